Background: an optimization exercise with open tools, aiming at small area. Do not read the settings as production practice.
Only simulation tests tie the RTL to the original design; equivalence was not proved.
Order is by start time. A run may have started before the one above it ended, and the first run may already hold edits.
Not every run is shown, and edits may drop behaviour that the tests do not exercise.
Power figures rest on the tool's default switching activity, not on a simulated workload. No driver is modelled on the clock port, so clocking that relies on it looks cheaper here than on a real chip.

### flow/design.v
module serial_sipo_fifo #(
  parameter int MAXLEN    = 64,
  parameter int LANES     = 1,
  parameter int DEPTH     = 32,
  parameter bit LSB_FIRST = 1'b0,
  localparam int LENW = $clog2(MAXLEN + 1),
  localparam int LCW  = (LANES > 1) ? $clog2(LANES) : 1,
  localparam int CNTW = $clog2(DEPTH + 1)
) (
  input  logic              clk,
  input  logic              rst,
  input  logic              pushin,
  input  logic              lastin,
  input  logic [LANES-1:0]  datain,
  input  logic [LCW-1:0]    lastcnt,
  output logic              stopin,
  input  logic              pullout,
  output logic              stopout,
  output logic [MAXLEN-1:0] dataout,
  output logic [LENW-1:0]   lenout,
  output logic [CNTW-1:0]   count,
  output logic              errlen
);
  localparam int PTRW = (DEPTH > 1) ? $clog2(DEPTH) : 1;
  localparam int BW   = $clog2(LANES + 1);
  localparam int WW   = LENW + MAXLEN;
  localparam logic [LENW-1:0]   LEN_ZERO  = LENW'(0);
  localparam logic [LENW-1:0]   LEN_ONE   = LENW'(1);
  localparam logic [LENW-1:0]   LEN_MAX   = LENW'(MAXLEN);
  localparam logic [CNTW-1:0]   CNT_ZERO  = CNTW'(0);
  localparam logic [CNTW-1:0]   CNT_ONE   = CNTW'(1);
  localparam logic [CNTW-1:0]   CNT_FULL  = CNTW'(DEPTH);
  localparam logic [PTRW-1:0]   PTR_ZERO  = PTRW'(0);
  localparam logic [PTRW-1:0]   PTR_ONE   = PTRW'(1);
  localparam logic [PTRW-1:0]   PTR_LAST  = PTRW'(DEPTH - 1);
  localparam logic [BW-1:0]     BW_ONE    = BW'(1);
  localparam logic [BW-1:0]     BEAT_FULL = BW'(LANES);
  localparam logic [MAXLEN-1:0] DATA_ZERO = MAXLEN'(0);
  localparam logic [MAXLEN-1:0] DATA_ONE  = MAXLEN'(1);
  function automatic logic [PTRW-1:0] ptr_inc(input logic [PTRW-1:0] p);
    if (p == PTR_LAST) begin
      ptr_inc = PTR_ZERO;
    end else begin
      ptr_inc = p + PTR_ONE;
    end
  endfunction
  logic [MAXLEN-1:0] asm_data_r;
  logic [LENW-1:0]   asm_len_r;
  logic              errlen_r;
  logic [WW-1:0]     mem_r [DEPTH];
  logic [PTRW-1:0]   wr_ptr_r;
  logic [PTRW-1:0]   rd_ptr_r;
  logic [CNTW-1:0]   mem_cnt_r;
  logic [CNTW-1:0]   count_r;
  logic              stopin_r;
  logic              stopout_r;
  logic [MAXLEN-1:0] dataout_r;
  logic [LENW-1:0]   lenout_r;
  logic              acc_s;
  logic              commit_s;
  logic              xfer_s;
  logic              load_s;
  logic [BW-1:0]     beat_bits_s;
  logic [MAXLEN-1:0] nxt_data_s;
  logic [LENW-1:0]   nxt_len_s;
  logic              ovf_s;
  logic [LANES-1:0]  beat_sh_s;
  logic [CNTW-1:0]   count_nxt_s;
  logic [CNTW-1:0]   mem_cnt_nxt_s;
  logic [WW-1:0]     rd_word_s;
  assign acc_s     = pushin & ~stopin_r;
  assign commit_s  = acc_s & lastin;
  assign xfer_s    = ~stopout_r & pullout;
  assign load_s    = (mem_cnt_r != CNT_ZERO) & (stopout_r | xfer_s);
  assign rd_word_s = mem_r[rd_ptr_r];
  always_comb begin
    beat_bits_s = BEAT_FULL;
    if ((LANES > 1) && lastin) begin
      beat_bits_s = BW'(lastcnt) + BW_ONE;
    end else begin
      beat_bits_s = BEAT_FULL;
    end
  end
  always_comb begin
    nxt_data_s = asm_data_r;
    nxt_len_s  = asm_len_r;
    ovf_s      = 1'b0;
    beat_sh_s  = datain;
    for (int i = 0; i < LANES; i++) begin
      if (acc_s && (i < int'(beat_bits_s))) begin
        if (nxt_len_s < LEN_MAX) begin
          if (LSB_FIRST) begin
            if (beat_sh_s[LANES-1]) begin
              nxt_data_s = nxt_data_s | (DATA_ONE << nxt_len_s);
            end else begin
              nxt_data_s = nxt_data_s;
            end
          end else begin
            nxt_data_s = {nxt_data_s[MAXLEN-2:0], beat_sh_s[LANES-1]};
          end
          nxt_len_s = nxt_len_s + LEN_ONE;
        end else begin
          ovf_s = 1'b1;
        end
      end else begin
        ovf_s = ovf_s;
      end
      beat_sh_s = beat_sh_s << 1'b1;
    end
  end
  always_comb begin
    count_nxt_s   = count_r;
    mem_cnt_nxt_s = mem_cnt_r;
    if (commit_s && !xfer_s) begin
      count_nxt_s = count_r + CNT_ONE;
    end else if (xfer_s && !commit_s) begin
      count_nxt_s = count_r - CNT_ONE;
    end else begin
      count_nxt_s = count_r;
    end
    if (commit_s && !load_s) begin
      mem_cnt_nxt_s = mem_cnt_r + CNT_ONE;
    end else if (load_s && !commit_s) begin
      mem_cnt_nxt_s = mem_cnt_r - CNT_ONE;
    end else begin
      mem_cnt_nxt_s = mem_cnt_r;
    end
  end
  always_ff @(posedge clk or negedge rst) begin
    if (!rst) begin
      asm_data_r <= DATA_ZERO;
      asm_len_r  <= LEN_ZERO;
      errlen_r   <= 1'b0;
    end else begin
      if (commit_s) begin
        asm_data_r <= DATA_ZERO;
        asm_len_r  <= LEN_ZERO;
      end else if (acc_s) begin
        asm_data_r <= nxt_data_s;
        asm_len_r  <= nxt_len_s;
      end
      errlen_r <= errlen_r | ovf_s;
    end
  end
  always_ff @(posedge clk) begin
    if (commit_s) begin
      mem_r[wr_ptr_r] <= {nxt_len_s, nxt_data_s};
    end
  end
  always_ff @(posedge clk or negedge rst) begin
    if (!rst) begin
      wr_ptr_r  <= PTR_ZERO;
      rd_ptr_r  <= PTR_ZERO;
      mem_cnt_r <= CNT_ZERO;
      count_r   <= CNT_ZERO;
      stopin_r  <= 1'b0;
    end else begin
      if (commit_s) begin
        wr_ptr_r <= ptr_inc(wr_ptr_r);
      end
      if (load_s) begin
        rd_ptr_r <= ptr_inc(rd_ptr_r);
      end
      mem_cnt_r <= mem_cnt_nxt_s;
      count_r   <= count_nxt_s;
      stopin_r  <= (count_nxt_s == CNT_FULL);
    end
  end
  always_ff @(posedge clk or negedge rst) begin
    if (!rst) begin
      stopout_r <= 1'b1;
      dataout_r <= DATA_ZERO;
      lenout_r  <= LEN_ZERO;
    end else begin
      if (load_s) begin
        stopout_r <= 1'b0;
        dataout_r <= rd_word_s[MAXLEN-1:0];
        lenout_r  <= rd_word_s[WW-1:MAXLEN];
      end else if (xfer_s) begin
        stopout_r <= 1'b1;
      end
    end
  end
  assign stopin  = stopin_r;
  assign stopout = stopout_r;
  assign dataout = dataout_r;
  assign lenout  = lenout_r;
  assign count   = count_r;
  assign errlen  = errlen_r;
endmodule
module sipo_msg_fifo (
  input  logic        clk,
  input  logic        rst,
  input  logic        pushin,
  input  logic        lastin,
  input  logic [3:0]  datain,
  input  logic [1:0]  lastcnt,
  output logic        stopin,
  input  logic        pullout,
  output logic        stopout,
  output logic [63:0] dataout,
  output logic [6:0]  lenout,
  output logic [5:0]  count,
  output logic        errlen
);
  serial_sipo_fifo #(
    .MAXLEN   (64),
    .LANES    (4),
    .DEPTH    (32),
    .LSB_FIRST(1'b0)
  ) u_fifo (
    .clk    (clk),
    .rst    (rst),
    .pushin (pushin),
    .lastin (lastin),
    .datain (datain),
    .lastcnt(lastcnt),
    .stopin (stopin),
    .pullout(pullout),
    .stopout(stopout),
    .dataout(dataout),
    .lenout (lenout),
    .count  (count),
    .errlen (errlen)
  );
endmodule
### flow/run.sh
#!/bin/bash
# synth_recipe.tcl (not shown) runs the flow's synth.tcl, then flattens the netlist and writes it again
# the make line also repeats each setting of config.mk as NAME=value (left out here)
make -C /OpenROAD-flow-scripts/flow DESIGN_CONFIG=/design/flow/config.mk WORK_HOME=/design/flow/orfs CLKGATE_MAP_FILE= SYNTH_SCRIPT=/design/flow/synth_recipe.tcl finish
### flow/config.mk
export PLATFORM = sky130hd
export DESIGN_NAME = sipo_msg_fifo
export DESIGN_NICKNAME = sipo_msg_fifo
export VERILOG_FILES = /design/flow/design.v
export SDC_FILE = /design/flow/constraint.sdc
export NUM_CORES = 4
export LEC_CHECK = 0
export CAP_MARGIN = 20
export CORE_MARGIN = 2
export CORE_UTILIZATION = 40
export SLEW_MARGIN = 20
### flow/constraint.sdc
create_clock -name core_clock -period 5.0 [get_ports {clk}]
set_input_delay 1.0000 -clock core_clock [delete_from_list [all_inputs] [get_ports {clk}]]
set_output_delay 1.0000 -clock core_clock [all_outputs]
set_load 0.01 [all_outputs]
==> key figures, run 1 <==
Place
  – Global placement routability congestion: 0.8182
  – Post-detailed-placement cell area: 104,200 um^2
  – Pre-CTS setup slack: -0.01768 ns
  – Detailed placement HPWL: 130,900 um
  – IO buf count: 90

Die
  – Effective utilization at floorplan: 40.25%
  – Die boundary width: 493.2 um
  – Vertical die dimension: 493.2 um
  – CORE AREA: 237,900 um^2
  – Site Rows: 179
  – Ports: 91
  – Total Die Area: 243,300 um^2

Logic synthesis
  – Ys async rst share: 6.847%
  – Fraction of post-synthesis cell area in the top cell type by area: 71.26%
  – Cell type with the highest aggregate area in the netlist: edfxtp_1
  – Number of flops mapped to enable cells by yosys: 2,272
  – Register bit total from synthesis: 2,439
  – Gate count of the mapped netlist: 4,502
  – Count of warnings emitted by yosys: 1
  – Dominant cells by area after synthesis: edfxtp_1 71%, mux4_2 17%, dfrtp_1 4.3%
  – Cell area after synthesis: 95,740 um^2
  – Dominant synthesized flop cell: edfxtp_1
  – Average cell area after synthesis: 21.27 um^2
  – Distinct cell type count of the synthesized netlist: 73
  – Most common library cells after synthesis: 2,272 x edfxtp_1, 710 x mux4_2, 317 x nor2_1
  – Net Count, Synth: 4,533
  – Leading cell type by number of instances after synthesis: edfxtp_1
  – Share of synthesized area occupied by flip-flops and latches: 75.63%

Routing
  – DR pass1 iterations: 18
  – Aggregate routed wire length: 255,500 um
  – Drt via density: 5.897
  – Total length of routed met3 wires: 18,290 um
  – Number of violations reported at the end of detailed-routing iteration 0: 5,665
  – Antenna-violating nets left: 0
  – DRC viols: 0
  – Max layer used: met4
  – Routed length on met1: 107,800 um
  – Total number of vias: 48,610
  – Wirelength per Cell: 31.00 um
  – WL met2: 124,600 um

Power and ir drop
  – Total leakage power: 0.03614 uW
  – Power, Total: 64,590 uW
  – Power density over the cells: 575.9 nW/um^2
  – Max VDD drop: 0.3504 mV

Final layout
  – Area growth from synthesis to final layout: 17.13%
  – Fillers: 19,520
  – Area of the multi-input gates: 22,820 um^2
  – Post-layout net count: 4,891
  – Final std cell area, no fill: 112,100 um^2
  – Area taken by flip-flops and latches: 72,420 um^2
  – Share of layout cells above drive strength 1: 29.54%

Worst setup path
  – Setup slack of the most critical reg-to-reg path: 1.10 ns
  – FF-to-FF End: u_fifo.mem_r[13][19]
  – Dominant cell type by count on the critical path: buf_4
  – Crit path max fanout: 32
  – Largest stage delay, worst path: 0.44 ns
  – Slowest cell on the critical path: clkdlybuf4s50_1
  – Startpoint of the most critical register-to-register path: u_fifo.stopin_r
  – Sort of element at the start of the critical path: input pin
  – Cells along the critical path: clkdlybuf4s50_1, buf_12, ha_1, buf_4, or3b_1, buf_4, o211ai_1, buf_4, a31oi_1, ha_1, o211ai_1, a21oi_1, buf_4, o32ai_4, buf_4, buf_12, a21oi_1, a21oi_2, buf_12
  – Worst endpoint data arrival time: 4.92 ns
  – Required time at the worst-slack endpoint: 5.68 ns
  – Endpoint kind of the worst setup timing path: register
  – Cell count of the worst reg-to-reg path: 17
  – Category of the most critical setup path: input pin to register
  – Worst setup path start: lastcnt[1]

STA
  – Final setup margin: 0.7598 ns
  – Shortest period the worst path allows: 4.240 ns
  – Final setup violation count: 0
  – Post-Route Setup TNS: 0 ns
  – Period utilisation layout: 84.80%
  – Least-Margin Pin Slew: 0.9466 ns
  – Worst clock skew: 0.04595 ns
  – Worst hold-check slack: 0.4855 ns
  – Final count of hold timing violations: 0
  – Rel. slew slack: 36.89%
  – Number of max-slew violations in the final report: 0
  – F_max: 0.2358 GHz
  – RSZ-0062 raised after global routing: no

Clock network
  – Number of CTS-inserted buffers: 234
  – TritonCTS clock tree: done
  – Clock root cell: clkbuf_16
  – Number of levels the H-tree was split into: 4
  – Sinks on Clock Net: 2,439
  – Bufs on Longest Clock Path: 3
  – Later-pin clock latency in the skew report: 0.87 ns
  – Post-CTS setup buffer count: 0
  – Clock transition at the registers of the reported paths: 0.06 ns

Status
  – Result of the run: timing/DRC/antenna clean

Global route
  – Global-route wire length before repair: 362,900 um
  – Number of global-route vias before repair: 48,570
  – Total Routing Usage GR: 20.87%
  – Number of antenna violations at the first check in global routing: 6
  – Pin count of the biggest net entering global routing: 97
  – Aggregate global routing overflow: 0

Run
  – Max Cap Violations: 0

Hold path
  – Path category of the worst min-delay check: register to register
  – Worst hold endpoint: u_fifo.mem_cnt_r[5]
  – Critical hold path startpoint: u_fifo.mem_cnt_r[5]
  – Min-Delay Path Depth: 1
-- layout by cell type (no fill, tap or decap), types with 6 or more instances in the layout --
cell type and count:
clkinv_2 45, bufinv_16 23, mux2i_1 74, nor2_4 33, a21oi_1 145, o22ai_1 62
clkinvlp_4 9, clkbuf_8 23, nand2_1 47, nand3_1 11, clkdlybuf4s50_1 89, clkbuf_1 57
xnor2_1 13, a31o_1 58, buf_4 151, a21oi_2 59, nor2_1 282, and2_1 62
clkbuf_16 240, xor2_1 12, buf_12 147, xnor2_2 6, o31ai_1 8, inv_1 8
o21ai_0 20, clkinv_1 36, clkinv_4 6, ha_1 19, nor3_1 12, a22o_1 7
edfxtp_1 2272, mux4_2 710, o21ai_1 58, dfrtp_1 161
-- final cells by class --
cell class | count | share of cell area [%]
clock inverter | 127 | 1.204
sequential | 2439 | 64.58
tap | 3167 | 3.534
antenna | 4 | 0.008926
clock buffer | 320 | 5.829
inverter | 11 | 0.03682
timing repair buffer | 389 | 4.452
multi-input combinational | 1785 | 20.35
-- worst max path at each step --
| stage | to | cells past startpoint |
|---|---|---|
| 2_1_floorplan | u_fifo.mem_r[31][0] | 7 |
| 3_3_place_gp | u_fifo.mem_r[28][69] | 18 |
| 3_5_place_dp | u_fifo.mem_r[29][2] | 18 |
| 4_1_cts | u_fifo.mem_r[29][19] | 19 |
| 5_1_grt | u_fifo.mem_r[19][69] | 18 |
| 6_report | u_fifo.mem_r[13][19] | 19 |
-- worst max-delay path: cells and delay by family --
family	cells	cell delay [ns]
fa+ha+maj	2	0.52
simple gates	1	0.36
buf+inv	9	1.84
compound gates	7	1.16
-- cell families (layout without fill, tap and decap cells) --
family,Yosys count,after routing,share of synthesized area (%)
simple gates,492,492,2.312
buf+inv,278,847,1.113
flops,2439,2439,75.63
other cells,0,4,0
compound gates,456,456,2.879
mux,785,785,17.49
fa+ha+maj,20,20,0.2692
xor+xnor,32,32,0.3084
-- per-layer routing --
metal | global-route usage [%] | up-vias
met3 | 3.084 | 315
met4 | 4.562 | 0
li1 | - | 19530
met2 | 33.81 | 2056
met1 | 30.13 | 26700
met5 | 0 | -
-- through the flow --
stage / util, % / instances
2_1_floorplan: - / 4502
3_3_place_gp: 43.82 / 7790
3_5_place_dp: 43.82 / 7790
4_1_cts: 47.14 / 8238
5_1_grt: 47.15 / 8242
6_report: 47.15 / 8242
-- timing repair --
item,4_1_cts,5_1_grt
gates resized for setup,0,0
hold buffers,1,0
hold endpoints to repair,5,0
-- power breakdown --
group          switching (uW)  internal [uW]  total, uW
combinational           10400           9110      19500
sequential               1060          26000      27000
clock                    7650          10300      18000
total                   19100          45500      64600
-- registers in the layout, summed over array words and instances, names as in the netlist --
name               cells
u_fifo.stopout_r       1
u_fifo.wr_ptr_r        5
u_fifo.asm_len_r       7
u_fifo.dataout_r      64
u_fifo.mem_r        2272
u_fifo.count_r         6
u_fifo.lenout_r        7
u_fifo.mem_cnt_r       6
u_fifo.asm_data_r     64
u_fifo.rd_ptr_r        5
u_fifo.errlen_r        1
u_fifo.stopin_r        1
==> run 2, diff against run 1 <==
==> flow/design.v (replaced) <==
module serial_sipo_fifo #(
  parameter int MAXLEN    = 64,
  parameter int LANES     = 4,
  parameter int DEPTH     = 32,
  parameter bit LSB_FIRST = 1'b0
) (
  input  logic        clk,
  input  logic        rst,
  input  logic        pushin,
  input  logic        lastin,
  input  logic [3:0]  datain,
  input  logic [1:0]  lastcnt,
  output logic        stopin,
  input  logic        pullout,
  output logic        stopout,
  output logic [63:0] dataout,
  output logic [6:0]  lenout,
  output logic [5:0]  count,
  output logic        errlen
);
  logic [64:0] asm_r;           
  logic [64:0] mem_r [32];      
  logic [4:0]  wr_ptr_r;
  logic [4:0]  hd_ptr_r;        
  logic [5:0]  count_r;
  logic        stopout_r;
  logic        errlen_r;
  logic        acc_s, commit_s, xfer_s, sat_s;
  logic [64:0] nxt_s;
  logic [64:0] rd_s;
  assign acc_s    = pushin & ~count_r[5];
  assign commit_s = acc_s & lastin;
  assign xfer_s   = ~stopout_r & pullout;
  assign sat_s    = asm_r[64];
  always_comb begin
    if (sat_s) begin
      nxt_s = asm_r;
    end else if (!lastin) begin
      nxt_s = {asm_r[60:0], datain};
    end else begin
      case (lastcnt)
        2'd0:    nxt_s = {asm_r[63:0], datain[3]};
        2'd1:    nxt_s = {asm_r[62:0], datain[3:2]};
        2'd2:    nxt_s = {asm_r[61:0], datain[3:1]};
        default: nxt_s = {asm_r[60:0], datain};
      endcase
    end
  end
  always_ff @(posedge clk or negedge rst) begin
    if (!rst) begin
      asm_r    <= 65'd1;
      errlen_r <= 1'b0;
    end else begin
      if (commit_s) begin
        asm_r <= 65'd1;
      end else if (acc_s) begin
        asm_r <= nxt_s;
      end
      if (acc_s & sat_s) begin
        errlen_r <= 1'b1;
      end
    end
  end
  always_ff @(posedge clk) begin
    if (commit_s) begin
      mem_r[wr_ptr_r] <= nxt_s;
    end
  end
  always_ff @(posedge clk or negedge rst) begin
    if (!rst) begin
      wr_ptr_r  <= 5'd0;
      hd_ptr_r  <= 5'd0;
      count_r   <= 6'd0;
      stopout_r <= 1'b1;
    end else begin
      if (commit_s) begin
        wr_ptr_r <= wr_ptr_r + 5'd1;
      end
      if (xfer_s) begin
        hd_ptr_r <= hd_ptr_r + 5'd1;
      end
      if (commit_s & ~xfer_s) begin
        count_r <= count_r + 6'd1;
      end else if (xfer_s & ~commit_s) begin
        count_r <= count_r - 6'd1;
      end
      if (stopout_r) begin
        stopout_r <= (count_r == 6'd0);
      end else begin
        stopout_r <= xfer_s & (count_r == 6'd1);
      end
    end
  end
  always_comb begin
    rd_s = 65'd0;
    for (int j = 0; j < 32; j++) begin
      rd_s = rd_s | (mem_r[j] & {65{hd_ptr_r == 5'(j)}});
    end
  end
  always_comb begin
    logic above;
    above  = 1'b0;
    lenout = 7'd0;
    for (int i = 64; i >= 0; i--) begin
      if (i < 64) begin
        dataout[i] = rd_s[i] & above;
      end
      if (rd_s[i] & ~above) begin
        lenout = 7'(i);
      end
      above = above | rd_s[i];
    end
  end
  assign stopin  = count_r[5];
  assign stopout = stopout_r;
  assign count   = count_r;
  assign errlen  = errlen_r;
endmodule
module sipo_msg_fifo (
  input  logic        clk,
  input  logic        rst,
  input  logic        pushin,
  input  logic        lastin,
  input  logic [3:0]  datain,
  input  logic [1:0]  lastcnt,
  output logic        stopin,
  input  logic        pullout,
  output logic        stopout,
  output logic [63:0] dataout,
  output logic [6:0]  lenout,
  output logic [5:0]  count,
  output logic        errlen
);
  serial_sipo_fifo #(
    .MAXLEN   (64),
    .LANES    (4),
    .DEPTH    (32),
    .LSB_FIRST(1'b0)
  ) u_fifo (
    .clk    (clk),
    .rst    (rst),
    .pushin (pushin),
    .lastin (lastin),
    .datain (datain),
    .lastcnt(lastcnt),
    .stopin (stopin),
    .pullout(pullout),
    .stopout(stopout),
    .dataout(dataout),
    .lenout (lenout),
    .count  (count),
    .errlen (errlen)
  );
endmodule
--- a/flow/config.mk
+++ b/flow/config.mk
@@ -7,2 +7,3 @@
 export LEC_CHECK = 0
+export ABC_AREA = 1
 export CAP_MARGIN = 20
==> key figures, run 2 <==
STA
  – Rel. slew slack: 20.80%
  – Final count of hold timing violations: 0
  – Final setup violation count: 59
  – Post-Route Setup TNS: -118.54 ns
  – Final setup margin: -3.431 ns
  – Worst hold-check slack: 0.1902 ns
  – Worst clock skew: 0.02926 ns
  – F_max: 0.1186 GHz
  – Number of max-slew violations in the final report: 0
  – Period utilisation layout: 168.6%
  – RSZ-0062 raised after global routing: yes
  – Least-Margin Pin Slew: 1.185 ns
  – Shortest period the worst path allows: 8.431 ns

Status
  – Layout Check Fails: negative setup slack
  – Result of the run: finished with violations

Clock network
  – Number of CTS-inserted buffers: 214
  – CTS hold repair buffers: 0
  – Later-pin clock latency in the skew report: 0.88 ns
  – Number of levels the H-tree was split into: 4
  – Sinks on Clock Net: 2,163
  – Clock root cell: clkbuf_16
  – TritonCTS clock tree: done
  – Bufs on Longest Clock Path: 3
  – Clock transition at the registers of the reported paths: 0.06 ns

Die
  – Vertical die dimension: 461.3 um
  – CORE AREA: 207,500 um^2
  – Total Die Area: 212,800 um^2
  – Die boundary width: 461.3 um
  – Site Rows: 167
  – Effective utilization at floorplan: 40.31%
  – Ports: 91

Worst setup path
  – Slowest cell on the critical path: nor4_1
  – Endpoint kind of the worst setup timing path: output port
  – FF-to-FF End: u_fifo.mem_r[17][40]
  – Worst endpoint data arrival time: 7.43 ns
  – CP delay by family, top: simple AND/OR/NAND/NOR gates
  – Category of the most critical setup path: register to output port
  – Setup slack of the most critical reg-to-reg path: 1.37 ns
  – Critical path depth in cells: 33
  – Startpoint of the most critical register-to-register path: u_fifo.count_r[5]
  – Required time at the worst-slack endpoint: 4.00 ns
  – Largest stage delay, worst path: 0.70 ns
  – Crit path max fanout: 8
  – Worst setup path start: u_fifo.hd_ptr_r[0]
  – Worst setup path endpoint: dataout[8]
  – CP Buf/Inv Count: 11
  – Cell count of the worst reg-to-reg path: 7
  – Sort of element at the start of the critical path: register

Final layout
  – Share of layout cells above drive strength 1: 20.10%
  – Most common cell after layout, fill and taps aside: edfxtp_1
  – Largest register FFs: 2,080
  – Top Registers: u_fifo.mem_r x2080, u_fifo.asm_r x65, u_fifo.count_r x6
  – Most frequent cells in the layout: 2,080 x edfxtp_1, 1,291 x nand2_1, 575 x buf_4
  – Post-layout net count: 6,627
  – Area growth from synthesis to final layout: 21.61%
  – Biggest register: u_fifo.mem_r
  – Fraction of the core area covered by cells at the end of the flow: 49.03%

Logic synthesis
  – Gate count of the mapped netlist: 5,902
  – Register bit total from synthesis: 2,163
  – Leading cell type by number of instances after synthesis: edfxtp_1
  – Net Count, Synth: 5,928
  – Distinct cell type count of the synthesized netlist: 61
  – Count of warnings emitted by yosys: 1
  – Number of flops mapped to enable cells by yosys: 2,080
  – Dominant cells by area after synthesis: edfxtp_1 75%, nand2_1 5.9%, dfrtp_1 2.4%
  – Most common library cells after synthesis: 2,080 x edfxtp_1, 1,318 x nand2_1, 290 x nand4_1
  – Fraction of post-synthesis cell area in the top cell type by area: 74.67%
  – Cell type with the highest aggregate area in the netlist: edfxtp_1
  – Ys async rst share: 3.837%
  – Cell area after synthesis: 83,650 um^2
  – Share of synthesized area occupied by flip-flops and latches: 77.16%
  – Dominant synthesized flop cell: edfxtp_1
  – Average cell area after synthesis: 14.17 um^2

Routing
  – Number of violations reported at the end of detailed-routing iteration 0: 9,232
  – Total number of vias: 56,780
  – Drt via density: 5.930
  – Antenna-violating nets left: 0
  – Wirelength per Cell: 30.81 um
  – DR pass1 iterations: 6
  – Aggregate routed wire length: 295,000 um
  – DRC viols: 0

Power and ir drop
  – Max VDD drop: 0.5200 mV
  – Internal portion of total power: 39,920 uW
  – Combinational share of power: 37.0%
  – Fraction of power spent switching nets: 35.50%
  – Part of the power in registers: 36.6%
  – Net Switching: 21,970 uW
  – Power density over the cells: 608.5 nW/um^2
  – Proportion of power drawn by the clock network: 26.4%
  – Total leakage power: 0.03525 uW

Place
  – Detailed placement HPWL: 172,700 um
  – Global placement routability congestion: 0.9037
  – IO buf count: 90

Global route
  – Global-route wire length before repair: 407,700 um
  – Number of antenna violations at the first check in global routing: 8
  – Pin count of the biggest net entering global routing: 82
  – Aggregate global routing overflow: 0
  – Number of global-route vias before repair: 53,240
  – Total Routing Usage GR: 27.33%

Hold path
  – Path category of the worst min-delay check: input pin to async pin

Run
  – Max Cap Violations: 0
==> run 2: cell types whose count changed in the layout (fill, tap and decap cells not counted), moves of 84 or more <==
cell      change
buf_4       +424
a21oi_1      -89
inv_1       +260
a22o_1      +163
nand4_1     +288
nor2_1      -115
nand3_1     +210
edfxtp_1    -192
nand2_1    +1244
a221oi_1    +145
mux4_2      -710
dfrtp_1      -84
o21ai_0     +132
==> run 2: cell type report <==
cell class | instances | area, um^2
diodes | 1 | 2.502
clock buffers | 273 | 5759
clock inverters | 128 | 1369
fillers | 17520 | 105800
inverters | 308 | 1216
multi-input cells | 3141 | 18320
flip-flops and latches | 2163 | 64540
well taps | 2788 | 3488
repair buffers | 773 | 7023
==> run 2: cell families after synthesis <==
family                   count (synthesis)  synth area share [%]
XOR/XNOR                                13                0.1361
AND/OR/NAND/NOR                       2257                 12.24
flip-flops                            2163                 77.16
adder cells (fa/ha/maj)                 15                0.2244
AO/OA/AOI/OAI                          856                 7.436
buffers and inverters                  598                 2.805
==> run 2: how the worst min path moves through the flow <==
stage | from | end | slack, ns | cells past startpoint
after floorplan | u_fifo.stopout_r | u_fifo.stopout_r | 0.51 | 2
after global routing | rst | u_fifo.count_r[3] | 0.22 | 1
after detailed placement | u_fifo.stopout_r | u_fifo.stopout_r | 0.51 | 2
after CTS | rst | u_fifo.count_r[3] | 0.17 | 1
after global placement | u_fifo.stopout_r | u_fifo.stopout_r | 0.51 | 2
final | rst | u_fifo.count_r[3] | 0.19 | 1
==> run 2: timing repair <==
action                                  4_1_cts  5_1_grt
gates resized for setup                     295       81
endpoints found under the hold margin         0        0
setup buffers                                36       18
pin swaps                                    45       42
endpoints found under the setup margin       69       69
==> run 2: routing by layer <==
metal	wire length [um]	up-vias	track usage, %
met1	116700	28800	38.91
li1	-	23650	-
met3	35050	527	5.711
met2	132700	3796	41.84
met4	10430	10	8.968
met5	55	-	0
==> run 2: power by group through the flow <==
stage                     combinational, uW  clock (uW)  sequential, uW
after detailed placement              21900           0           23000
final                                 22900       16400           22600
after global routing                  24200       17100           22700
after floorplan                        9240           0           23000
after global placement                21800           0           23000
after CTS                             22200       16500           22600
==> run 2: per-stage QoR <==
stage                     instance area, um^2  setup WS (ns)  total power, uW  instances
after floorplan                         83810         -2.334            32280       5902
after global placement                  93360         -3.172            44740       9125
after detailed placement                93430         -3.235            44890       9126
after CTS                              101200         -3.611            61290       9559
after global routing                   101700         -3.701            63950       9575
final                                  101700         -3.431            61890       9575
==> run 3, diff against run 2 <==
--- a/flow/design.v
+++ b/flow/design.v
@@ -20,12 +20,18 @@
 );
+  localparam int NS = 31;       
   logic [64:0] asm_r;           
-  logic [64:0] mem_r [32];      
+  logic        fresh_r;         
+  logic [64:0] mem_r [NS];      
   logic [4:0]  wr_ptr_r;
-  logic [4:0]  hd_ptr_r;        
-  logic [5:0]  count_r;
+  logic [4:0]  rd_ptr_r;        
+  logic [5:0]  count_r;         
   logic        stopout_r;
   logic        errlen_r;
-  logic        acc_s, commit_s, xfer_s, sat_s;
+  logic [64:0] out_r;           
+  logic        acc_s, commit_s, xfer_s, load_s, sat_s, mem_ne_s;
+  logic [64:0] cur_s;
   logic [64:0] nxt_s;
   logic [64:0] rd_s;
+  logic [63:0] out_data_s;
+  logic [6:0]  out_len_s;
   assign acc_s    = pushin & ~count_r[5];
@@ -33,15 +39,23 @@
   assign xfer_s   = ~stopout_r & pullout;
-  assign sat_s    = asm_r[64];
+  assign mem_ne_s = stopout_r ? (count_r != 6'd0) : (count_r[5:1] != 5'd0);
+  assign load_s   = mem_ne_s & (stopout_r | xfer_s);
+  assign cur_s = fresh_r ? 65'd1 : asm_r;
+  assign sat_s = cur_s[64];
   always_comb begin
     if (sat_s) begin
-      nxt_s = asm_r;
+      nxt_s = cur_s;
     end else if (!lastin) begin
-      nxt_s = {asm_r[60:0], datain};
+      nxt_s = {cur_s[60:0], datain};
     end else begin
       case (lastcnt)
-        2'd0:    nxt_s = {asm_r[63:0], datain[3]};
-        2'd1:    nxt_s = {asm_r[62:0], datain[3:2]};
-        2'd2:    nxt_s = {asm_r[61:0], datain[3:1]};
-        default: nxt_s = {asm_r[60:0], datain};
+        2'd0:    nxt_s = {cur_s[63:0], datain[3]};
+        2'd1:    nxt_s = {cur_s[62:0], datain[3:2]};
+        2'd2:    nxt_s = {cur_s[61:0], datain[3:1]};
+        default: nxt_s = {cur_s[60:0], datain};
       endcase
+    end
+  end
+  always_ff @(posedge clk) begin
+    if (acc_s & ~lastin) begin
+      asm_r <= nxt_s;
     end
@@ -50,9 +64,7 @@
     if (!rst) begin
-      asm_r    <= 65'd1;
+      fresh_r  <= 1'b1;
       errlen_r <= 1'b0;
     end else begin
-      if (commit_s) begin
-        asm_r <= 65'd1;
-      end else if (acc_s) begin
-        asm_r <= nxt_s;
+      if (acc_s) begin
+        fresh_r <= lastin;
       end
@@ -63,5 +75,13 @@
   end
+  logic [NS-1:0] wsel_s;
+  always_comb begin
+    for (int j = 0; j < NS; j++) begin
+      wsel_s[j] = (wr_ptr_r == 5'(j));
+    end
+  end
   always_ff @(posedge clk) begin
-    if (commit_s) begin
-      mem_r[wr_ptr_r] <= nxt_s;
+    for (int j = 0; j < NS; j++) begin
+      if (commit_s & wsel_s[j]) begin
+        mem_r[j] <= nxt_s;
+      end
     end
@@ -71,3 +91,3 @@
       wr_ptr_r  <= 5'd0;
-      hd_ptr_r  <= 5'd0;
+      rd_ptr_r  <= 5'd0;
       count_r   <= 6'd0;
@@ -76,6 +96,6 @@
       if (commit_s) begin
-        wr_ptr_r <= wr_ptr_r + 5'd1;
-      end
-      if (xfer_s) begin
-        hd_ptr_r <= hd_ptr_r + 5'd1;
+        wr_ptr_r <= (wr_ptr_r == 5'(NS - 1)) ? 5'd0 : wr_ptr_r + 5'd1;
+      end
+      if (load_s) begin
+        rd_ptr_r <= (rd_ptr_r == 5'(NS - 1)) ? 5'd0 : rd_ptr_r + 5'd1;
       end
@@ -86,27 +106,69 @@
       end
-      if (stopout_r) begin
-        stopout_r <= (count_r == 6'd0);
+      if (load_s) begin
+        stopout_r <= 1'b0;
+      end else if (xfer_s) begin
+        stopout_r <= 1'b1;
+      end
+    end
+  end
+  logic [NS+1:0] rsel_s;
+  always_comb begin
+    rsel_s = '0;
+    for (int j = 0; j < NS; j++) begin
+      rsel_s[j] = (rd_ptr_r == 5'(j));
+    end
+  end
+  for (genvar i = 0; i < 65; i++) begin : g_rd
+    logic [10:0] grp_n;
+    for (genvar k = 0; k < 10; k++) begin : g_grp
+      sipo_aoi222 u_aoi (
+        .a1(rsel_s[3*k]),   .a2(mem_r[3*k][i]),
+        .b1(rsel_s[3*k+1]), .b2(mem_r[3*k+1][i]),
+        .c1(rsel_s[3*k+2]), .c2(mem_r[3*k+2][i]),
+        .y (grp_n[k])
+      );
+    end
+    assign grp_n[10] = ~(rsel_s[30] & mem_r[30][i]);
+    assign rd_s[i] = ~&grp_n;
+  end
+  always_ff @(posedge clk) begin
+    if (load_s) begin
+      out_r <= rd_s;
+    end
+  end
+  logic [16:0] nz_s, hi_s, top_s;
+  always_comb begin
+    for (int n = 0; n < 16; n++) begin
+      nz_s[n] = |out_r[4*n +: 4];
+    end
+    nz_s[16] = out_r[64];
+    for (int n = 0; n <= 16; n++) begin
+      hi_s[n] = |(nz_s & ~((17'd2 << n) - 17'd1));
+    end
+    top_s = nz_s & ~hi_s;       
+  end
+  always_comb begin
+    for (int n = 0; n < 16; n++) begin
+      out_data_s[4*n+3] = out_r[4*n+3] & hi_s[n];
+      out_data_s[4*n+2] = out_r[4*n+2] & (hi_s[n] | out_r[4*n+3]);
+      out_data_s[4*n+1] = out_r[4*n+1] & (hi_s[n] | (|out_r[4*n+2 +: 2]));
+      out_data_s[4*n]   = out_r[4*n]   & (hi_s[n] | (|out_r[4*n+1 +: 3]));
+    end
+  end
+  always_comb begin
+    logic [1:0] off;
+    out_len_s = 7'd0;
+    for (int n = 0; n <= 16; n++) begin
+      if (n == 16) begin
+        off = 2'd0;
+      end else if (out_r[4*n+3]) begin
+        off = 2'd3;
+      end else if (out_r[4*n+2]) begin
+        off = 2'd2;
+      end else if (out_r[4*n+1]) begin
+        off = 2'd1;
       end else begin
-        stopout_r <= xfer_s & (count_r == 6'd1);
-      end
-    end
-  end
-  always_comb begin
-    rd_s = 65'd0;
-    for (int j = 0; j < 32; j++) begin
-      rd_s = rd_s | (mem_r[j] & {65{hd_ptr_r == 5'(j)}});
-    end
-  end
-  always_comb begin
-    logic above;
-    above  = 1'b0;
-    lenout = 7'd0;
-    for (int i = 64; i >= 0; i--) begin
-      if (i < 64) begin
-        dataout[i] = rd_s[i] & above;
-      end
-      if (rd_s[i] & ~above) begin
-        lenout = 7'(i);
-      end
-      above = above | rd_s[i];
+        off = 2'd0;
+      end
+      out_len_s = out_len_s | ({7{top_s[n]}} & {5'(n), off});
     end
@@ -115,4 +177,12 @@
   assign stopout = stopout_r;
+  assign dataout = out_data_s;
+  assign lenout  = out_len_s;
   assign count   = count_r;
   assign errlen  = errlen_r;
+endmodule
+module sipo_aoi222 (
+  input  logic a1, a2, b1, b2, c1, c2,
+  output logic y
+);
+  assign y = ~((a1 & a2) | (b1 & b2) | (c1 & c2));
 endmodule
==> flow/flow/run.sh (new file) <==
#!/bin/bash
# Own layout flow: the standard ORFS flow (standard.sh, unchanged
# synthesis), with three changes passed to ORFS through its environment:
#  - CTS without dummy loads (sink clusters and buffer as in config.mk),
#  - port buffers of the smallest buffer cell,
#  - power recovery (downsizing of non-critical cells) after global routing.
# The full output of the flow goes to flow.log in the work folder; ORFS keeps
# each step's log under orfs/logs/.
set -euo pipefail
export CTS_ARGS="-sink_clustering_enable -repair_clock_nets -dont_use_dummy_load -sink_clustering_size 30 -sink_clustering_max_diameter 100 -buf_list sky130_fd_sc_hd__clkbuf_16"
export BUFFER_PORTS_ARGS="-buffer_cell sky130_fd_sc_hd__buf_1"
export RECOVER_POWER=100
bash standard.sh finish > flow.log 2>&1
==> flow/standard.sh (new file) <==
#!/bin/bash
# synth_recipe.tcl (not shown) runs the flow's synth.tcl, then flattens the netlist and writes it again
# the make line also repeats each setting of config.mk as NAME=value (left out here)
make -C /OpenROAD-flow-scripts/flow DESIGN_CONFIG=/design/flow/config.mk WORK_HOME=/design/flow/orfs CLKGATE_MAP_FILE= SYNTH_SCRIPT=/design/flow/synth_recipe.tcl "${@:-finish}"
--- a/flow/config.mk
+++ b/flow/config.mk
@@ -7,6 +7,11 @@
 export LEC_CHECK = 0
-export ABC_AREA = 1
 export CAP_MARGIN = 20
 export CORE_MARGIN = 2
-export CORE_UTILIZATION = 40
+export CORE_UTILIZATION = 60
+export CTS_BUF_LIST = sky130_fd_sc_hd__clkbuf_16
+export CTS_CLUSTER_DIAMETER = 100
+export CTS_CLUSTER_SIZE = 30
+export SETUP_SLACK_MARGIN = 0.1
 export SLEW_MARGIN = 20
+export SYNTH_HIERARCHICAL = 1
+export SYNTH_MINIMUM_KEEP_SIZE = 0
removed: flow/run.sh
==> key figures, run 3 <==
STA
  – Worst hold-check slack: 0.06052 ns
  – Final setup violation count: 0
  – Rel. slew slack: -128.3%
  – Shortest period the worst path allows: 4.931 ns
  – Period utilisation layout: 98.62%
  – F_max: 0.2028 GHz
  – Least-Margin Pin Slew: 3.424 ns
  – Post-Route Setup TNS: 0 ns
  – Number of max-slew violations in the final report: 1,535
  – Worst clock skew: 0.05954 ns
  – Final count of hold timing violations: 0
  – RSZ-0062 raised after global routing: no

Worst setup path
  – Slowest cell on the critical path: clkbuf_1
  – Endpoint kind of the worst setup timing path: register
  – Cells along the critical path: nand2b_1, nor2_1, clkbuf_1, a222oi_1, nand4_1, a2111o_1
  – Worst endpoint data arrival time: 5.49 ns
  – Required time at the worst-slack endpoint: 5.56 ns
  – Setup slack of the most critical reg-to-reg path: 0.07 ns
  – Crit path max fanout: 31
  – Sort of element at the start of the critical path: register
  – Largest stage delay, worst path: 1.68 ns
  – Category of the most critical setup path: register to register

Routing
  – Number of violations reported at the end of detailed-routing iteration 0: 10,180
  – Wirelength per Cell: 39.68 um
  – DRC viols: 0
  – Antenna-violating nets left: 0
  – Drt via density: 7.684
  – DR pass1 iterations: 8
  – Aggregate routed wire length: 238,800 um
  – Total number of vias: 46,240

Run
  – Max Cap Violations: 37

Clock network
  – Bufs on Longest Clock Path: 3
  – Number of CTS-inserted buffers: 83
  – Sinks on Clock Net: 2,164
  – Later-pin clock latency in the skew report: 0.75 ns
  – TritonCTS clock tree: done
  – CTS hold repair buffers: 0
  – Clock transition at the registers of the reported paths: 0.11 ns
  – Clock root cell: clkbuf_16
  – Number of levels the H-tree was split into: 3
  – Post-CTS setup buffer count: 0

Logic synthesis
  – Fraction of post-synthesis cell area in the top cell type by area: 82.03%
  – Leading cell type by number of instances after synthesis: edfxtp_1
  – Cell area after synthesis: 78,530 um^2
  – Gate count of the mapped netlist: 3,966
  – Share of synthesized area occupied by flip-flops and latches: 82.63%
  – Cell type with the highest aggregate area in the netlist: edfxtp_1
  – Ys async rst share: 0.8780%
  – Net Count, Synth: 3,993
  – Register bit total from synthesis: 2,164
  – Distinct cell type count of the synthesized netlist: 67
  – Count of warnings emitted by yosys: 9
  – Number of flops mapped to enable cells by yosys: 2,145
  – Average cell area after synthesis: 19.80 um^2
  – Dominant synthesized flop cell: edfxtp_1
  – Dominant cells by area after synthesis: edfxtp_1 82%, a222oi_1 8.3%, nand4_1 1.1%
  – Most common library cells after synthesis: 2,145 x edfxtp_1, 650 x a222oi_1, 153 x nor2_1

Global route
  – Pin count of the biggest net entering global routing: 119
  – Number of global-route vias before repair: 43,360
  – Total Routing Usage GR: 35.00%
  – Aggregate global routing overflow: 0
  – Global-route wire length before repair: 329,800 um
  – Number of antenna violations at the first check in global routing: 14

Final layout
  – Most common cell after layout, fill and taps aside: edfxtp_1
  – Most frequent cells in the layout: 2,145 x edfxtp_1, 650 x a222oi_1, 133 x nand4_1
  – Biggest register: u_fifo.mem_r
  – Fillers: 8,836
  – Largest register FFs: 2,015
  – Area growth from synthesis to final layout: 8.336%
  – Share of layout cells above drive strength 1: 8.874%
  – Top Registers: u_fifo.mem_r x2015, u_fifo.asm_r x65, u_fifo.out_r x65
  – Area taken by flip-flops and latches: 64,890 um^2
  – Area of the multi-input gates: 13,930 um^2
  – Post-layout net count: 4,300
  – Final std cell area, no fill: 85,070 um^2

Power and ir drop
  – Total leakage power: 0.02615 uW
  – Power density over the cells: 494.3 nW/um^2
  – Max VDD drop: 0.3458 mV

Die
  – Total Die Area: 133,800 um^2
  – Ports: 91
  – CORE AREA: 129,600 um^2
  – Effective utilization at floorplan: 60.57%
  – Site Rows: 132
  – Die boundary width: 365.8 um
  – Vertical die dimension: 365.8 um

Status
  – Layout Check Fails: max-capacitance violations, max-slew violations
  – Result of the run: finished with violations

Place
  – IO buf count: 90
  – Detailed placement HPWL: 130,900 um
  – Post-detailed-placement cell area: 83,730 um^2
  – Global placement routability congestion: 0.9540

Hold path
  – Path category of the worst min-delay check: input pin to async pin
run 3: logic make-up (layout without fill, tap and decap cells):
family          after synthesis  count (layout)  share of synthesized area [%]
xor+xnor                      5               5                        0.05578
compound gates             1035            1035                          11.87
other cells                   0               5                              0
simple gates                580             580                          3.896
fa+ha+maj                    16              16                         0.2645
buf+inv                     107             412                         0.5258
mux                          59              59                         0.7552
flops                      2164            2164                          82.63
run 3: layer usage:
metal	vias up	part of all wire, %	global-route usage (%)
met2	3358	46	54.03
met4	8	4.8	15.04
met1	23950	37	49.56
met3	472	13	6.634
met5	-	0.020	0
li1	18460	-	-
run 3: final timing paths:
| check | from | to | cells past startpoint |
|---|---|---|---|
| worst max-delay path | u_fifo.rd_ptr_r[3] | u_fifo.out_r[37] | 6 |
| worst min-delay path | rst | u_fifo.count_r[2] | 1 |
| worst max register to register | u_fifo.rd_ptr_r[3] | u_fifo.out_r[37] | 6 |
| worst min register to register | u_fifo.errlen_r | u_fifo.errlen_r | 1 |
| max in group asynchronous | rst | u_fifo.wr_ptr_r[0] | 2 |
| min in group core_clock | u_fifo.errlen_r | u_fifo.errlen_r | 1 |
run 3: worst max-delay path, delay by kind of cell, from the launching register on:
family                 cells  cell delay, ns
AO/OA/AOI/OAI              2            0.70
AND/OR/NAND/NOR            3            1.84
flip-flops                 1            0.47
buffers and inverters      1            1.68
run 3: area by class of cell:
| cell class | count | share of cell area [%] |
|---|---|---|
| Inverter | 34 | 0.1500 |
| Timing Repair Buffer | 295 | 2.181 |
| Multi-Input combinational cell | 1695 | 16.37 |
| Sequential cell | 2164 | 76.28 |
| Clock buffer | 83 | 2.441 |
| Antenna cell | 5 | 0.01471 |
| Tap cell | 1742 | 2.562 |
run 3: timing repair:
| item | in CTS | in global routing |
|---|---|---|
| resized for setup | 1 | 2 |
| gates cloned | 0 | 0 |
| endpoints found under the setup margin | 4 | 2 |
| hold endpoints to repair | 0 | 0 |
run 3: stage by stage:
step / instances / util [%] / power [uW] / setup WS (ns)
2_1_floorplan: 3966 / - / 28750 / -0.03430
3_3_place_gp: 5929 / 64.58 / 34020 / 0.7954
4_1_cts: 6012 / 66.19 / 41880 / 0.1550
3_5_place_dp: 5929 / 64.58 / 34080 / 0.7688
5_1_grt: 6015 / 65.61 / 43110 / 0.08487
6_report: 6018 / 65.62 / 42050 / 0.06917
run 3: power by group:
part	total, uW	switching [uW]	leakage (uW)	internal, uW
Combinational	10500	7650	0.00540	2820
Clock	8110	5110	0.00102	3010
Sequential	23500	684	0.0197	22800
==> run 4, diff against run 3 <==
==> flow/run.sh (new file) <==
#!/bin/bash
# synth_recipe.tcl (not shown) runs the flow's synth.tcl, then flattens the netlist and writes it again
# the make line also repeats each setting of config.mk as NAME=value (left out here)
make -C /OpenROAD-flow-scripts/flow DESIGN_CONFIG=/design/flow/config.mk WORK_HOME=/design/flow/orfs CLKGATE_MAP_FILE= SYNTH_SCRIPT=/design/flow/synth_recipe.tcl finish
--- a/flow/config.mk
+++ b/flow/config.mk
@@ -11,4 +11,4 @@
 export CTS_BUF_LIST = sky130_fd_sc_hd__clkbuf_16
-export CTS_CLUSTER_DIAMETER = 100
-export CTS_CLUSTER_SIZE = 30
+export CTS_CLUSTER_DIAMETER = 80
+export CTS_CLUSTER_SIZE = 22
 export SETUP_SLACK_MARGIN = 0.1
removed: flow/flow/run.sh
removed: flow/standard.sh
==> key figures, run 4 <==
Die
  – Vertical die dimension: 365.8 um
  – Site Rows: 132
  – CORE AREA: 129,600 um^2
  – Die boundary width: 365.8 um
  – Total Die Area: 133,800 um^2
  – Ports: 91
  – Effective utilization at floorplan: 60.57%

Clock network
  – Number of levels the H-tree was split into: 3
  – CTS hold repair buffers: 0
  – Clock transition at the registers of the reported paths: 0.09 ns
  – Later-pin clock latency in the skew report: 0.76 ns
  – TritonCTS clock tree: done
  – Number of CTS-inserted buffers: 111
  – Clock root cell: clkbuf_16
  – Sinks on Clock Net: 2,164
  – Bufs on Longest Clock Path: 3

Power and ir drop
  – Part of the power in registers: 53.0%
  – Combinational share of power: 25.5%
  – Internal portion of total power: 30,300 uW
  – Net Switching: 13,970 uW
  – Max VDD drop: 0.3980 mV
  – Power density over the cells: 503.9 nW/um^2
  – Total leakage power: 0.02739 uW
  – Proportion of power drawn by the clock network: 21.5%
  – Fraction of power spent switching nets: 31.55%
  – Power, Total: 44,270 uW

STA
  – RSZ-0062 raised after global routing: yes
  – Period utilisation layout: 97.97%
  – Shortest period the worst path allows: 4.899 ns
  – Worst clock skew: 0.04481 ns
  – Worst hold-check slack: 0.4669 ns
  – Post-Route Setup TNS: 0 ns
  – Number of max-slew violations in the final report: 0
  – Least-Margin Pin Slew: 1.267 ns
  – Final count of hold timing violations: 0
  – Rel. slew slack: 15.51%
  – Final setup margin: 0.1015 ns
  – Final setup violation count: 0
  – F_max: 0.2041 GHz

Final layout
  – Top Registers: u_fifo.mem_r x2015, u_fifo.asm_r x65, u_fifo.out_r x65
  – Largest register FFs: 2,015
  – Most frequent cells in the layout: 2,145 x edfxtp_1, 650 x a222oi_1, 155 x buf_4
  – Share of layout cells above drive strength 1: 11.45%
  – Area growth from synthesis to final layout: 11.88%
  – Most common cell after layout, fill and taps aside: edfxtp_1
  – Post-layout net count: 4,340
  – Biggest register: u_fifo.mem_r
  – Final instance count without filler cells: 6,089

Logic synthesis
  – Number of flops mapped to enable cells by yosys: 2,145
  – Dominant synthesized flop cell: edfxtp_1
  – Dominant cells by area after synthesis: edfxtp_1 82%, a222oi_1 8.3%, nand4_1 1.1%
  – Cell type with the highest aggregate area in the netlist: edfxtp_1
  – Leading cell type by number of instances after synthesis: edfxtp_1
  – Distinct cell type count of the synthesized netlist: 67
  – Fraction of post-synthesis cell area in the top cell type by area: 82.03%
  – Gate count of the mapped netlist: 3,966
  – Register bit total from synthesis: 2,164
  – Count of warnings emitted by yosys: 9
  – Average cell area after synthesis: 19.80 um^2
  – Most common library cells after synthesis: 2,145 x edfxtp_1, 650 x a222oi_1, 153 x nor2_1
  – Ys async rst share: 0.8780%
  – Net Count, Synth: 3,993
  – Cell area after synthesis: 78,530 um^2
  – Share of synthesized area occupied by flip-flops and latches: 82.63%

Place
  – Pre-CTS setup slack: 0.6244 ns
  – Global placement routability congestion: 0.9369
  – Placed cell count: 5,936
  – Detailed placement HPWL: 141,300 um
  – IO buf count: 90

Global route
  – Pin count of the biggest net entering global routing: 119
  – Number of global-route vias before repair: 45,150
  – Aggregate global routing overflow: 0
  – Total Routing Usage GR: 36.36%
  – Number of antenna violations at the first check in global routing: 9
  – Global-route wire length before repair: 340,700 um

Routing
  – Aggregate routed wire length: 248,000 um
  – DRC viols: 0
  – Number of violations reported at the end of detailed-routing iteration 0: 10,790
  – Drt via density: 7.743
  – Antenna-violating nets left: 0
  – DR pass1 iterations: 7
  – Wirelength per Cell: 40.73 um
  – Total number of vias: 47,150

Run
  – Max Cap Violations: 0

Status
  – Result of the run: timing/DRC/antenna clean

Worst setup path
  – Required time at the worst-slack endpoint: 4.00 ns
  – Crit path max fanout: 7
  – Category of the most critical setup path: register to output port
  – Worst endpoint data arrival time: 3.90 ns
  – Endpoint kind of the worst setup timing path: output port
  – Sort of element at the start of the critical path: register

Hold path
  – Path category of the worst min-delay check: register to register
==> run 4: cell types whose count changed in the layout (fill, tap and decap cells not counted), moves of 40 or more <==
cell             delta
clkbuf_2           -76
buf_1              -84
clkdlybuf4s50_1    +87
clkbuf_1           -40
buf_4              +88
buf_12             +40
==> run 4: kinds of logic after synthesis <==
group	after synthesis	synth area share [%]
AO/OA/AOI/OAI	1035	11.87
XOR/XNOR	5	0.05578
adder cells (fa/ha/maj)	16	0.2645
buffers and inverters	107	0.5258
flip-flops	2164	82.63
multiplexers	59	0.7552
AND/OR/NAND/NOR	580	3.896
==> run 4: worst max-delay path, cell delays in order (launching register included) <==
cell and delay (ns):
edfxtp_1 0.49, or4_1 0.31, nor3_4 0.11, a221oi_1 0.28, o21ai_0 0.18, a221oi_1 0.97, o211ai_1 0.27, clkdlybuf4s50_1 0.55
==> run 4: layer usage <==
layer  GRT usage (%)  part of all wire (%)
met1           50.46                    35
met2           56.62                    46
met3           7.415                    14
met4           16.08                   4.7
met5               0                 0.017
==> run 4: repair_timing <==
action,CTS,global route
setup buffers,1,4
endpoints found under the setup margin,10,7
pin swaps,1,1
resized for setup,9,3
==> run 4: worst paths after layout <==
path,from,to,slack (ns),cells past startpoint
min,u_fifo.errlen_r,u_fifo.errlen_r,0.47,1
max,u_fifo.out_r[39],lenout[0],0.10,7
max in group asynchronous,rst,u_fifo.rd_ptr_r[1],3.64,1
max reg2reg,u_fifo.rd_ptr_r[3],u_fifo.out_r[31],1.43,7
min reg2reg,u_fifo.errlen_r,u_fifo.errlen_r,0.47,1
min in group asynchronous,rst,u_fifo.rd_ptr_r[4],0.77,1
==> run 4: final cells by class <==
| type | instances | area (um^2) |
|---|---|---|
| multi-input combinational | 1695 | 14250 |
| tap | 1742 | 2180 |
| clock inverter | 27 | 206.4 |
| fill | 8358 | 41790 |
| sequential | 2164 | 64890 |
| antenna | 6 | 15.01 |
| timing repair buffer | 307 | 3324 |
| clock buffer | 114 | 2853 |
| inverter | 34 | 130.1 |
==> run 4: metrics by stage <==
| step | util, % | area (um^2) |
|---|---|---|
| after global placement | 65.13 | 84440 |
| final | 67.76 | 87860 |
| after global routing | 67.76 | 87850 |
| after detailed placement | 65.13 | 84440 |
| after CTS | 67.52 | 87540 |
| after floorplan | - | 78560 |
==> run 4: power groups by stage <==
stage	Clock [uW]	Combinational, uW	Sequential, uW
detailed placement	0	10800	23800
global placement	0	10600	23800
finish	9510	11300	23500
global route	10200	11600	23500
floorplan	0	5150	23600
CTS	9580	10800	23400
==> run 5, diff against run 4 <==
==> flow/flow/run.sh (new file) <==
#!/bin/bash
# Own layout flow: the standard ORFS flow (standard.sh, unchanged
# synthesis), with two changes passed to ORFS through its environment:
#  - CTS without dummy loads (sink clusters and buffer as in config.mk),
#  - port buffers of the smallest buffer cell.
# The full output of the flow goes to flow.log in the work folder; ORFS keeps
# each step's log under orfs/logs/.
set -euo pipefail
export CTS_ARGS="-sink_clustering_enable -repair_clock_nets -dont_use_dummy_load -sink_clustering_size 22 -sink_clustering_max_diameter 80 -buf_list sky130_fd_sc_hd__clkbuf_16"
export BUFFER_PORTS_ARGS="-buffer_cell sky130_fd_sc_hd__buf_1"
bash standard.sh finish > flow.log 2>&1
==> flow/standard.sh (new file) <==
#!/bin/bash
# synth_recipe.tcl (not shown) runs the flow's synth.tcl, then flattens the netlist and writes it again
# the make line also repeats each setting of config.mk as NAME=value (left out here)
make -C /OpenROAD-flow-scripts/flow DESIGN_CONFIG=/design/flow/config.mk WORK_HOME=/design/flow/orfs CLKGATE_MAP_FILE= SYNTH_SCRIPT=/design/flow/synth_recipe.tcl "${@:-finish}"
--- a/flow/config.mk
+++ b/flow/config.mk
@@ -7,3 +7,3 @@
 export LEC_CHECK = 0
-export CAP_MARGIN = 20
+export CAP_MARGIN = 10
 export CORE_MARGIN = 2
@@ -14,3 +14,3 @@
 export SETUP_SLACK_MARGIN = 0.1
-export SLEW_MARGIN = 20
+export SLEW_MARGIN = 10
 export SYNTH_HIERARCHICAL = 1
removed: flow/run.sh
==> key figures, run 5 <==
Logic synthesis
  – Cell area after synthesis: 78,530 um^2
  – Leading cell type by number of instances after synthesis: edfxtp_1
  – Net Count, Synth: 3,993
  – Most common library cells after synthesis: 2,145 x edfxtp_1, 650 x a222oi_1, 153 x nor2_1
  – Average cell area after synthesis: 19.80 um^2
  – Cell type with the highest aggregate area in the netlist: edfxtp_1
  – Share of synthesized area occupied by flip-flops and latches: 82.63%
  – Gate count of the mapped netlist: 3,966
  – Register bit total from synthesis: 2,164
  – Distinct cell type count of the synthesized netlist: 67
  – Ys async rst share: 0.8780%
  – Dominant synthesized flop cell: edfxtp_1
  – Fraction of post-synthesis cell area in the top cell type by area: 82.03%
  – Dominant cells by area after synthesis: edfxtp_1 82%, a222oi_1 8.3%, nand4_1 1.1%
  – Number of flops mapped to enable cells by yosys: 2,145
  – Count of warnings emitted by yosys: 9

STA
  – Shortest period the worst path allows: 4.832 ns
  – Final setup violation count: 0
  – Number of max-slew violations in the final report: 0
  – RSZ-0062 raised after global routing: no
  – Period utilisation layout: 96.63%
  – Least-Margin Pin Slew: 1.247 ns
  – F_max: 0.2070 GHz
  – Worst clock skew: 0.05487 ns
  – Rel. slew slack: 16.90%
  – Final count of hold timing violations: 0
  – Post-Route Setup TNS: 0 ns

Clock network
  – Clock transition at the registers of the reported paths: 0.09 ns
  – Bufs on Longest Clock Path: 3
  – Sinks on Clock Net: 2,164
  – Post-CTS setup buffer count: 0
  – Number of CTS-inserted buffers: 112
  – Later-pin clock latency in the skew report: 0.76 ns
  – Number of levels the H-tree was split into: 3
  – Clock root cell: clkbuf_16
  – TritonCTS clock tree: done

Routing
  – DR pass1 iterations: 9
  – Number of violations reported at the end of detailed-routing iteration 0: 10,550
  – Total number of vias: 46,620
  – Drt via density: 7.713
  – Antenna-violating nets left: 0
  – Aggregate routed wire length: 239,800 um
  – DRC viols: 0
  – Wirelength per Cell: 39.67 um

Die
  – Ports: 91
  – Die boundary width: 365.8 um
  – CORE AREA: 129,600 um^2
  – Total Die Area: 133,800 um^2
  – Vertical die dimension: 365.8 um
  – Effective utilization at floorplan: 60.57%
  – Site Rows: 132

Worst setup path
  – FF-to-FF End: u_fifo.out_r[49]
  – Sort of element at the start of the critical path: register
  – Crit path max fanout: 9
  – Setup slack of the most critical reg-to-reg path: 1.30 ns
  – Endpoint kind of the worst setup timing path: output port
  – Startpoint of the most critical register-to-register path: u_fifo.rd_ptr_r[2]
  – Cells along the critical path: or4_1, nor3_2, nand4_4, nor2_4, nand2_1, o211ai_1, buf_1
  – Slowest cell on the critical path: or4_1
  – Required time at the worst-slack endpoint: 4.00 ns
  – Worst endpoint data arrival time: 3.83 ns
  – Cell count of the worst reg-to-reg path: 6
  – Worst setup path start: u_fifo.out_r[31]
  – Largest stage delay, worst path: 0.60 ns
  – Worst setup path endpoint: lenout[3]
  – Category of the most critical setup path: register to output port

Power and ir drop
  – Proportion of power drawn by the clock network: 21.4%
  – Fraction of power spent switching nets: 31.58%
  – Power density over the cells: 500.0 nW/um^2
  – Part of the power in registers: 54.0%
  – Internal portion of total power: 29,630 uW
  – Max VDD drop: 0.3755 mV
  – Combinational share of power: 24.6%
  – Total leakage power: 0.02684 uW
  – Net Switching: 13,680 uW

Global route
  – Number of antenna violations at the first check in global routing: 7
  – Pin count of the biggest net entering global routing: 119
  – Global-route wire length before repair: 332,000 um
  – Total Routing Usage GR: 35.25%
  – Aggregate global routing overflow: 0
  – Number of global-route vias before repair: 43,580

Place
  – IO buf count: 90
  – Detailed placement HPWL: 131,300 um
  – Placed cell count: 5,929
  – Post-detailed-placement cell area: 83,720 um^2
  – Global placement routability congestion: 0.9540

Final layout
  – Share of layout cells above drive strength 1: 10.90%
  – Top Registers: u_fifo.mem_r x2015, u_fifo.asm_r x65, u_fifo.out_r x65
  – Post-layout net count: 4,330
  – Area growth from synthesis to final layout: 10.29%
  – Largest register FFs: 2,015
  – Most frequent cells in the layout: 2,145 x edfxtp_1, 650 x a222oi_1, 152 x buf_4
  – Final instance count without filler cells: 6,045
  – Biggest register: u_fifo.mem_r
  – Most common cell after layout, fill and taps aside: edfxtp_1
  – Fillers: 8,652
  – Final std cell area, no fill: 86,610 um^2

Run
  – Max Cap Violations: 0

Status
  – Result of the run: timing/DRC/antenna clean

Hold path
  – Path category of the worst min-delay check: input pin to async pin
-- run 5: final cells by class --
| class | count | area [um^2] | area share [%] |
|---|---|---|---|
| inverters | 34 | 130.1 | 0.1503 |
| repair buffers | 296 | 2550 | 2.944 |
| flip-flops and latches | 2164 | 64890 | 74.93 |
| diodes | 2 | 5.005 | 0.005779 |
| well taps | 1742 | 2180 | 2.517 |
| multi-input cells | 1695 | 14040 | 16.22 |
| clock buffers | 112 | 2803 | 3.236 |
-- run 5: worst max-delay path: cells and delay by family (launching register included) --
family / cells / cell delay, ns
AO/OA/AOI/OAI: 1 / 0.29
buffers and inverters: 1 / 0.22
flip-flops: 1 / 0.50
AND/OR/NAND/NOR: 5 / 2.05
-- run 5: layer usage --
layer / wire length [um] / part of all wire, % / up-vias / global-route usage (%)
li1: - / - / 18520 / -
met5: 41 / 0.017 / - / 0
met4: 9862 / 4.1 / 6 / 13.76
met2: 111500 / 46 / 3567 / 54.59
met1: 88590 / 37 / 24110 / 50.68
met3: 29820 / 12 / 418 / 6.246
-- run 5: what timing repair did --
action,in CTS,in global routing
setup endpoints to repair,4,2
gates resized for setup,1,3
hold buffers,0,0
-- run 5: worst min-delay path by stage --
stage,slack [ns],to,cells after the start,startpoint
final,0.07,u_fifo.count_r[4],1,rst
after global routing,0.08,u_fifo.count_r[4],1,rst
after CTS,0.04,u_fifo.count_r[2],1,rst
after detailed placement,0.45,u_fifo.errlen_r,1,u_fifo.errlen_r
after global placement,0.44,u_fifo.errlen_r,1,u_fifo.errlen_r
after floorplan,0.49,u_fifo.errlen_r,1,u_fifo.errlen_r
-- run 5: kinds of logic (layout without fill, tap and decap cells) --
group | count (synthesis) | after routing | share of synthesized area (%)
xor+xnor | 5 | 5 | 0.05578
simple gates | 580 | 580 | 3.896
flops | 2164 | 2164 | 82.63
buf+inv | 107 | 442 | 0.5258
compound gates | 1035 | 1035 | 11.87
mux | 59 | 59 | 0.7552
fa+ha+maj | 16 | 16 | 0.2645
other cells | 0 | 2 | 0
-- run 5: through the flow --
| step | worst slack, ns | power [uW] | utilization (%) | hold WS, ns |
|---|---|---|---|---|
| floorplan | -0.03430 | 28750 | - | 0.4932 |
| global placement | 0.7954 | 34020 | 64.58 | 0.4410 |
| detailed placement | 0.7863 | 34090 | 64.58 | 0.4480 |
| CTS | 0.1555 | 43070 | 66.74 | 0.03634 |
| global route | 0.1666 | 44420 | 66.80 | 0.07920 |
| finish | 0.1685 | 43300 | 66.80 | 0.06699 |
-- run 5: power by group through the flow --
stage	combinational (uW)	sequential [uW]	clock [uW]
after floorplan	5150	23600	0
after detailed placement	10300	23800	0
after global routing	11000	23500	9930
final	10600	23400	9270
after global placement	10300	23700	0
after CTS	10400	23400	9340
==> run 6, diff against run 5 <==
==> flow/run.sh (new file) <==
#!/bin/bash
# synth_recipe.tcl (not shown) runs the flow's synth.tcl, then flattens the netlist and writes it again
# the make line also repeats each setting of config.mk as NAME=value (left out here)
make -C /OpenROAD-flow-scripts/flow DESIGN_CONFIG=/design/flow/config.mk WORK_HOME=/design/flow/orfs CLKGATE_MAP_FILE= SYNTH_SCRIPT=/design/flow/synth_recipe.tcl finish
--- a/flow/config.mk
+++ b/flow/config.mk
@@ -12,3 +12,3 @@
 export CTS_CLUSTER_DIAMETER = 80
-export CTS_CLUSTER_SIZE = 22
+export CTS_CLUSTER_SIZE = 25
 export SETUP_SLACK_MARGIN = 0.1
removed: flow/flow/run.sh
removed: flow/standard.sh
==> key figures, run 6 <==
Die
  – Site Rows: 132
  – Die boundary width: 365.8 um
  – Effective utilization at floorplan: 60.57%
  – Vertical die dimension: 365.8 um
  – Total Die Area: 133,800 um^2
  – CORE AREA: 129,600 um^2
  – Ports: 91

Logic synthesis
  – Distinct cell type count of the synthesized netlist: 67
  – Gate count of the mapped netlist: 3,966
  – Net Count, Synth: 3,993
  – Leading cell type by number of instances after synthesis: edfxtp_1
  – Average cell area after synthesis: 19.80 um^2
  – Fraction of post-synthesis cell area in the top cell type by area: 82.03%
  – Number of flops mapped to enable cells by yosys: 2,145
  – Dominant cells by area after synthesis: edfxtp_1 82%, a222oi_1 8.3%, nand4_1 1.1%
  – Share of synthesized area occupied by flip-flops and latches: 82.63%
  – Most common library cells after synthesis: 2,145 x edfxtp_1, 650 x a222oi_1, 153 x nor2_1
  – Count of warnings emitted by yosys: 9
  – Cell type with the highest aggregate area in the netlist: edfxtp_1
  – Cell area after synthesis: 78,530 um^2
  – Ys async rst share: 0.8780%
  – Dominant synthesized flop cell: edfxtp_1
  – Register bit total from synthesis: 2,164

Final layout
  – Most common cell after layout, fill and taps aside: edfxtp_1
  – Post-layout net count: 4,332
  – Final std cell area, no fill: 87,720 um^2
  – Fillers: 8,359
  – Area taken by flip-flops and latches: 64,890 um^2
  – Largest register FFs: 2,015
  – Area of the multi-input gates: 14,150 um^2
  – Share of layout cells above drive strength 1: 11.57%
  – Top Registers: u_fifo.mem_r x2015, u_fifo.asm_r x65, u_fifo.out_r x65
  – Area growth from synthesis to final layout: 11.70%
  – Most frequent cells in the layout: 2,145 x edfxtp_1, 650 x a222oi_1, 155 x buf_4
  – Biggest register: u_fifo.mem_r

Clock network
  – Later-pin clock latency in the skew report: 0.77 ns
  – Bufs on Longest Clock Path: 3
  – Clock transition at the registers of the reported paths: 0.10 ns
  – Number of CTS-inserted buffers: 102
  – Sinks on Clock Net: 2,164
  – CTS hold repair buffers: 0
  – Clock root cell: clkbuf_16
  – Number of levels the H-tree was split into: 3
  – TritonCTS clock tree: done

Power and ir drop
  – Total leakage power: 0.02737 uW
  – Power, Total: 44,150 uW
  – Max VDD drop: 0.3772 mV
  – Power density over the cells: 503.3 nW/um^2

Routing
  – Total number of vias: 47,290
  – DR pass1 iterations: 8
  – Drt via density: 7.753
  – Number of violations reported at the end of detailed-routing iteration 0: 10,630
  – DRC viols: 0
  – Wirelength per Cell: 40.77 um
  – Antenna-violating nets left: 0
  – Aggregate routed wire length: 248,700 um

STA
  – Least-Margin Pin Slew: 1.291 ns
  – Number of max-slew violations in the final report: 0
  – F_max: 0.2061 GHz
  – Worst clock skew: 0.03476 ns
  – RSZ-0062 raised after global routing: no
  – Final setup violation count: 0
  – Post-Route Setup TNS: 0 ns
  – Period utilisation layout: 97.06%
  – Shortest period the worst path allows: 4.853 ns
  – Final count of hold timing violations: 0
  – Rel. slew slack: 13.96%

Worst setup path
  – Slowest cell on the critical path: or4_4
  – Setup slack of the most critical reg-to-reg path: 1.39 ns
  – Required time at the worst-slack endpoint: 4.00 ns
  – Largest stage delay, worst path: 0.64 ns
  – CP delay by family, top: simple AND/OR/NAND/NOR gates
  – Cells along the critical path: or4_4, or3_4, or2_4, or3_1, o2111ai_2, clkdlybuf4s50_1
  – Worst endpoint data arrival time: 3.85 ns
  – CP Buf/Inv Count: 1
  – Category of the most critical setup path: register to output port
  – Crit path max fanout: 7
  – Endpoint kind of the worst setup timing path: output port
  – Sort of element at the start of the critical path: register

Global route
  – Global-route wire length before repair: 341,000 um
  – Aggregate global routing overflow: 0
  – Number of global-route vias before repair: 45,160
  – Total Routing Usage GR: 36.43%
  – Pin count of the biggest net entering global routing: 119
  – Number of antenna violations at the first check in global routing: 10

Place
  – Post-detailed-placement cell area: 84,440 um^2
  – Detailed placement HPWL: 141,300 um
  – IO buf count: 90
  – Global placement routability congestion: 0.9369

Status
  – Result of the run: timing/DRC/antenna clean

Hold path
  – Path category of the worst min-delay check: register to register

Run
  – Max Cap Violations: 0
==> run 6: metal layers <==
layer | wire length [um] | vias to the layer above | GRT usage [%]
met5 | 19 | - | 0
met1 | 88540 | 24210 | 50.53
met3 | 32480 | 596 | 7.395
li1 | - | 18590 | -
met2 | 115500 | 3900 | 56.85
met4 | 12100 | 4 | 15.96
==> run 6: path summary, 6_finish.rpt <==
path	from	endpoint	depth (start not counted)
max	u_fifo.out_r[23]	lenout[2]	6
min	u_fifo.errlen_r	u_fifo.errlen_r	1
max reg2reg	u_fifo.rd_ptr_r[3]	u_fifo.out_r[31]	7
min reg2reg	u_fifo.errlen_r	u_fifo.errlen_r	1
max in group asynchronous	rst	u_fifo.rd_ptr_r[0]	1
min in group asynchronous	rst	u_fifo.rd_ptr_r[4]	1
==> run 6: kinds of logic (layout without fill, tap and decap cells) <==
logic type,count (synthesis),count (layout),share of synthesized area (%)
DFF,2164,2164,82.63
AOI/OAI and AO/OA,1035,1035,11.87
and+or+nand+nor,580,580,3.896
buffers and inverters,107,490,0.5258
muxes,59,59,0.7552
adders and majority gates,16,16,0.2645
xor gates and xnor gates,5,5,0.05578
other,0,9,0
==> run 6: stage by stage <==
stage	setup WS, ns	util [%]	hold slack (ns)	instances
2_1_floorplan	-0.03430	-	0.4932	3966
3_3_place_gp	0.6764	65.13	0.4504	5936
3_5_place_dp	0.6244	65.13	0.4517	5936
4_1_cts	0.08854	67.50	0.4776	6085
5_1_grt	0.09041	67.64	0.5197	6093
6_report	0.1472	67.66	0.4720	6100
==> run 6: final cells by class <==
cell class                      instances  share of cell area (%)
Multi-Input combinational cell       1695                   16.14
Clock buffer                          103                   2.938
Tap cell                             1742                   2.485
Antenna cell                            9                 0.02568
Clock inverter                         45                  0.5035
Timing Repair Buffer                  308                   3.781
Inverter                               34                  0.1483
Sequential cell                      2164                   73.98
==> run 6: power breakdown <==
group          total (uW)  switching (uW)  internal (uW)
clock                9470            5500           3970
combinational       11200            7800           3400
sequential          23500             753          22700
==> run 6: what timing repair did <==
item / CTS / global route
endpoints found under the hold margin: 0 / 0
setup buffers: 1 / 4
pin swaps: 1 / 1
endpoints found under the setup margin: 16 / 11
gates resized for setup: 10 / 3
gates cloned: 0 / 0
==> run 6: worst register-to-register path: stages (launching register included) <==
cell	delay, ns
dfrtp_1	0.49
nand2b_1	0.72
nor2_4	0.28
buf_4	0.37
buf_4	0.31
a222oi_1	0.46
nand4_1	0.22
a2111o_1	0.49
==> run 7, diff against run 6 <==
==> flow/flow/run.sh (new file) <==
#!/bin/bash
# Own layout flow: the standard ORFS flow (standard.sh, unchanged
# synthesis), with two changes passed to ORFS through its environment:
#  - CTS without dummy loads (sink clusters and buffer as in config.mk),
#  - port buffers of the smallest buffer cell.
# The full output of the flow goes to flow.log in the work folder; ORFS keeps
# each step's log under orfs/logs/.
set -euo pipefail
export CTS_ARGS="-sink_clustering_enable -repair_clock_nets -dont_use_dummy_load -sink_clustering_size 25 -sink_clustering_max_diameter 80 -buf_list sky130_fd_sc_hd__clkbuf_16"
export BUFFER_PORTS_ARGS="-buffer_cell sky130_fd_sc_hd__buf_1"
bash standard.sh finish > flow.log 2>&1
==> flow/standard.sh (new file) <==
#!/bin/bash
# synth_recipe.tcl (not shown) runs the flow's synth.tcl, then flattens the netlist and writes it again
# the make line also repeats each setting of config.mk as NAME=value (left out here)
make -C /OpenROAD-flow-scripts/flow DESIGN_CONFIG=/design/flow/config.mk WORK_HOME=/design/flow/orfs CLKGATE_MAP_FILE= SYNTH_SCRIPT=/design/flow/synth_recipe.tcl "${@:-finish}"
removed: flow/run.sh
==> key figures, run 7 <==
Routing
  – Number of violations reported at the end of detailed-routing iteration 0: 10,640
  – Wirelength per Cell: 39.67 um
  – Aggregate routed wire length: 239,400 um
  – Antenna-violating nets left: 0
  – Drt via density: 7.668
  – DRC viols: 0
  – DR pass1 iterations: 10
  – Total number of vias: 46,270

STA
  – Final count of hold timing violations: 0
  – Worst clock skew: 0.06805 ns
  – F_max: 0.2064 GHz
  – Number of max-slew violations in the final report: 0
  – Least-Margin Pin Slew: 1.280 ns
  – Rel. slew slack: 14.64%
  – Period utilisation layout: 96.90%
  – Final setup violation count: 0
  – Shortest period the worst path allows: 4.845 ns
  – RSZ-0062 raised after global routing: no

Logic synthesis
  – Cell area after synthesis: 78,530 um^2
  – Dominant cells by area after synthesis: edfxtp_1 82%, a222oi_1 8.3%, nand4_1 1.1%
  – Cell type with the highest aggregate area in the netlist: edfxtp_1
  – Most common library cells after synthesis: 2,145 x edfxtp_1, 650 x a222oi_1, 153 x nor2_1
  – Number of flops mapped to enable cells by yosys: 2,145
  – Leading cell type by number of instances after synthesis: edfxtp_1
  – Ys async rst share: 0.8780%
  – Net Count, Synth: 3,993
  – Dominant synthesized flop cell: edfxtp_1
  – Distinct cell type count of the synthesized netlist: 67
  – Share of synthesized area occupied by flip-flops and latches: 82.63%
  – Register bit total from synthesis: 2,164
  – Fraction of post-synthesis cell area in the top cell type by area: 82.03%
  – Gate count of the mapped netlist: 3,966
  – Count of warnings emitted by yosys: 9
  – Average cell area after synthesis: 19.80 um^2

Clock network
  – Number of CTS-inserted buffers: 102
  – Bufs on Longest Clock Path: 3
  – Clock root cell: clkbuf_16
  – CTS hold repair buffers: 0
  – Later-pin clock latency in the skew report: 0.76 ns
  – Sinks on Clock Net: 2,164
  – TritonCTS clock tree: done
  – Clock transition at the registers of the reported paths: 0.09 ns
  – Number of levels the H-tree was split into: 3

Power and ir drop
  – Power density over the cells: 496.8 nW/um^2
  – Max VDD drop: 0.3277 mV
  – Total leakage power: 0.02672 uW
  – Power, Total: 42,900 uW

Worst setup path
  – Sort of element at the start of the critical path: register
  – Largest stage delay, worst path: 0.74 ns
  – CP delay by family, top: simple AND/OR/NAND/NOR gates
  – Category of the most critical setup path: register to output port
  – CP Buf/Inv Count: 2
  – Worst endpoint data arrival time: 3.84 ns
  – Worst setup path start: u_fifo.out_r[61]
  – Cell count of the worst reg-to-reg path: 6
  – Crit path max fanout: 9
  – FF-to-FF End: u_fifo.out_r[49]
  – Startpoint of the most critical register-to-register path: u_fifo.rd_ptr_r[2]
  – Slowest cell on the critical path: or4_1
  – Critical path depth in cells: 8
  – Endpoint kind of the worst setup timing path: output port
  – Cells along the critical path: or4_1, nor4b_4, buf_4, nand4_4, nor2_2, nand2_1, o211ai_1, buf_1
  – Setup slack of the most critical reg-to-reg path: 1.25 ns
  – Required time at the worst-slack endpoint: 4.00 ns
  – Worst setup path endpoint: lenout[3]

Place
  – Detailed placement HPWL: 131,300 um
  – Global placement routability congestion: 0.9540
  – Placed cell count: 5,929
  – IO buf count: 90

Die
  – Site Rows: 132
  – Vertical die dimension: 365.8 um
  – Total Die Area: 133,800 um^2
  – Die boundary width: 365.8 um
  – Effective utilization at floorplan: 60.57%
  – CORE AREA: 129,600 um^2
  – Ports: 91

Global route
  – Number of antenna violations at the first check in global routing: 9
  – Pin count of the biggest net entering global routing: 119
  – Global-route wire length before repair: 331,100 um
  – Total Routing Usage GR: 35.18%
  – Number of global-route vias before repair: 43,400
  – Aggregate global routing overflow: 0

Final layout
  – Most frequent cells in the layout: 2,145 x edfxtp_1, 650 x a222oi_1, 152 x buf_4
  – Final instance count without filler cells: 6,035
  – Post-layout net count: 4,320
  – Area growth from synthesis to final layout: 9.963%
  – Largest register FFs: 2,015
  – Top Registers: u_fifo.mem_r x2015, u_fifo.asm_r x65, u_fifo.out_r x65
  – Most common cell after layout, fill and taps aside: edfxtp_1
  – Share of layout cells above drive strength 1: 10.70%
  – Biggest register: u_fifo.mem_r
  – Fillers: 8,675
  – Fraction of the core area covered by cells at the end of the flow: 66.60%

Hold path
  – Path category of the worst min-delay check: input pin to async pin

Status
  – Result of the run: timing/DRC/antenna clean

Run
  – Max Cap Violations: 0
## run 7: changes by cell type in the layout (fill, tap and decap cells not counted), moves of 5 or more
cell	delta
buf_1	+89
clkdlybuf4s50_1	-88
inv_1	-16
buf_12	-10
o22ai_2	+9
o22ai_4	-9
diode_2	-7
clkinv_2	-5
clkinv_8	-5
## run 7: cell families (layout without fill, tap and decap cells)
logic type                 count (synthesis)  in the layout  synth area share (%)
DFF                                     2164           2164                 82.63
adders and majority gates                 16             16                0.2645
and+or+nand+nor                          580            580                 3.896
buffers and inverters                    107            432                0.5258
other                                      0              2                     0
xor gates and xnor gates                   5              5               0.05578
AOI/OAI and AO/OA                       1035           1035                 11.87
muxes                                     59             59                0.7552
## run 7: repair_timing
action | in CTS | in global routing
resized for setup | 1 | 2
endpoints found under the setup margin | 3 | 2
endpoints found under the hold margin | 0 | 0
setup buffers | 0 | 0
## run 7: layout make-up
| cell class | count | area [um^2] | share of cell area (%) |
|---|---|---|---|
| timing repair buffer | 296 | 2550 | 2.953 |
| antenna | 2 | 5.005 | 0.005796 |
| sequential | 2164 | 64890 | 75.15 |
| tap | 1742 | 2180 | 2.524 |
| multi-input combinational | 1695 | 14040 | 16.26 |
| inverter | 34 | 130.1 | 0.1507 |
| clock buffer | 102 | 2552 | 2.956 |
## run 7: worst reg2reg max path, cell delays in order, from the launching register on
cell	delay, ns
dfrtp_1	0.48
nand2b_1	0.71
nor2_4	0.36
buf_4	0.45
a222oi_1	0.54
nand4_1	0.40
a2111o_1	0.55
## run 7: how the worst min path moves through the flow
stage                     cells past startpoint  slack [ns]             from                end
after floorplan                               1        0.49  u_fifo.errlen_r    u_fifo.errlen_r
after global placement                        1        0.44  u_fifo.errlen_r    u_fifo.errlen_r
after detailed placement                      1        0.45  u_fifo.errlen_r    u_fifo.errlen_r
after CTS                                     1        0.07              rst  u_fifo.count_r[3]
after global routing                          1        0.12              rst  u_fifo.count_r[3]
final                                         1        0.11              rst  u_fifo.count_r[3]
## run 7: metrics by stage
| step | setup slack (ns) | cell area (um^2) | hold WS, ns | setup TNS [ns] |
|---|---|---|---|---|
| after global placement | 0.7954 | 83720 | 0.4410 | 0 |
| after CTS | 0.1659 | 86280 | 0.07496 | 0 |
| after floorplan | -0.03430 | 78560 | 0.4932 | -13.38 |
| final | 0.1551 | 86350 | 0.1127 | 0 |
| after global routing | 0.1299 | 86350 | 0.1199 | 0 |
| after detailed placement | 0.7863 | 83720 | 0.4480 | 0 |
## run 7: power by group
group          internal, uW  total (uW)  switching [uW]
Clock                  3640        8880            5240
Sequential            22700       23400             690
Combinational          2950       10600            7670
## run 7: metal layers
metal,share of wire [%],up-vias,GRT usage (%)
li1,-,18490,-
met1,37,23890,50.45
met2,46,3414,54.70
met3,12,467,6.289
met4,4.1,6,13.41
met5,0.017,-,0
==> run 8, diff against run 7 <==
==> flow/run.sh (new file) <==
#!/bin/bash
# synth_recipe.tcl (not shown) runs the flow's synth.tcl, then flattens the netlist and writes it again
# the make line also repeats each setting of config.mk as NAME=value (left out here)
make -C /OpenROAD-flow-scripts/flow DESIGN_CONFIG=/design/flow/config.mk WORK_HOME=/design/flow/orfs CLKGATE_MAP_FILE= SYNTH_SCRIPT=/design/flow/synth_recipe.tcl finish
--- a/flow/config.mk
+++ b/flow/config.mk
@@ -9,3 +9,3 @@
 export CORE_MARGIN = 2
-export CORE_UTILIZATION = 60
+export CORE_UTILIZATION = 70
 export CTS_BUF_LIST = sky130_fd_sc_hd__clkbuf_16
removed: flow/flow/run.sh
removed: flow/standard.sh
==> key figures, run 8 <==
Worst setup path
  – Category of the most critical setup path: register to output port
  – Endpoint kind of the worst setup timing path: output port
  – CP Buf/Inv Count: 3
  – Required time at the worst-slack endpoint: 4.00 ns
  – Crit path max fanout: 6
  – Cells along the critical path: or4_4, nor4b_4, buf_4, nand4_4, buf_6, or2_1, o41a_1, clkdlybuf4s50_1
  – Worst endpoint data arrival time: 3.96 ns
  – Largest stage delay, worst path: 0.67 ns
  – Slowest cell on the critical path: or4_4
  – CP delay by family, top: simple AND/OR/NAND/NOR gates
  – Sort of element at the start of the critical path: register

STA
  – Post-Route Setup TNS: 0 ns
  – Least-Margin Pin Slew: 1.287 ns
  – Rel. slew slack: 13.84%
  – Final count of hold timing violations: 0
  – Number of max-slew violations in the final report: 0
  – Period utilisation layout: 99.10%
  – RSZ-0062 raised after global routing: yes
  – Worst hold-check slack: 0.5146 ns
  – Shortest period the worst path allows: 4.955 ns
  – Final setup violation count: 0
  – F_max: 0.2018 GHz
  – Worst clock skew: 0.02973 ns

Status
  – Result of the run: timing/DRC/antenna clean

Final layout
  – Post-layout net count: 4,324
  – Largest register FFs: 2,015
  – Share of layout cells above drive strength 1: 10.86%
  – Final std cell area, no fill: 86,700 um^2
  – Fraction of the core area covered by cells at the end of the flow: 78.12%
  – Fillers: 5,986
  – Top Registers: u_fifo.mem_r x2015, u_fifo.asm_r x65, u_fifo.out_r x65
  – Area of the multi-input gates: 14,080 um^2
  – Most frequent cells in the layout: 2,145 x edfxtp_1, 650 x a222oi_1, 163 x buf_4
  – Area taken by flip-flops and latches: 64,890 um^2
  – Biggest register: u_fifo.mem_r
  – Most common cell after layout, fill and taps aside: edfxtp_1
  – Area growth from synthesis to final layout: 10.40%

Routing
  – Max layer used: met5
  – Aggregate routed wire length: 235,500 um
  – Number of violations reported at the end of detailed-routing iteration 0: 11,880
  – Total length of routed met3 wires: 40,930 um
  – Routed length on met1: 76,940 um
  – DRC viols: 0
  – Drt via density: 8.164
  – WL met2: 105,200 um
  – Total number of vias: 47,370
  – DR pass1 iterations: 10
  – Wirelength per Cell: 40.59 um
  – Antenna-violating nets left: 0

Power and ir drop
  – Max VDD drop: 0.4552 mV
  – Total leakage power: 0.02708 uW
  – Part of the power in registers: 54.0%
  – Proportion of power drawn by the clock network: 20.0%
  – Fraction of power spent switching nets: 31.59%
  – Combinational share of power: 26.0%
  – Net Switching: 13,680 uW
  – Power density over the cells: 499.4 nW/um^2
  – Power, Total: 43,300 uW
  – Internal portion of total power: 29,620 uW

Die
  – Die boundary width: 338.9 um
  – Effective utilization at floorplan: 70.76%
  – Ports: 91
  – Total Die Area: 114,900 um^2
  – Site Rows: 122
  – CORE AREA: 111,000 um^2
  – Vertical die dimension: 338.9 um

Global route
  – Pin count of the biggest net entering global routing: 72
  – Aggregate global routing overflow: 0
  – Total Routing Usage GR: 40.81%
  – Global-route wire length before repair: 328,400 um
  – Number of antenna violations at the first check in global routing: 11
  – Number of global-route vias before repair: 44,970

Clock network
  – Later-pin clock latency in the skew report: 0.75 ns
  – Sinks on Clock Net: 2,164
  – CTS hold repair buffers: 0
  – Number of CTS-inserted buffers: 96
  – TritonCTS clock tree: done
  – Bufs on Longest Clock Path: 3
  – Number of levels the H-tree was split into: 3
  – Clock root cell: clkbuf_16
  – Clock transition at the registers of the reported paths: 0.10 ns

Place
  – IO buf count: 90
  – Post-detailed-placement cell area: 83,960 um^2
  – Detailed placement HPWL: 132,900 um
  – Global placement routability congestion: 0.9242

Logic synthesis
  – Count of warnings emitted by yosys: 9
  – Ys async rst share: 0.8780%
  – Share of synthesized area occupied by flip-flops and latches: 82.63%
  – Leading cell type by number of instances after synthesis: edfxtp_1
  – Average cell area after synthesis: 19.80 um^2
  – Cell type with the highest aggregate area in the netlist: edfxtp_1
  – Dominant synthesized flop cell: edfxtp_1
  – Dominant cells by area after synthesis: edfxtp_1 82%, a222oi_1 8.3%, nand4_1 1.1%
  – Net Count, Synth: 3,993
  – Cell area after synthesis: 78,530 um^2
  – Number of flops mapped to enable cells by yosys: 2,145
  – Most common library cells after synthesis: 2,145 x edfxtp_1, 650 x a222oi_1, 153 x nor2_1
  – Gate count of the mapped netlist: 3,966
  – Register bit total from synthesis: 2,164
  – Fraction of post-synthesis cell area in the top cell type by area: 82.03%
  – Distinct cell type count of the synthesized netlist: 67

Run
  – Max Cap Violations: 0

Hold path
  – Path category of the worst min-delay check: register to register
## run 8: logic make-up (layout without fill, tap and decap cells)
group	Yosys count	after routing	synth area share (%)
buffers and inverters	107	452	0.5258
other	0	3	0
flip-flops	2164	2164	82.63
AND/OR/NAND/NOR	580	580	3.896
multiplexers	59	59	0.7552
adder cells (fa/ha/maj)	16	16	0.2645
XOR/XNOR	5	5	0.05578
AO/OA/AOI/OAI	1035	1035	11.87
## run 8: timing repair
| item | in CTS | in global routing |
|---|---|---|
| resized for setup | 8 | 9 |
| setup buffers | 4 | 4 |
| setup endpoints to repair | 17 | 7 |
| pin swaps | 4 | 3 |
## run 8: path summary, 6_finish.rpt
check                                   startpoint                  to  slack [ns]  cells past startpoint
max in group asynchronous                      rst  u_fifo.wr_ptr_r[3]        3.56                      1
worst max register to register  u_fifo.rd_ptr_r[3]    u_fifo.out_r[55]        1.11                      6
worst max-delay path              u_fifo.out_r[61]         dataout[16]        0.04                      8
worst min register to register     u_fifo.errlen_r     u_fifo.errlen_r        0.51                      1
min in group asynchronous                      rst   u_fifo.count_r[2]        0.82                      1
worst min-delay path               u_fifo.errlen_r     u_fifo.errlen_r        0.51                      1
## run 8: power groups by stage
stage          sequential [uW]  combinational, uW  clock [uW]
6_report                 23400              11300        8640
5_1_grt                  23500              11600        9200
4_1_cts                  23400              10700        8620
3_5_place_dp             23800              10700           0
3_3_place_gp             23700              10500           0
2_1_floorplan            23600               5150           0
## run 8: cell type report
type                    count  area share (%)
diodes                      3        0.008659
clock buffers              98           2.829
clock inverters            14         0.09236
inverters                  34          0.1501
multi-input cells        1695           16.24
flip-flops and latches   2164           74.85
well taps                1488           2.147
repair buffers            306           3.686
## run 8: metal layers
layer / GRT usage [%] / vias to the layer above
met4: 17.92 / 16
met1: 56.85 / 23540
met2: 60.75 / 4565
met5: 0 / -
met3: 12.53 / 721
li1: - / 18520
## run 8: per-stage QoR
step / setup slack (ns) / std cells
final: 0.04492 / 5802
after global routing: 0.006442 / 5799
after CTS: 0.1034 / 5795
after detailed placement: 0.5518 / 5679
after global placement: 0.5288 / 5679
after floorplan: -0.03430 / 3966
==> run 9, diff against run 8 <==
==> flow/flow/run.sh (new file) <==
#!/bin/bash
# Own layout flow: the standard ORFS flow (standard.sh, unchanged
# synthesis), with two changes passed to ORFS through its environment:
#  - CTS without dummy loads (sink clusters and buffer as in config.mk),
#  - port buffers of the smallest buffer cell.
# The full output of the flow goes to flow.log in the work folder; ORFS keeps
# each step's log under orfs/logs/.
set -euo pipefail
export CTS_ARGS="-sink_clustering_enable -repair_clock_nets -dont_use_dummy_load -sink_clustering_size 25 -sink_clustering_max_diameter 80 -buf_list sky130_fd_sc_hd__clkbuf_16"
export BUFFER_PORTS_ARGS="-buffer_cell sky130_fd_sc_hd__buf_1"
bash standard.sh finish > flow.log 2>&1
==> flow/standard.sh (new file) <==
#!/bin/bash
# synth_recipe.tcl (not shown) runs the flow's synth.tcl, then flattens the netlist and writes it again
# the make line also repeats each setting of config.mk as NAME=value (left out here)
make -C /OpenROAD-flow-scripts/flow DESIGN_CONFIG=/design/flow/config.mk WORK_HOME=/design/flow/orfs CLKGATE_MAP_FILE= SYNTH_SCRIPT=/design/flow/synth_recipe.tcl "${@:-finish}"
removed: flow/run.sh
==> key figures, run 9 <==
Status
  – Result of the run: timing/DRC/antenna clean

Clock network
  – Bufs on Longest Clock Path: 3
  – TritonCTS clock tree: done
  – Later-pin clock latency in the skew report: 0.74 ns
  – Clock root cell: clkbuf_16
  – Sinks on Clock Net: 2,164
  – Number of levels the H-tree was split into: 3
  – Clock transition at the registers of the reported paths: 0.10 ns
  – Number of CTS-inserted buffers: 98

Die
  – CORE AREA: 111,000 um^2
  – Site Rows: 122
  – Effective utilization at floorplan: 70.76%
  – Ports: 91
  – Die boundary width: 338.9 um
  – Total Die Area: 114,900 um^2
  – Vertical die dimension: 338.9 um

Worst setup path
  – Cell count of the worst reg-to-reg path: 6
  – Worst endpoint data arrival time: 3.89 ns
  – Setup slack of the most critical reg-to-reg path: 0.89 ns
  – Category of the most critical setup path: register to output port
  – FF-to-FF End: u_fifo.out_r[37]
  – Sort of element at the start of the critical path: register
  – Crit path max fanout: 9
  – Endpoint kind of the worst setup timing path: output port
  – Required time at the worst-slack endpoint: 4.00 ns
  – Startpoint of the most critical register-to-register path: u_fifo.rd_ptr_r[2]

Logic synthesis
  – Leading cell type by number of instances after synthesis: edfxtp_1
  – Dominant synthesized flop cell: edfxtp_1
  – Fraction of post-synthesis cell area in the top cell type by area: 82.03%
  – Most common library cells after synthesis: 2,145 x edfxtp_1, 650 x a222oi_1, 153 x nor2_1
  – Cell area after synthesis: 78,530 um^2
  – Net Count, Synth: 3,993
  – Number of flops mapped to enable cells by yosys: 2,145
  – Average cell area after synthesis: 19.80 um^2
  – Dominant cells by area after synthesis: edfxtp_1 82%, a222oi_1 8.3%, nand4_1 1.1%
  – Count of warnings emitted by yosys: 9
  – Ys async rst share: 0.8780%
  – Distinct cell type count of the synthesized netlist: 67
  – Cell type with the highest aggregate area in the netlist: edfxtp_1
  – Gate count of the mapped netlist: 3,966
  – Share of synthesized area occupied by flip-flops and latches: 82.63%
  – Register bit total from synthesis: 2,164

Final layout
  – Area growth from synthesis to final layout: 9.060%
  – Post-layout net count: 4,313
  – Largest register FFs: 2,015
  – Share of layout cells above drive strength 1: 10.46%
  – Top Registers: u_fifo.mem_r x2015, u_fifo.asm_r x65, u_fifo.out_r x65
  – Most common cell after layout, fill and taps aside: edfxtp_1
  – Most frequent cells in the layout: 2,145 x edfxtp_1, 650 x a222oi_1, 170 x buf_4
  – Biggest register: u_fifo.mem_r
  – Final std cell area, no fill: 85,640 um^2

Power and ir drop
  – Power, Total: 43,310 uW
  – Total leakage power: 0.02659 uW
  – Power density over the cells: 505.7 nW/um^2
  – Max VDD drop: 0.3893 mV

STA
  – Final count of hold timing violations: 0
  – F_max: 0.2047 GHz
  – Period utilisation layout: 97.71%
  – Number of max-slew violations in the final report: 0
  – Rel. slew slack: 5.417%
  – Shortest period the worst path allows: 4.885 ns
  – Worst clock skew: 0.07750 ns
  – Final setup violation count: 0
  – Least-Margin Pin Slew: 1.415 ns
  – Final setup margin: 0.1147 ns
  – Worst hold-check slack: 0.2713 ns
  – RSZ-0062 raised after global routing: no

Hold path
  – Path category of the worst min-delay check: input pin to async pin

Place
  – Pre-CTS setup slack: 0.8081 ns
  – Detailed placement HPWL: 139,300 um
  – IO buf count: 90
  – Post-detailed-placement cell area: 83,140 um^2
  – Global placement routability congestion: 1.022

Routing
  – Drt via density: 8.283
  – DRC viols: 0
  – Wirelength per Cell: 41.45 um
  – Total number of vias: 47,850
  – DR pass1 iterations: 12
  – Antenna-violating nets left: 0
  – Number of violations reported at the end of detailed-routing iteration 0: 11,970
  – Aggregate routed wire length: 239,500 um

Global route
  – Routing usage on met2: 61.17%
  – Total Routing Usage GR: 41.47%
  – Number of global-route vias before repair: 45,210
  – Global-route wire length before repair: 332,300 um
  – Global-route met1 utilization: 57.90%
  – Layer carrying the most global-route usage: met2
  – Pin count of the biggest net entering global routing: 98
  – Aggregate global routing overflow: 0
  – Global routing met3 resource utilization: 13.57%
  – Number of antenna violations at the first check in global routing: 9

Run
  – Max Cap Violations: 0
## run 9: cell counts after synthesis
No cell type changed its count.
## run 9: cell families after synthesis
| family | after synthesis | synth area share [%] |
|---|---|---|
| xor+xnor | 5 | 0.05578 |
| mux | 59 | 0.7552 |
| simple gates | 580 | 3.896 |
| flops | 2164 | 82.63 |
| fa+ha+maj | 16 | 0.2645 |
| buf+inv | 107 | 0.5258 |
| compound gates | 1035 | 11.87 |
## run 9: routing by layer
| layer | vias to the layer above | routed length (um) | share of wire [%] |
|---|---|---|---|
| li1 | 18480 | - | - |
| met1 | 23850 | 78300 | 33 |
| met2 | 4853 | 106100 | 44 |
| met3 | 663 | 42320 | 18 |
| met4 | 10 | 12300 | 5.1 |
| met5 | - | 395 | 0.16 |
## run 9: worst max path at each step
stage | start | endpoint
after floorplan | pushin | u_fifo.mem_r[20][0]
after global placement | u_fifo.out_r[60] | lenout[0]
after detailed placement | u_fifo.out_r[61] | lenout[0]
after CTS | u_fifo.out_r[61] | dataout[0]
after global routing | u_fifo.out_r[23] | lenout[0]
final | u_fifo.out_r[61] | lenout[2]
## run 9: timing repair
item                       4_1_cts  5_1_grt
setup endpoints to repair        1        6
setup buffers                    0        1
hold buffers                     0        0
pin swaps                        0        1
resized for setup                1        1
## run 9: layout make-up
type / count / area [um^2]
repair buffers: 293 / 2278
diodes: 5 / 12.51
multi-input cells: 1695 / 14010
inverters: 34 / 130.1
fillers: 5969 / 25330
well taps: 1488 / 1862
clock buffers: 98 / 2452
flip-flops and latches: 2164 / 64890
## run 9: where the power goes
part           switching [uW]  internal [uW]
clock network            5070           3500
logic                    8450           2930
registers                 657          22700
## run 9: critical path: stages (launching register included)
cell       delay (ns)
edfxtp_1         0.49
or4_1            0.75
nor4b_4          0.32
buf_4            0.21
nand4_4          0.32
or3_1            0.57
o2111ai_1        0.28
buf_1            0.20
## run 9: through the flow
| stage | setup TNS, ns | cells | utilization (%) |
|---|---|---|---|
| finish | 0 | 5777 | 77.17 |
| global route | 0 | 5772 | 77.16 |
| CTS | 0 | 5771 | 77.13 |
| detailed placement | 0 | 5673 | 74.92 |
| global placement | 0 | 5673 | 74.92 |
| floorplan | -13.38 | 3966 | - |

[what the ideal ports hide]
The results above use ideal ports. As a check the final layouts listed here were re-extracted and re-timed, cells and wires unchanged.
Step 1 assumes that a clkbuf_16 drives the clock port and a buf_2 every other input.
Step 2 adds t to the input delays and takes it off the output delays; t is the mean of the earliest and latest rising clock arrival at the registers after step 1. Input paths then give back, and output paths get back, about the clock's delay inside the block.
Three values: ideal ports, drivers, drivers and shift; two values: the first two.
run	t, ns	slack for setup (ns)	hold WS [ns]	clock arrival spread, ns	worst slew at a driven data input, ns
run 1	0.936	0.760 / 0.817 / -0.119	0.485 / 0.485 / 0.485	0.045 / 0.046	0.21
run 2	0.952	-3.431 / -3.524 / -2.572	0.190 / 0.139 / 0.509	0.040 / 0.040	0.04
run 3	0.802	0.069 / 0.046 / -0.442	0.061 / 0.003 / 0.469	0.062 / 0.062	0.10
run 4	0.818	0.101 / 0.022 / 0.619	0.467 / 0.467 / 0.467	0.047 / 0.047	0.13
run 5	0.814	0.168 / 0.088 / 0.801	0.067 / 0.012 / 0.466	0.059 / 0.059	0.10
run 6	0.831	0.147 / 0.070 / 0.477	0.472 / 0.472 / 0.472	0.037 / 0.037	0.12
run 7	0.808	0.155 / 0.074 / 0.828	0.113 / 0.057 / 0.467	0.069 / 0.069	0.10
run 8	0.809	0.045 / -0.032 / 0.549	0.515 / 0.515 / 0.515	0.032 / 0.033	0.05
run 9	0.777	0.115 / 0.037 / 0.747	0.271 / 0.219 / 0.507	0.080 / 0.080	0.09
The setup slack of run 1, which loses most, moves by +0.057 ns with the drivers and by -0.879 ns with both steps.
